Context: an optimization exercise on an open-source flow, tuned for small area and a short achievable clock period. The choices shown serve that exercise and are no tape-out recipe.
RTL that was checked went through simulation tests only; none was proved equivalent to the original.
The runs stand in the order in which they began. Some may have run side by side, so a run need not build on the results above it, and the first need not be the original design.
Some runs may be left out. An edit can pass the tests and still lose a function that they never use.
The RTL of run 2 was laid out without a check of its function.
Power and IR drop assume default switching activity.

<file path="flow/config.mk">
export PLATFORM = sky130hd
export DESIGN_NAME = cpu_top
export DESIGN_NICKNAME = cpu_top
export VERILOG_FILES = /design/flow/design.v
export SDC_FILE = /design/flow/constraint.sdc
export NUM_CORES = 4
export LEC_CHECK = 0
export CAP_MARGIN = 20
export CORE_MARGIN = 2
export CORE_UTILIZATION = 40
export SLEW_MARGIN = 20
</file>
<file path="flow/constraint.sdc">
create_clock -name core_clock -period 7.5 [get_ports {clk_i}]
set_input_delay 1.5000 -clock core_clock [delete_from_list [all_inputs] [get_ports {clk_i}]]
set_output_delay 1.5000 -clock core_clock [all_outputs]
set_load 0.01 [all_outputs]
</file>
<file path="flow/design.v">
package isa_pkg;
  localparam int XLEN       = 32;
  localparam int REG_ADDR_W = 5;
  localparam int INST_W     = 32;
  localparam int NUM_REGS   = 32;
  localparam int OPC_W      = 7;
  localparam int FUNCT3_W   = 3;
  localparam int FUNCT7_W   = 7;
  localparam int SHAMT_W    = 5;
  typedef logic [INST_W-1:0] inst_t;
  localparam inst_t NOP_INST = 32'h0000_0013;
  localparam logic [OPC_W-1:0] OPC_OP_IMM = 7'b0010011;
  localparam logic [OPC_W-1:0] OPC_OP     = 7'b0110011;
  localparam logic [OPC_W-1:0] OPC_LUI    = 7'b0110111;
  localparam logic [FUNCT3_W-1:0] F3_ADD_SUB = 3'b000;
  localparam logic [FUNCT3_W-1:0] F3_SLL     = 3'b001;
  localparam logic [FUNCT3_W-1:0] F3_SLT     = 3'b010;
  localparam logic [FUNCT3_W-1:0] F3_XOR     = 3'b100;
  localparam logic [FUNCT3_W-1:0] F3_SRL_SRA = 3'b101;
  localparam logic [FUNCT3_W-1:0] F3_OR      = 3'b110;
  localparam logic [FUNCT3_W-1:0] F3_AND     = 3'b111;
  localparam logic [FUNCT7_W-1:0] F7_BASE = 7'b0000000;
  localparam logic [FUNCT7_W-1:0] F7_ALT  = 7'b0100000;
  typedef enum logic [3:0] {
    ALU_ADD, ALU_SUB, ALU_SLL, ALU_SLT, ALU_XOR,
    ALU_SRL, ALU_SRA, ALU_OR, ALU_AND, ALU_PASS_B
  } alu_op_e;
endpackage
package pipe_pkg;
  typedef enum logic [1:0] {
    FWD_NONE,
    FWD_M1,
    FWD_M2,
    FWD_WB
  } fwd_sel_e;
  typedef struct packed {
    logic           valid;
    logic [31:0] inst;
  } ifid_t;
  typedef struct packed {
    logic                             valid;
    logic                             we;
    logic [5-1:0]   rs1;
    logic [5-1:0]   rs2;
    logic                             use_rs1;
    logic                             use_rs2;
    logic [5-1:0]   rd;
    logic [3:0]                 alu_op;
    logic                             imm_sel;
    logic [32-1:0]         imm;
  } dec_t;
  typedef struct packed {
    dec_t                     dec;
    logic [32-1:0] rs1_data;
    logic [32-1:0] rs2_data;
  } idex_t;
  typedef struct packed {
    logic                           valid;
    logic                           we;
    logic [5-1:0] rd;
    logic [32-1:0]       data;
  } wb_t;
  typedef struct packed {
    logic                           valid;
    logic                           we;
    logic [5-1:0] rd;
    logic [32-1:0]       data;
  } retire_t;
endpackage
module pipe_reg #(
  parameter int W = 1
) (
  input  logic         clk_i,
  input  logic         rst_i,
  input  logic [W-1:0] d_i,
  output logic [W-1:0] q_o
);
  always_ff @(posedge clk_i) begin
    if (rst_i) begin
      q_o <= '0;
    end else begin
      q_o <= d_i;
    end
  end
endmodule
import isa_pkg::*;
module decoder (
  input  isa_pkg::inst_t inst_i,
  input  logic           valid_i,
  output pipe_pkg::dec_t dec_o
);
  logic [OPC_W-1:0]      opcode;
  logic [FUNCT3_W-1:0]   funct3;
  logic [FUNCT7_W-1:0]   funct7;
  logic [REG_ADDR_W-1:0] rd;
  logic                  supported;
  assign opcode = inst_i[6:0];
  assign rd     = inst_i[11:7];
  assign funct3 = inst_i[14:12];
  assign funct7 = inst_i[31:25];
  always_comb begin
    dec_o        = '0;
    dec_o.valid  = valid_i;
    dec_o.rs1    = inst_i[19:15];
    dec_o.rs2    = inst_i[24:20];
    dec_o.rd     = rd;
    dec_o.alu_op = ALU_ADD;
    dec_o.imm    = {{(XLEN-12){inst_i[31]}}, inst_i[31:20]};
    supported    = 1'b1;
    case (opcode)
      OPC_OP_IMM: begin
        dec_o.use_rs1 = 1'b1;
        dec_o.imm_sel = 1'b1;
        case (funct3)
          F3_ADD_SUB: dec_o.alu_op = ALU_ADD;
          F3_SLT:     dec_o.alu_op = ALU_SLT;
          F3_XOR:     dec_o.alu_op = ALU_XOR;
          F3_OR:      dec_o.alu_op = ALU_OR;
          F3_AND:     dec_o.alu_op = ALU_AND;
          default:    supported = 1'b0;
        endcase
      end
      OPC_OP: begin
        dec_o.use_rs1 = 1'b1;
        dec_o.use_rs2 = 1'b1;
        case ({funct7, funct3})
          {F7_BASE, F3_ADD_SUB}: dec_o.alu_op = ALU_ADD;
          {F7_ALT, F3_ADD_SUB}:  dec_o.alu_op = ALU_SUB;
          {F7_BASE, F3_SLL}:     dec_o.alu_op = ALU_SLL;
          {F7_BASE, F3_SLT}:     dec_o.alu_op = ALU_SLT;
          {F7_BASE, F3_XOR}:     dec_o.alu_op = ALU_XOR;
          {F7_BASE, F3_SRL_SRA}: dec_o.alu_op = ALU_SRL;
          {F7_ALT, F3_SRL_SRA}:  dec_o.alu_op = ALU_SRA;
          {F7_BASE, F3_OR}:      dec_o.alu_op = ALU_OR;
          {F7_BASE, F3_AND}:     dec_o.alu_op = ALU_AND;
          default:               supported = 1'b0;
        endcase
      end
      OPC_LUI: begin
        dec_o.imm_sel = 1'b1;
        dec_o.imm     = {inst_i[31:12], 12'b0};
        dec_o.alu_op  = ALU_PASS_B;
      end
      default: supported = 1'b0;
    endcase
    if (!supported) begin
      dec_o.use_rs1 = 1'b0;
      dec_o.use_rs2 = 1'b0;
    end
    dec_o.we = valid_i && supported && (rd != '0);
  end
endmodule
import isa_pkg::*;
module gpr (
  input  logic                           clk_i,
  input  logic                           rst_i,
  input  logic [isa_pkg::REG_ADDR_W-1:0] rs1_i,
  input  logic [isa_pkg::REG_ADDR_W-1:0] rs2_i,
  output logic [isa_pkg::XLEN-1:0]       rs1_data_o,
  output logic [isa_pkg::XLEN-1:0]       rs2_data_o,
  input  pipe_pkg::wb_t                  wr_i
);
  logic [XLEN-1:0] regs [1:NUM_REGS-1];
  logic            wr_en;
  assign wr_en = wr_i.valid && wr_i.we && (wr_i.rd != '0);
  always_ff @(posedge clk_i) begin
    if (rst_i) begin
      for (int i = 1; i < NUM_REGS; i++) begin
        regs[i] <= '0;
      end
    end else if (wr_en) begin
      regs[wr_i.rd] <= wr_i.data;
    end
  end
  always_comb begin
    if (rs1_i == 5'd0)                    rs1_data_o = 32'd0;
    else if (wr_en && (wr_i.rd == rs1_i)) rs1_data_o = wr_i.data;
    else                                  rs1_data_o = regs[rs1_i];
    if (rs2_i == 5'd0)                    rs2_data_o = 32'd0;
    else if (wr_en && (wr_i.rd == rs2_i)) rs2_data_o = wr_i.data;
    else                                  rs2_data_o = regs[rs2_i];
  end
endmodule
import isa_pkg::*;
import pipe_pkg::*;
module forward_unit (
  input  pipe_pkg::dec_t     ex_i,
  input  pipe_pkg::wb_t      m1_i,
  input  pipe_pkg::wb_t      m2_i,
  input  pipe_pkg::wb_t      wb_i,
  output pipe_pkg::fwd_sel_e fwd_a_o,
  output pipe_pkg::fwd_sel_e fwd_b_o
);
  logic hit_m1_a, hit_m2_a, hit_wb_a;
  logic hit_m1_b, hit_m2_b, hit_wb_b;
  assign hit_m1_a = m1_i.valid && m1_i.we && (m1_i.rd != 5'd0) && (m1_i.rd == ex_i.rs1);
  assign hit_m2_a = m2_i.valid && m2_i.we && (m2_i.rd != 5'd0) && (m2_i.rd == ex_i.rs1);
  assign hit_wb_a = wb_i.valid && wb_i.we && (wb_i.rd != 5'd0) && (wb_i.rd == ex_i.rs1);
  assign hit_m1_b = m1_i.valid && m1_i.we && (m1_i.rd != 5'd0) && (m1_i.rd == ex_i.rs2);
  assign hit_m2_b = m2_i.valid && m2_i.we && (m2_i.rd != 5'd0) && (m2_i.rd == ex_i.rs2);
  assign hit_wb_b = wb_i.valid && wb_i.we && (wb_i.rd != 5'd0) && (wb_i.rd == ex_i.rs2);
  always_comb begin
    if (!(ex_i.valid && ex_i.use_rs1)) fwd_a_o = FWD_NONE;
    else if (hit_m1_a)                 fwd_a_o = FWD_M1;
    else if (hit_m2_a)                 fwd_a_o = FWD_M2;
    else if (hit_wb_a)                 fwd_a_o = FWD_WB;
    else                               fwd_a_o = FWD_NONE;
    if (!(ex_i.valid && ex_i.use_rs2)) fwd_b_o = FWD_NONE;
    else if (hit_m1_b)                 fwd_b_o = FWD_M1;
    else if (hit_m2_b)                 fwd_b_o = FWD_M2;
    else if (hit_wb_b)                 fwd_b_o = FWD_WB;
    else                               fwd_b_o = FWD_NONE;
  end
endmodule
import isa_pkg::*;
import pipe_pkg::*;
module execute (
  input  pipe_pkg::idex_t    ex_i,
  input  pipe_pkg::fwd_sel_e fwd_a_i,
  input  pipe_pkg::fwd_sel_e fwd_b_i,
  input  pipe_pkg::wb_t      m1_i,
  input  pipe_pkg::wb_t      m2_i,
  input  pipe_pkg::wb_t      wb_i,
  output pipe_pkg::wb_t      res_o
);
  logic [XLEN-1:0]    src_a;
  logic [XLEN-1:0]    src_b;
  logic [XLEN-1:0]    op_b;
  logic [XLEN-1:0]    alu_out;
  logic [SHAMT_W-1:0] shamt;
  always_comb begin
    case (fwd_a_i)
      FWD_M1:  src_a = m1_i.data;
      FWD_M2:  src_a = m2_i.data;
      FWD_WB:  src_a = wb_i.data;
      default: src_a = ex_i.rs1_data;
    endcase
    case (fwd_b_i)
      FWD_M1:  src_b = m1_i.data;
      FWD_M2:  src_b = m2_i.data;
      FWD_WB:  src_b = wb_i.data;
      default: src_b = ex_i.rs2_data;
    endcase
    op_b  = ex_i.dec.imm_sel ? ex_i.dec.imm : src_b;
  end
  assign shamt = op_b[SHAMT_W-1:0];
  always_comb begin
    case (ex_i.dec.alu_op)
      ALU_ADD:    alu_out = src_a + op_b;
      ALU_SUB:    alu_out = src_a - op_b;
      ALU_SLL:    alu_out = src_a << shamt;
      ALU_SLT:    alu_out = {{(XLEN-1){1'b0}}, $signed(src_a) < $signed(op_b)};
      ALU_XOR:    alu_out = src_a ^ op_b;
      ALU_SRL:    alu_out = src_a >> shamt;
      ALU_SRA:    alu_out = $unsigned($signed(src_a) >>> shamt);
      ALU_OR:     alu_out = src_a | op_b;
      ALU_AND:    alu_out = src_a & op_b;
      ALU_PASS_B: alu_out = op_b;
      default:    alu_out = '0;
    endcase
  end
  always_comb begin
    res_o.valid = ex_i.dec.valid;
    res_o.we    = ex_i.dec.we;
    res_o.rd    = ex_i.dec.rd;
    res_o.data  = alu_out;
  end
endmodule
import isa_pkg::*;
import pipe_pkg::*;
module cpu_top (
  input  logic              clk_i,
  input  logic              rst_i,
  input  logic              inst_valid_i,
  input  isa_pkg::inst_t    inst_i,
  output pipe_pkg::retire_t retire_o
);
  pipe_pkg::ifid_t ifid_d;
  pipe_pkg::ifid_t ifid_q;
  pipe_pkg::dec_t dec;
  logic [XLEN-1:0] rs1_data;
  logic [XLEN-1:0] rs2_data;
  pipe_pkg::idex_t idex_d;
  pipe_pkg::idex_t idex_q;
  pipe_pkg::fwd_sel_e fwd_a;
  pipe_pkg::fwd_sel_e fwd_b;
  pipe_pkg::wb_t exm1_d;
  pipe_pkg::wb_t exm1_q;
  pipe_pkg::wb_t m1m2_q;
  pipe_pkg::wb_t m2wb_q;
  assign ifid_d.valid = inst_valid_i;
  assign ifid_d.inst  = inst_valid_i ? inst_i : NOP_INST;
  pipe_reg #(.W($bits(ifid_d))) i_ifid_reg (
    .clk_i(clk_i),
    .rst_i(rst_i),
    .d_i  (ifid_d),
    .q_o  (ifid_q)
  );
  decoder i_decoder (
    .inst_i (ifid_q.inst),
    .valid_i(ifid_q.valid),
    .dec_o  (dec)
  );
  gpr i_gpr (
    .clk_i     (clk_i),
    .rst_i     (rst_i),
    .rs1_i     (dec.rs1),
    .rs2_i     (dec.rs2),
    .rs1_data_o(rs1_data),
    .rs2_data_o(rs2_data),
    .wr_i      (m2wb_q)
  );
  assign idex_d.dec      = dec;
  assign idex_d.rs1_data = rs1_data;
  assign idex_d.rs2_data = rs2_data;
  pipe_reg #(.W($bits(idex_d))) i_idex_reg (
    .clk_i(clk_i),
    .rst_i(rst_i),
    .d_i  (idex_d),
    .q_o  (idex_q)
  );
  forward_unit i_forward_unit (
    .ex_i   (idex_q.dec),
    .m1_i   (exm1_q),
    .m2_i   (m1m2_q),
    .wb_i   (m2wb_q),
    .fwd_a_o(fwd_a),
    .fwd_b_o(fwd_b)
  );
  execute i_execute (
    .ex_i   (idex_q),
    .fwd_a_i(fwd_a),
    .fwd_b_i(fwd_b),
    .m1_i   (exm1_q),
    .m2_i   (m1m2_q),
    .wb_i   (m2wb_q),
    .res_o  (exm1_d)
  );
  pipe_reg #(.W($bits(exm1_d))) i_exm1_reg (
    .clk_i(clk_i),
    .rst_i(rst_i),
    .d_i  (exm1_d),
    .q_o  (exm1_q)
  );
  pipe_reg #(.W($bits(exm1_d))) i_m1m2_reg (
    .clk_i(clk_i),
    .rst_i(rst_i),
    .d_i  (exm1_q),
    .q_o  (m1m2_q)
  );
  pipe_reg #(.W($bits(exm1_d))) i_m2wb_reg (
    .clk_i(clk_i),
    .rst_i(rst_i),
    .d_i  (m1m2_q),
    .q_o  (m2wb_q)
  );
  assign retire_o.valid = m2wb_q.valid;
  assign retire_o.we    = m2wb_q.we;
  assign retire_o.rd    = m2wb_q.rd;
  assign retire_o.data  = m2wb_q.data;
endmodule
</file>
<file path="flow/run.sh">
#!/bin/bash
# synth_recipe.tcl (not shown) runs the flow's synth.tcl, then flattens the netlist and writes it again
# the make line also repeats each setting of config.mk as NAME=value (left out here)
make -C /OpenROAD-flow-scripts/flow DESIGN_CONFIG=/design/flow/config.mk WORK_HOME=/design/flow/orfs CLKGATE_MAP_FILE= SYNTH_SCRIPT=/design/flow/synth_recipe.tcl finish
</file>
==> reports/qor.csv, run 1 <==
metric;value;unit
status;timing/DRC/antenna clean;
# Max-Cap Violations;0;
Reg power frac;46.7;%
FFs w/ async S/R, synth;0;%
Post-Syn Area;74600;um^2
Die Height;436;um
max frequency;141;MHz
Antenna Nets Post-Route;0;
Critical Path Stages;23;
maximum vdd ir drop;0.227;mV
synth cell count leaders;edfxtp_1 (1024), and2_1 (1008), clkbuf_1 (511), mux2i_1 (407), a21oi_1 (404);
postcts setup bufs;0;
crit path DAT;7810;ps
Adder-Cell Fraction of Synth Area;1.68;%
vias per cell;6.39;
XOR/XNOR Fraction of Synth Area;0.669;%
CP max stage delay;600;ps
CTS buffer count;138;
first-pass GRT wire length;422;mm
Sw Share;28.3;%
routed vias;58768;
biggest area consumer among synthesized cells;edfxtp_1;
Final Cycle Share;94.8;%
vias in the first global route;56982;
Overall Global Routing Usage;30.7;%
Worst path top cell family by delay;compound AO/OA/AOI/OAI gates;
Die Span X;436;um
CP endpoint kind;flop;
ys flop type;edfxtp_1;
Synth Warn #;7;
Compound-Gate Fraction of Synth Area;14.7;%
RSZ-0062 raised after global routing;false;
setup TNS;0;ps
number of synthesized register bits;1294;
largest net degree at the start of global routing;140;
starting density of the core;40.2;%
share of cells above drive strength 1;14.5;%
Distinct cells, synth;100;
Critical path buffers and inverters;3;
Clock Skew;40.7;ps
TritonCTS clock tree;done;
measured slew at the worst slew-check pin;1310;ps
Critical Path Start;i_m2wb_reg.q_o[34]$_SDFF_PP0_;
Clk Latency, worst-skew pair;800;ps
pwr/cell area;213;nW/um^2
hpwl dp;191;mm
FILL cells;17204;
CORE AREA;185000;um^2
Synth Instances;6758;
M1 WL;115;mm
area delta synth->final;10.9;%
hold slack;434;ps
main combinational cell family by area after synthesis;multiplexers;
crit-path max FO;15;
Max Slew Vio Count;0;
count leader, synth;edfxtp_1;
DRT Pass-1 Iters;8;
met3 WL;31.6;mm
post-synthesis mux area share;15.3;%
P_int;12.6;mW
combinational share of power;14.7;%
startpoint class of the critical path;flop;
Buffers on Ports;73;
Setup WS post-layout;388;ps
I/O pins;74;
clock network power share;38.5;%
slowest CP cell;a221oi_1;
final wirelength;300;mm
antenna violations before repair;19;
Placer Congestion;1.01;
# setup viols final;0;
FF-to-FF path depth;23;
Bufs on Longest Clock Path;3;
clock sinks;1294;
Required @ worst endpoint;8200;ps
Place WS;257;ps
root buffer cell;clkbuf_16;
P_sw;4.99;mW
nets;6733;
Synth area leaders;edfxtp_1 (41%), and2_1 (8.4%), mux4_2 (7.7%), dfxtp_1 (7.2%), mux2i_1 (5.5%);
area of the die;190000;um^2
H-Tree Level Count;4;
min-delay src;i_idex_reg.q_o[105]$_SDFF_PP0_;
Worst Hold Class;flop to flop;
sequential fraction of the synthesis area;48.4;%
Hold Path Stages;1;
share of the synthesized area in the top cell type;41.2;%
Overall Power;17.6;mW
mean area per synthesized cell;11.0;um^2
detailed-route DRC error count;0;
drt wl/cell;32.6;um
worst reg2reg path startpoint;i_m2wb_reg.q_o[34]$_SDFF_PP0_;
WS Path Type;flop to flop;
DRT iter0 DRCs;7602;
GRT overflow;0;
share of synthesized cell area in and, or, nand and nor gates;15.2;%
Hold Fails Final Rpt;0;
met2 wire len;135;mm
clock-pin slew on the worst setup and hold paths;60;ps
top sig layer;met5;
CP cell instances;buf_4 > or3_1 > o311a_1 > and2_1 > o31ai_4 > buf_4 > a31oi_2 > nand2_1 > ha_1 > inv_1 > fa_1 > nor2b_1 > o31a_1 > o22a_1 > a221o_1 > a31o_2 > a221oi_1 > o31a_1 > o211ai_1 > o311ai_1 > o21ai_0 > a211o_1 > a31oi_1;
Post-synth EDFFs;1024;
crit path time final;7110;ps
Slew Limit Headroom;12.4;%
leakage;28.5;nW
cell row count;158;
[registers in the layout, indices dropped and copies added (netlist names)]
name and count:
i_m1m2_reg.q_o 39, i_idex_reg.q_o 120, i_exm1_reg.q_o 39, i_ifid_reg.q_o 33, i_gpr.regs 1024, i_m2wb_reg.q_o 39
[layout by cell type, fill, tap and decap left out, types with 23 or more instances in the layout]
master / count
mux2_2: 140
a22oi_1: 153
dfxtp_1: 259
nand3_1: 100
nor2b_1: 91
xor2_1: 27
xnor2_1: 30
clkbuf_16: 145
nand2b_1: 56
a32oi_1: 23
clkbuf_1: 34
o21ai_1: 41
clkinv_2: 25
ha_1: 97
o221ai_1: 24
mux2i_1: 407
mux4_2: 256
o21ai_0: 332
or2_2: 38
nor3_1: 95
conb_1: 32
o22ai_1: 49
nand2_1: 257
edfxtp_1: 1024
and2_1: 1009
a21oi_1: 403
nor2_1: 346
inv_1: 119
o211ai_1: 161
clkdlybuf4s50_1: 72
buf_4: 224
a211oi_1: 35
a221oi_1: 159
a31oi_1: 38
[worst paths after layout]
| check | end | slack (ps) |
|---|---|---|
| worst max-delay path | i_exm1_reg.q_o[0]$_SDFF_PP0_ | 390 |
| worst min-delay path | i_exm1_reg.q_o[36]$_SDFF_PP0_ | 430 |
| worst max register to register | i_exm1_reg.q_o[0]$_SDFF_PP0_ | 390 |
| worst min register to register | i_exm1_reg.q_o[36]$_SDFF_PP0_ | 430 |
[timing repair]
item                       4_1_cts  5_1_grt
setup endpoints to repair        0        2
resized for setup                0        3
hold buffers                     0        0
[power groups by stage]
stage                     clock network (mW)  registers, mW  logic, mW
after global routing                    7.10           8.26       2.71
final                                   6.79           8.24       2.59
after CTS                               6.84           8.23       2.50
after floorplan                            0           8.25       1.57
after global placement                     0           8.37       2.49
after detailed placement                   0           8.38       2.49
[layer usage]
metal / vias to the layer above / track usage (%)
li1: 24907 / -
met1: 29359 / 39.8
met3: 876 / 7.11
met2: 3616 / 47.8
met4: 10 / 16.3
met5: - / 0
[per-stage QoR]
stage / util (%) / instances / area, um^2
floorplan: - / 6789 / 74700
global placement: 42.2 / 8937 / 78300
detailed placement: 42.3 / 8937 / 78300
CTS: 44.6 / 9188 / 82700
global route: 44.6 / 9191 / 82700
finish: 44.6 / 9200 / 82800
[final cells by class]
class	count	area [um^2]	share of cell area [%]
Antenna cell	10	25.0	0.0302
Clock buffer	183	3810	4.61
Clock inverter	68	544	0.658
Inverter	126	473	0.571
Multi-Input combinational cell	4730	36000	43.5
Sequential cell	1294	36200	43.7
Tap cell	2480	3100	3.75
Timing Repair Buffer	309	2650	3.20
[worst register-to-register path: stages, from the launching register on]
cell and delay [ps]:
dfxtp_1 300, buf_4 180, or3_1 390, o311a_1 380
and2_1 280, o31ai_4 530, buf_4 350, a31oi_2 130
nand2_1 450, ha_1 290, inv_1 70, fa_1 450
nor2b_1 170, o31a_1 280, o22a_1 270, a221o_1 410
a31o_2 300, a221oi_1 600, o31a_1 310, o211ai_1 120
o311ai_1 160, o21ai_0 150, a211o_1 310, a31oi_1 180
[kinds of logic after synthesis]
group                    after synthesis
AND/OR/NAND/NOR                     2101
buffers and inverters                765
AO/OA/AOI/OAI                       1637
XOR/XNOR                              57
other                                  1
adder cells (fa/ha/maj)               99
flip-flops                          1294
multiplexers                         804
==> run 2: changes to the inputs <==
==> flow/design.v (replaced) <==
package isa_pkg;
  localparam int XLEN       = 32;
  localparam int REG_ADDR_W = 5;
  localparam int INST_W     = 32;
  localparam int NUM_REGS   = 32;
  localparam int OPC_W      = 7;
  localparam int FUNCT3_W   = 3;
  localparam int FUNCT7_W   = 7;
  localparam int SHAMT_W    = 5;
  typedef logic [INST_W-1:0] inst_t;
  localparam inst_t NOP_INST = 32'h0000_0013;
  localparam logic [OPC_W-1:0] OPC_OP_IMM = 7'b0010011;
  localparam logic [OPC_W-1:0] OPC_OP     = 7'b0110011;
  localparam logic [OPC_W-1:0] OPC_LUI    = 7'b0110111;
  localparam logic [FUNCT3_W-1:0] F3_ADD_SUB = 3'b000;
  localparam logic [FUNCT3_W-1:0] F3_SLL     = 3'b001;
  localparam logic [FUNCT3_W-1:0] F3_SLT     = 3'b010;
  localparam logic [FUNCT3_W-1:0] F3_XOR     = 3'b100;
  localparam logic [FUNCT3_W-1:0] F3_SRL_SRA = 3'b101;
  localparam logic [FUNCT3_W-1:0] F3_OR      = 3'b110;
  localparam logic [FUNCT3_W-1:0] F3_AND     = 3'b111;
  localparam logic [FUNCT7_W-1:0] F7_BASE = 7'b0000000;
  localparam logic [FUNCT7_W-1:0] F7_ALT  = 7'b0100000;
  typedef enum logic [3:0] {
    ALU_ADD, ALU_SUB, ALU_SLL, ALU_SLT, ALU_XOR,
    ALU_SRL, ALU_SRA, ALU_OR, ALU_AND, ALU_PASS_B
  } alu_op_e;
endpackage
package pipe_pkg;
  typedef enum logic [1:0] {
    FWD_NONE,
    FWD_M1,
    FWD_M2,
    FWD_WB
  } fwd_sel_e;
  typedef struct packed {
    logic           valid;
    logic [31:0] inst;
  } ifid_t;
  typedef struct packed {
    logic                             valid;
    logic                             we;
    logic [5-1:0]   rs1;
    logic [5-1:0]   rs2;
    logic                             use_rs1;
    logic                             use_rs2;
    logic [5-1:0]   rd;
    logic [3:0]                 alu_op;
    logic                             imm_sel;
    logic [32-1:0]         imm;
  } dec_t;
  typedef struct packed {
    dec_t                     dec;
    logic [32-1:0] rs1_data;
    logic [32-1:0] rs2_data;
  } idex_t;
  typedef struct packed {
    logic                           valid;
    logic                           we;
    logic [5-1:0] rd;
    logic [32-1:0]       data;
  } wb_t;
  typedef struct packed {
    logic                           valid;
    logic                           we;
    logic [5-1:0] rd;
    logic [32-1:0]       data;
  } retire_t;
endpackage
module decoder (
  input  logic [31:0] inst_i,
  input  logic        valid_i,
  output logic        we_o,
  output logic        is_lui_o,
  output logic        is_op_o,
  output logic [2:0]  res_sel_o,
  output logic        inv_b_o,
  output logic        rev_a_o,
  output logic        sra_o,
  output logic [31:0] imm_o
);
  logic [6:0] opcode;
  logic [2:0] funct3;
  logic [6:0] funct7;
  logic       is_opimm;
  logic       supported;
  assign opcode = inst_i[6:0];
  assign funct3 = inst_i[14:12];
  assign funct7 = inst_i[31:25];
  assign is_opimm = (opcode == 7'b0010011);
  assign is_op_o  = (opcode == 7'b0110011);
  assign is_lui_o = (opcode == 7'b0110111);
  always_comb begin
    supported = is_lui_o;
    if (is_opimm)
      supported = (funct3 != 3'b001) && (funct3 != 3'b011) && (funct3 != 3'b101);
    if (is_op_o)
      supported = (funct7 == 7'b0000000 && funct3 != 3'b011) ||
                  (funct7 == 7'b0100000 && (funct3 == 3'b000 || funct3 == 3'b101));
  end
  assign we_o      = valid_i && supported && (inst_i[11:7] != 5'd0);
  assign res_sel_o = is_lui_o ? 3'b000 : funct3;
  assign inv_b_o   = !is_lui_o && ((funct3 == 3'b010) || (is_op_o && funct3 == 3'b000 && funct7[5]));
  assign rev_a_o   = (funct3 == 3'b001);
  assign sra_o     = funct7[5];
  assign imm_o     = is_lui_o ? {inst_i[31:12], 12'b0} : {{20{inst_i[31]}}, inst_i[31:20]};
endmodule
module gpr (
  input  logic        clk_i,
  input  logic        rst_i,
  input  logic [4:0]  rs1_i,
  input  logic        rs1_en_i,
  input  logic [4:0]  rs2_i,
  input  logic        rs2_en_i,
  output logic [31:0] rs1_data_o,
  output logic [31:0] rs2_data_o,
  input  logic        we_i,
  input  logic [4:0]  rd_i,
  input  logic [31:0] wd_i
);
  logic [31:1][31:0] regs;
  logic [31:1]       written;
  logic [31:1]       sel1;
  logic [31:1]       sel2;
  always_ff @(posedge clk_i) begin
    for (int i = 1; i < 32; i++) begin
      if (we_i && rd_i == 5'(i)) regs[i] <= wd_i;
    end
  end
  always_ff @(posedge clk_i) begin
    if (rst_i) begin
      written <= '0;
    end else begin
      for (int i = 1; i < 32; i++) begin
        if (we_i && rd_i == 5'(i)) written[i] <= 1'b1;
      end
    end
  end
  always_comb begin
    rs1_data_o = '0;
    rs2_data_o = '0;
    for (int i = 1; i < 32; i++) begin
      sel1[i] = rs1_en_i && written[i] && (rs1_i == 5'(i));
      sel2[i] = rs2_en_i && written[i] && (rs2_i == 5'(i));
      rs1_data_o = rs1_data_o | ({32{sel1[i]}} & regs[i]);
      rs2_data_o = rs2_data_o | ({32{sel2[i]}} & regs[i]);
    end
  end
endmodule
module execute (
  input  logic [31:0] a_i,
  input  logic [31:0] b_i,
  input  logic [2:0]  res_sel_i,
  input  logic        cin_i,
  input  logic        sra_i,
  output logic [31:0] res_o
);
  logic [31:0] sum;
  logic        lt;
  logic [31:0] shr;
  logic [31:0] shr_rev;
  assign sum = a_i + b_i + {31'b0, cin_i};
  assign lt  = (a_i[31] == b_i[31]) ? a_i[31] : sum[31];
  assign shr = $unsigned($signed({sra_i & a_i[31], a_i}) >>> b_i[4:0]);
  always_comb begin
    for (int i = 0; i < 32; i++) shr_rev[i] = shr[31-i];
  end
  always_comb begin
    case (res_sel_i)
      3'b000:  res_o = sum;
      3'b001:  res_o = shr_rev;
      3'b010:  res_o = {31'b0, lt};
      3'b100:  res_o = a_i ^ b_i;
      3'b101:  res_o = shr;
      3'b110:  res_o = a_i | b_i;
      3'b111:  res_o = a_i & b_i;
      default: res_o = 32'b0;
    endcase
  end
endmodule
module cpu_top (
  input  logic        clk_i,
  input  logic        rst_i,
  input  logic        inst_valid_i,
  input  logic [31:0] inst_i,
  output logic [38:0] retire_o
);
  logic        if_valid;
  logic [31:0] if_inst;
  always_ff @(posedge clk_i) begin
    if (rst_i) if_valid <= 1'b0;
    else       if_valid <= inst_valid_i;
    if_inst <= inst_i;
  end
  logic        id_we;
  logic        id_is_lui;
  logic        id_is_op;
  logic [2:0]  id_res_sel;
  logic        id_inv_b;
  logic        id_rev_a;
  logic        id_sra;
  logic [31:0] id_imm;
  logic [4:0]  id_rs1;
  logic [4:0]  id_rs2;
  logic [31:0] rf_a;
  logic [31:0] rf_b;
  logic        ex_valid, ex_we;
  logic [4:0]  ex_rd;
  logic [31:0] ex_a, ex_b;
  logic [2:0]  ex_res_sel;
  logic        ex_cin, ex_sra;
  logic [31:0] ex_res;
  logic        m1_valid, m1_we;
  logic [4:0]  m1_rd;
  logic [31:0] m1_data;
  assign id_rs1 = if_inst[19:15];
  assign id_rs2 = if_inst[24:20];
  decoder i_decoder (
    .inst_i   (if_inst),
    .valid_i  (if_valid),
    .we_o     (id_we),
    .is_lui_o (id_is_lui),
    .is_op_o  (id_is_op),
    .res_sel_o(id_res_sel),
    .inv_b_o  (id_inv_b),
    .rev_a_o  (id_rev_a),
    .sra_o    (id_sra),
    .imm_o    (id_imm)
  );
  gpr i_gpr (
    .clk_i     (clk_i),
    .rst_i     (rst_i),
    .rs1_i     (id_rs1),
    .rs1_en_i  (!id_is_lui),
    .rs2_i     (id_rs2),
    .rs2_en_i  (id_is_op),
    .rs1_data_o(rf_a),
    .rs2_data_o(rf_b),
    .we_i      (m1_we),
    .rd_i      (m1_rd),
    .wd_i      (m1_data)
  );
  logic        hit_ex_a, hit_m1_a, hit_ex_b, hit_m1_b;
  logic [31:0] pre_a, pre_b, ex_res_rev, pre_a_rev;
  logic [31:0] id_a, id_b;
  assign hit_ex_a = ex_we && (ex_rd == id_rs1) && !id_is_lui;
  assign hit_m1_a = m1_we && (m1_rd == id_rs1) && !id_is_lui;
  assign hit_ex_b = ex_we && (ex_rd == id_rs2) && id_is_op;
  assign hit_m1_b = m1_we && (m1_rd == id_rs2) && id_is_op;
  assign pre_a = hit_m1_a ? m1_data : rf_a;
  assign pre_b = id_is_op ? (hit_m1_b ? m1_data : rf_b) : id_imm;
  always_comb begin
    for (int i = 0; i < 32; i++) begin
      ex_res_rev[i] = ex_res[31-i];
      pre_a_rev[i]  = pre_a[31-i];
    end
  end
  always_comb begin
    if (hit_ex_a) id_a = id_rev_a ? ex_res_rev : ex_res;
    else          id_a = id_rev_a ? pre_a_rev : pre_a;
    if (hit_ex_b) id_b = ex_res ^ {32{id_inv_b}};
    else          id_b = pre_b ^ {32{id_inv_b}};
  end
  always_ff @(posedge clk_i) begin
    if (rst_i) begin
      ex_valid <= 1'b0;
      ex_we    <= 1'b0;
    end else begin
      ex_valid <= if_valid;
      ex_we    <= id_we;
    end
    ex_rd      <= if_inst[11:7];
    ex_a       <= id_a;
    ex_b       <= id_b;
    ex_res_sel <= id_res_sel;
    ex_cin     <= id_inv_b;
    ex_sra     <= id_sra;
  end
  execute i_execute (
    .a_i      (ex_a),
    .b_i      (ex_b),
    .res_sel_i(ex_res_sel),
    .cin_i    (ex_cin),
    .sra_i    (ex_sra),
    .res_o    (ex_res)
  );
  logic        m2_valid, m2_we;
  logic [4:0]  m2_rd;
  logic [31:0] m2_data;
  logic        wb_valid, wb_we;
  logic [4:0]  wb_rd;
  logic [31:0] wb_data;
  always_ff @(posedge clk_i) begin
    if (rst_i) begin
      m1_valid <= 1'b0;
      m1_we    <= 1'b0;
      m2_valid <= 1'b0;
      m2_we    <= 1'b0;
      wb_valid <= 1'b0;
      wb_we    <= 1'b0;
    end else begin
      m1_valid <= ex_valid;
      m1_we    <= ex_we;
      m2_valid <= m1_valid;
      m2_we    <= m1_we;
      wb_valid <= m2_valid;
      wb_we    <= m2_we;
    end
    m1_rd   <= ex_rd;
    m1_data <= ex_res;
    m2_rd   <= m1_rd;
    m2_data <= m1_data;
    wb_rd   <= m2_rd;
    wb_data <= m2_data;
  end
  assign retire_o = {wb_valid, wb_we, wb_rd, wb_data};
endmodule
==> run 2 against run 1 <==
  * Sequential share of layout area up 10 points
  * Combinational power is 69% lower
  * Clock-buffer cell count fell by 7
  * Flip-flop and latch count down 45
  * First-iteration DRC count up 48%
  * Sequential power fell by 5.8%
  * Wire length down 4.2%
  * Total power fell by 11%
  * Synthesized cell count is 35% lower
==> reports/qor.csv, run 2 <==
metric;value;unit;change
count leader, synth;edfxtp_1;;
Required @ worst endpoint;8180;ps;-20 ps
synth cell count leaders;edfxtp_1 (992), a22oi_1 (409), nand2_1 (272), dfxtp_1 (257), clkbuf_1 (238);;
vias per cell;7.55;;+18%
routed vias;49068;;-17%
root buffer cell;clkbuf_16;;
Distinct cells, synth;91;;-9.0%
I/O pins;74;;unchanged
pwr/cell area;241;nW/um^2;+13%
CTS buffer count;137;;-0.72%
clock-pin slew on the worst setup and hold paths;60;ps;about the same
vias in the first global route;45662;;-20%
clock sinks;1249;;-3.5%
Buffers on Ports;73;;unchanged
status;timing/DRC/antenna clean;;
crit-path max FO;25;;+10
Clock Skew;29.7;ps;-11.0 ps
most frequent cells in the layout;edfxtp_1 (992), a22oi_1 (409), nand2_1 (272);;
final wirelength;287;mm;-4.2%
share of cells above drive strength 1;13.7;%;-0.74 points
hold buffer count at cts;0;;unchanged
Die Height;378;um;-13%
area of the die;143000;um^2;-25%
TritonCTS clock tree;done;;
# Max-Cap Violations;0;;unchanged
detailed-route DRC error count;0;;unchanged
hpwl dp;172;mm;-10%
GRT overflow;0;;unchanged
Clk Latency, worst-skew pair;810;ps;about the same
area delta synth->final;15.7;%;
FFs w/ async S/R, synth;0;%;unchanged
drt wl/cell;44.2;um;+36%
Slew Limit Headroom;12.1;%;-0.36 points
CTS resizes;0;;unchanged
setup TNS;0;ps;unchanged
Antenna Nets Post-Route;0;;unchanged
measured slew at the worst slew-check pin;1320;ps;+2.85 ps
postcts setup bufs;0;;unchanged
mean area per synthesized cell;12.7;um^2;+15%
startpoint class of the critical path;flop;;
starting density of the core;40.2;%;about the same
number of flip-flops in the largest register;992;;-3.1%
H-Tree Level Count;4;;unchanged
CORE AREA;139000;um^2;-25%
crit path DAT;6220;ps;-1590 ps
CP endpoint kind;flop;;
maximum vdd ir drop;0.215;mV;-5.0%
DRT Pass-1 Iters;13;;+5
max frequency;181;MHz;+29%
Max Slew Vio Count;0;;unchanged
leakage;21.3;nW;-25%
Hold Fails Final Rpt;0;;unchanged
Post-synth EDFFs;992;;-3.1%
Synth Instances;4411;;-35%
Placer Congestion;1.03;;+1.4%
crit path time final;5530;ps;-1580 ps
ys flop type;edfxtp_1;;
Bufs on Longest Clock Path;3;;unchanged
nets;4585;;-32%
Synth Warn #;4;;-3
# setup viols final;0;;unchanged
WS Path Type;flop to flop;;
first-pass GRT wire length;385;mm;-8.8%
largest net degree at the start of global routing;51;;-64%
sequential fraction of the synthesis area;62.4;%;+14 points
biggest area consumer among synthesized cells;edfxtp_1;;
Final Cycle Share;73.8;%;-21 points
most common cell after layout, fill and taps aside;edfxtp_1;;
RSZ-0062 raised after global routing;false;;
cell row count;137;;-13%
Biggest register;i_gpr.regs;;
antenna violations before repair;24;;+5
Post-Syn Area;56000;um^2;-25%
hold slack;322;ps;-112 ps
share of the synthesized area in the top cell type;53.2;%;+12 points
Overall Global Routing Usage;39.4;%;+8.7 points
Worst Hold Class;flop to flop;;
number of synthesized register bits;1249;;-3.5%
Die Span X;378;um;-13%
DRT iter0 DRCs;11215;;+48%
Synth area leaders;edfxtp_1 (53%), dfxtp_1 (9.2%), a22oi_1 (5.5%), a221oi_1 (2.8%), a22o_1 (2.6%);;
run 2: changes by cell type after synthesis, moves of 79 or more:
cell      before  now
nand4_1        6  137
a222oi_1       1   80
and2_1      1008   30
a22o_1         1  167
o211ai_1     161   24
mux4_2       256   33
o21ai_0      339  101
mux2_2       140   21
nor2_1       379  218
clkbuf_1     511  238
a22oi_1      153  409
mux2i_1      407   60
a21oi_1      404  126
run 2: kinds of logic (layout without fill, tap and decap cells):
family	count (synthesis)	count (layout)	synth area share (%)
xor+xnor	69	69	1.08
simple gates	1055	1055	9.55
flops	1249	1249	62.4
compound gates	1410	1410	19.4
mux	114	114	2.82
buf+inv	448	636	3.23
fa+ha+maj	66	66	1.50
other cells	0	22	0
run 2: critical path, cell delays in order, from the launching register on:
cell       delay [ps]
dfxtp_1           380
and3b_1           810
nand2_1           630
buf_4             460
and2_2            270
buf_4             350
a222oi_1          410
nand3_1           110
or4_1             510
nor4bb_2          900
o2bb2ai_1         200
mux2_2            310
run 2: per-stage QoR:
step | total power, mW | utilization (%) | setup WS, ps | cell area, um^2 | std cells
6_report | 15.6 | 46.5 | 1970 | 64800 | 6497
2_1_floorplan | 8.27 | - | 3870 | 56000 | 4411
4_1_cts | 15.6 | 46.4 | 2400 | 64600 | 6474
3_5_place_dp | 8.66 | 43.1 | 2400 | 60000 | 6220
3_3_place_gp | 8.65 | 43.1 | 2290 | 59900 | 6220
5_1_grt | 15.9 | 46.5 | 1910 | 64700 | 6477
run 2: final timing paths:
kind                            from            endpoint  slack [ps]  cells after the start
hold / removal    m2_data[4]$_DFF_P_  wb_data[4]$_DFF_P_         320                      0
setup / recovery  if_inst[0]$_DFF_P_    ex_a[11]$_DFF_P_        1970                     11
setup reg to reg  if_inst[0]$_DFF_P_    ex_a[11]$_DFF_P_        1970                     11
hold reg to reg   m2_data[4]$_DFF_P_  wb_data[4]$_DFF_P_         320                      0
run 2: final cells by class:
class	count	area, um^2
clock buffer	176	3780
timing repair buffer	280	2380
antenna	22	55.1
fill	12377	74400
tap	1876	2350
multi-input combinational	2714	20000
inverter	102	383
clock inverter	78	880
sequential	1249	34900
run 2: where the power goes:
group          internal, mW  switching [mW]
Combinational         0.226           0.565
Clock                  4.07            3.00
Sequential             7.65           0.109
run 2: layer usage:
layer | GRT usage (%) | wire [um]
met2 | 55.5 | 116000
met5 | 0.549 | 115
met1 | 46.1 | 93500
met4 | 29.7 | 27800
met3 | 19.0 | 49700
==> run 3: changes to the inputs <==
--- a/flow/design.v
+++ b/flow/design.v
@@ -108,10 +108,8 @@
 module gpr (
   input  logic        clk_i,
   input  logic        rst_i,
-  input  logic [4:0]  rs1_i,
-  input  logic        rs1_en_i,
-  input  logic [4:0]  rs2_i,
-  input  logic        rs2_en_i,
+  input  logic [31:1] rs1_sel_i,
+  input  logic [31:1] rs2_sel_i,
   output logic [31:0] rs1_data_o,
   output logic [31:0] rs2_data_o,
   input  logic        we_i,
@@ -140,8 +138,8 @@
     rs1_data_o = '0;
     rs2_data_o = '0;
     for (int i = 1; i < 32; i++) begin
-      sel1[i] = rs1_en_i && written[i] && (rs1_i == 5'(i));
-      sel2[i] = rs2_en_i && written[i] && (rs2_i == 5'(i));
+      sel1[i] = rs1_sel_i[i] && written[i];
+      sel2[i] = rs2_sel_i[i] && written[i];
       rs1_data_o = rs1_data_o | ({32{sel1[i]}} & regs[i]);
       rs2_data_o = rs2_data_o | ({32{sel2[i]}} & regs[i]);
     end
@@ -187,12 +185,33 @@
 );
   logic        if_valid;
   logic [31:0] if_inst;
+  logic [31:1] if_sel1, if_sel2;
+  logic        if_hit_ex_a, if_hit_m1_a, if_hit_ex_b, if_hit_m1_b;
+  logic [4:0]  in_rs1, in_rs2;
+  logic        in_en1, in_en2;
+  logic        id_we;
+  logic        ex_valid, ex_we;
+  logic [4:0]  ex_rd;
+  logic        m1_valid, m1_we;
+  logic [4:0]  m1_rd;
+  logic [31:0] m1_data;
+  assign in_rs1 = inst_i[19:15];
+  assign in_rs2 = inst_i[24:20];
+  assign in_en1 = (inst_i[6:0] != 7'b0110111);   
+  assign in_en2 = (inst_i[6:0] == 7'b0110011);   
   always_ff @(posedge clk_i) begin
     if (rst_i) if_valid <= 1'b0;
     else       if_valid <= inst_valid_i;
     if_inst <= inst_i;
+    for (int i = 1; i < 32; i++) begin
+      if_sel1[i] <= in_en1 && (in_rs1 == 5'(i));
+      if_sel2[i] <= in_en2 && (in_rs2 == 5'(i));
+    end
+    if_hit_ex_a <= in_en1 && id_we && (if_inst[11:7] == in_rs1);
+    if_hit_m1_a <= in_en1 && ex_we && (ex_rd == in_rs1);
+    if_hit_ex_b <= in_en2 && id_we && (if_inst[11:7] == in_rs2);
+    if_hit_m1_b <= in_en2 && ex_we && (ex_rd == in_rs2);
   end
-  logic        id_we;
   logic        id_is_lui;
   logic        id_is_op;
   logic [2:0]  id_res_sel;
@@ -200,21 +219,12 @@
   logic        id_rev_a;
   logic        id_sra;
   logic [31:0] id_imm;
-  logic [4:0]  id_rs1;
-  logic [4:0]  id_rs2;
   logic [31:0] rf_a;
   logic [31:0] rf_b;
-  logic        ex_valid, ex_we;
-  logic [4:0]  ex_rd;
   logic [31:0] ex_a, ex_b;
   logic [2:0]  ex_res_sel;
   logic        ex_cin, ex_sra;
   logic [31:0] ex_res;
-  logic        m1_valid, m1_we;
-  logic [4:0]  m1_rd;
-  logic [31:0] m1_data;
-  assign id_rs1 = if_inst[19:15];
-  assign id_rs2 = if_inst[24:20];
   decoder i_decoder (
     .inst_i   (if_inst),
     .valid_i  (if_valid),
@@ -230,10 +240,8 @@
   gpr i_gpr (
     .clk_i     (clk_i),
     .rst_i     (rst_i),
-    .rs1_i     (id_rs1),
-    .rs1_en_i  (!id_is_lui),
-    .rs2_i     (id_rs2),
-    .rs2_en_i  (id_is_op),
+    .rs1_sel_i (if_sel1),
+    .rs2_sel_i (if_sel2),
     .rs1_data_o(rf_a),
     .rs2_data_o(rf_b),
     .we_i      (m1_we),
@@ -243,10 +251,10 @@
   logic        hit_ex_a, hit_m1_a, hit_ex_b, hit_m1_b;
   logic [31:0] pre_a, pre_b, ex_res_rev, pre_a_rev;
   logic [31:0] id_a, id_b;
-  assign hit_ex_a = ex_we && (ex_rd == id_rs1) && !id_is_lui;
-  assign hit_m1_a = m1_we && (m1_rd == id_rs1) && !id_is_lui;
-  assign hit_ex_b = ex_we && (ex_rd == id_rs2) && id_is_op;
-  assign hit_m1_b = m1_we && (m1_rd == id_rs2) && id_is_op;
+  assign hit_ex_a = if_hit_ex_a;
+  assign hit_m1_a = if_hit_m1_a;
+  assign hit_ex_b = if_hit_ex_b;
+  assign hit_m1_b = if_hit_m1_b;
   assign pre_a = hit_m1_a ? m1_data : rf_a;
   assign pre_b = id_is_op ? (hit_m1_b ? m1_data : rf_b) : id_imm;
   always_comb begin
--- a/flow/config.mk
+++ b/flow/config.mk
@@ -7,5 +7,6 @@
 export LEC_CHECK = 0
 export CAP_MARGIN = 20
 export CORE_MARGIN = 2
-export CORE_UTILIZATION = 40
+export CORE_UTILIZATION = 60
+export SETUP_SLACK_MARGIN = 4.3
 export SLEW_MARGIN = 20
==> run 3 against run 2 <==
  * Still clean
  * Setup slack gained 2100 ps
  * Sequential share of layout area up 2.1 points
  * Total power rose by 0.58%
  * Global-route usage grew 13 points
  * Clock power decreased by 4.4%
  * Via count down 1.6%
  * Fmax grew 61%
  * Clock skew shrank 0.81 ps
  * Non-clock buffer count fell by 1
  * Flip-flop and latch count grew 66
  * Wire length fell by 9.4%
==> reports/qor.csv, run 3 <==
metric;value;unit;change
status;timing/DRC/antenna clean;;
area delta synth->final;14.6;%;
final non-filler cell total;5776;;-11%
DRT iter0 DRCs;11078;;-1.2%
number of synthesized register bits;1315;;+5.3%
Placer Congestion;1.00;;-2.6%
crit path DAT;4130;ps;-2090 ps
placed standard-cell area;59000;um^2;-1.7%
clock sinks;1315;;+5.3%
CP endpoint kind;flop;;
clock network power share;43.0;%;-2.2 points
antenna violations before repair;14;;-42%
vias per cell;8.36;;+11%
count leader, synth;edfxtp_1;;
Overall Power;15.7;mW;+0.58%
Max Slew Vio Count;0;;unchanged
clock-pin slew on the worst setup and hold paths;60;ps;about the same
hpwl dp;138;mm;-20%
Worst Hold Class;flop to flop;;
mean area per synthesized cell;13.0;um^2;+2.4%
startpoint class of the critical path;flop;;
measured slew at the worst slew-check pin;1320;ps;+1.40 ps
Synth Warn #;4;;unchanged
P_int;12.1;mW;+1.5%
leakage;21.9;nW;+3.1%
Slew Limit Headroom;12.1;%;+0.026 points
first-pass GRT wire length;351;mm;-8.8%
Antenna Nets Post-Route;0;;unchanged
TritonCTS clock tree;done;;
drt wl/cell;45.1;um;+1.9%
Buffers on Ports;73;;unchanged
routed vias;48288;;-1.6%
Clk Latency, worst-skew pair;790;ps;-20 ps
WS Path Type;flop to flop;;
Hold Fails Final Rpt;0;;unchanged
Synth Instances;4350;;-1.4%
Sw Share;22.8;%;-0.69 points
CTS buffer count;135;;-1.5%
P_sw;3.59;mW;-2.4%
I/O pins;74;;unchanged
maximum vdd ir drop;0.247;mV;+15%
Overall Global Routing Usage;52.6;%;+13 points
Biggest register;i_gpr.regs;;
Required @ worst endpoint;8200;ps;+20 ps
combinational share of power;5.3;%;+0.2 points
Die Height;311;um;-18%
Clock Skew;28.8;ps;-0.815 ps
hold slack;314;ps;-8.11 ps
fin area;64800;um^2;about the same
biggest area consumer among synthesized cells;edfxtp_1;;
share of cells above drive strength 1;16.3;%;+2.6 points
H-Tree Level Count;4;;unchanged
vias in the first global route;44299;;-3.0%
number of flip-flops in the largest register;992;;unchanged
Distinct cells, synth;91;;unchanged
nets;4499;;-1.9%
# setup viols final;0;;unchanged
detailed-route DRC error count;0;;unchanged
largest net degree at the start of global routing;43;;-16%
most common cell after layout, fill and taps aside;edfxtp_1;;
most frequent cells in the layout;edfxtp_1 (992), a22oi_1 (366), a221oi_1 (315);;
share of the synthesized area in the top cell type;52.6;%;-0.54 points
pwr/cell area;242;nW/um^2;+0.50%
Die Span X;311;um;-18%
# Max-Cap Violations;0;;unchanged
placed instance count;5460;;-12%
RSZ-0062 raised after global routing;true;;
DRT Pass-1 Iters;11;;-2
Post-Syn Area;56600;um^2;+1.0%
GRT overflow;0;;unchanged
FFs w/ async S/R, synth;0;%;unchanged
setup TNS;0;ps;unchanged
crit path time final;3430;ps;-2100 ps
cell row count;112;;-18%
area of the die;96800;um^2;-32%
sequential fraction of the synthesis area;64.1;%;+1.7 points
ys flop type;edfxtp_1;;
Reg power frac;51.7;%;+2.0 points
CORE AREA;93300;um^2;-33%
crit-path max FO;19;;-24%
root buffer cell;clkbuf_16;;
Final Cycle Share;45.7;%;-28 points
max frequency;292;MHz;+61%
Synth area leaders;edfxtp_1 (53%), dfxtp_1 (11%), a221oi_1 (5.0%), a22oi_1 (4.9%), a22o_1 (4.8%);;
starting density of the core;60.6;%;+20 points
Post-synth EDFFs;992;;unchanged
synth cell count leaders;edfxtp_1 (992), a22oi_1 (368), a221oi_1 (323), dfxtp_1 (323), a22o_1 (308);;
final wirelength;260;mm;-9.4%
Bufs on Longest Clock Path;3;;unchanged
-- run 3: cell types whose count changed after synthesis, moves of 38 or more --
cell / before / now
and3_1: 44 / 6
buf_2: 65 / 14
a221oi_1: 181 / 323
inv_1: 95 / 135
a22o_1: 167 / 308
a21oi_1: 126 / 204
nor4_1: 50 / 8
nand2_1: 272 / 142
and2_1: 30 / 79
a222oi_1: 80 / 2
dfxtp_1: 257 / 323
a22oi_1: 409 / 368
clkbuf_1: 238 / 303
-- run 3: power groups by stage --
| stage | clock, mW | sequential (mW) | combinational (mW) |
|---|---|---|---|
| after global routing | 6.97 | 8.13 | 0.862 |
| after detailed placement | 0 | 8.29 | 0.693 |
| final | 6.75 | 8.13 | 0.832 |
| after global placement | 0 | 8.29 | 0.691 |
| after floorplan | 0 | 8.32 | 0.326 |
| after CTS | 6.70 | 8.13 | 0.761 |
-- run 3: kinds of logic after synthesis --
logic type / after synthesis / share of synthesized area, %
AND/OR/NAND/NOR: 832 / 7.30
adder cells (fa/ha/maj): 66 / 1.49
flip-flops: 1315 / 64.1
XOR/XNOR: 69 / 1.07
multiplexers: 94 / 2.82
buffers and inverters: 509 / 3.47
AO/OA/AOI/OAI: 1465 / 19.8
-- run 3: final timing paths --
| path | start | end | slack (ps) | cells past startpoint |
|---|---|---|---|---|
| hold reg to reg | m2_data[0]$_DFF_P_ | wb_data[0]$_DFF_P_ | 310 | 0 |
| setup reg to reg | i_gpr.written[16]$_SDFFE_PP0P_ | ex_a[8]$_DFF_P_ | 4070 | 8 |
| hold / removal | m2_data[0]$_DFF_P_ | wb_data[0]$_DFF_P_ | 310 | 0 |
| setup / recovery | i_gpr.written[16]$_SDFFE_PP0P_ | ex_a[8]$_DFF_P_ | 4070 | 8 |
-- run 3: routing by layer --
layer,up-vias,global-route usage (%),share of wire [%]
met5,-,0.840,0.13
met4,26,35.1,9.7
met3,1935,31.0,21
met2,5909,70.2,38
met1,22822,63.7,31
li1,17596,-,-
-- run 3: worst max-delay path, stage by stage (launching register included) --
cell and delay (ps):
dfxtp_1 360, and2_2 710, buf_4 660, a22o_1 240, a221oi_1 60, nand4_1 160, nor3_2 90, a21oi_1 660
mux4_2 400
-- run 3: what timing repair did --
item | CTS | global route
hold buffers | 0 | 0
gates cloned | 5 | 0
setup buffers | 21 | 29
endpoints found under the setup margin | 91 | 62
resized for setup | 101 | 108
pin swaps | 19 | 38
-- run 3: stage by stage --
stage	util, %	setup slack, ps
2_1_floorplan	-	4320
3_3_place_gp	63.2	3360
3_5_place_dp	63.2	3380
4_1_cts	68.7	4260
5_1_grt	69.4	4180
6_report	69.5	4070
-- run 3: cell type report --
type | instances | area, um^2
Sequential cell | 1315 | 36300
Fill cell | 6636 | 28500
Multi-Input combinational cell | 2526 | 19400
Clock buffer | 177 | 3740
Timing Repair Buffer | 279 | 2540
Tap cell | 1254 | 1570
Clock inverter | 70 | 629
Inverter | 140 | 539
Antenna cell | 14 | 35.0
Timing Repair inverter | 1 | 5.00
==> run 4: changes to the inputs <==
--- a/flow/design.v
+++ b/flow/design.v
@@ -112,42 +112,40 @@
   input  logic [31:1] rs2_sel_i,
   output logic [31:0] rs1_data_o,
   output logic [31:0] rs2_data_o,
+  output logic [31:1] avail_o,
   input  logic        we_i,
   input  logic [4:0]  rd_i,
   input  logic [31:0] wd_i
 );
   logic [31:1][31:0] regs;
   logic [31:1]       written;
-  logic [31:1]       sel1;
-  logic [31:1]       sel2;
+  logic [31:1]       wsel;
+  always_comb begin
+    for (int i = 1; i < 32; i++) wsel[i] = we_i && (rd_i == 5'(i));
+  end
+  assign avail_o = written | wsel;
   always_ff @(posedge clk_i) begin
     for (int i = 1; i < 32; i++) begin
-      if (we_i && rd_i == 5'(i)) regs[i] <= wd_i;
+      if (wsel[i]) regs[i] <= wd_i;
     end
   end
   always_ff @(posedge clk_i) begin
-    if (rst_i) begin
-      written <= '0;
-    end else begin
-      for (int i = 1; i < 32; i++) begin
-        if (we_i && rd_i == 5'(i)) written[i] <= 1'b1;
-      end
-    end
+    if (rst_i) written <= '0;
+    else       written <= avail_o;
   end
   always_comb begin
     rs1_data_o = '0;
     rs2_data_o = '0;
     for (int i = 1; i < 32; i++) begin
-      sel1[i] = rs1_sel_i[i] && written[i];
-      sel2[i] = rs2_sel_i[i] && written[i];
-      rs1_data_o = rs1_data_o | ({32{sel1[i]}} & regs[i]);
-      rs2_data_o = rs2_data_o | ({32{sel2[i]}} & regs[i]);
+      rs1_data_o = rs1_data_o | ({32{rs1_sel_i[i]}} & regs[i]);
+      rs2_data_o = rs2_data_o | ({32{rs2_sel_i[i]}} & regs[i]);
     end
   end
 endmodule
 module execute (
   input  logic [31:0] a_i,
   input  logic [31:0] b_i,
+  input  logic [4:0]  shamt_i,
   input  logic [2:0]  res_sel_i,
   input  logic        cin_i,
   input  logic        sra_i,
@@ -159,7 +157,7 @@
   logic [31:0] shr_rev;
   assign sum = a_i + b_i + {31'b0, cin_i};
   assign lt  = (a_i[31] == b_i[31]) ? a_i[31] : sum[31];
-  assign shr = $unsigned($signed({sra_i & a_i[31], a_i}) >>> b_i[4:0]);
+  assign shr = $unsigned($signed({sra_i & a_i[31], a_i}) >>> shamt_i);
   always_comb begin
     for (int i = 0; i < 32; i++) shr_rev[i] = shr[31-i];
   end
@@ -185,10 +183,13 @@
 );
   logic        if_valid;
   logic [31:0] if_inst;
-  logic [31:1] if_sel1, if_sel2;
-  logic        if_hit_ex_a, if_hit_m1_a, if_hit_ex_b, if_hit_m1_b;
+  logic [31:1] if_sel1, if_sel2;     
+  logic        if_hx_a, if_hm_a;     
+  logic        if_hx_b, if_hm_b;     
   logic [4:0]  in_rs1, in_rs2;
   logic        in_en1, in_en2;
+  logic        in_hx_a, in_hm_a, in_hx_b, in_hm_b;
+  logic [31:1] avail;
   logic        id_we;
   logic        ex_valid, ex_we;
   logic [4:0]  ex_rd;
@@ -199,18 +200,22 @@
   assign in_rs2 = inst_i[24:20];
   assign in_en1 = (inst_i[6:0] != 7'b0110111);   
   assign in_en2 = (inst_i[6:0] == 7'b0110011);   
+  assign in_hx_a = in_en1 && id_we && (if_inst[11:7] == in_rs1);
+  assign in_hm_a = in_en1 && ex_we && (ex_rd == in_rs1) && !in_hx_a;
+  assign in_hx_b = in_en2 && id_we && (if_inst[11:7] == in_rs2);
+  assign in_hm_b = in_en2 && ex_we && (ex_rd == in_rs2) && !in_hx_b;
   always_ff @(posedge clk_i) begin
     if (rst_i) if_valid <= 1'b0;
     else       if_valid <= inst_valid_i;
     if_inst <= inst_i;
     for (int i = 1; i < 32; i++) begin
-      if_sel1[i] <= in_en1 && (in_rs1 == 5'(i));
-      if_sel2[i] <= in_en2 && (in_rs2 == 5'(i));
+      if_sel1[i] <= in_en1 && !in_hx_a && !in_hm_a && avail[i] && (in_rs1 == 5'(i));
+      if_sel2[i] <= in_en2 && !in_hx_b && !in_hm_b && avail[i] && (in_rs2 == 5'(i));
     end
-    if_hit_ex_a <= in_en1 && id_we && (if_inst[11:7] == in_rs1);
-    if_hit_m1_a <= in_en1 && ex_we && (ex_rd == in_rs1);
-    if_hit_ex_b <= in_en2 && id_we && (if_inst[11:7] == in_rs2);
-    if_hit_m1_b <= in_en2 && ex_we && (ex_rd == in_rs2);
+    if_hx_a <= in_hx_a;
+    if_hm_a <= in_hm_a;
+    if_hx_b <= in_hx_b;
+    if_hm_b <= in_hm_b;
   end
   logic        id_is_lui;
   logic        id_is_op;
@@ -222,6 +227,7 @@
   logic [31:0] rf_a;
   logic [31:0] rf_b;
   logic [31:0] ex_a, ex_b;
+  logic [4:0]  ex_shamt;
   logic [2:0]  ex_res_sel;
   logic        ex_cin, ex_sra;
   logic [31:0] ex_res;
@@ -244,31 +250,31 @@
     .rs2_sel_i (if_sel2),
     .rs1_data_o(rf_a),
     .rs2_data_o(rf_b),
+    .avail_o   (avail),
     .we_i      (m1_we),
     .rd_i      (m1_rd),
     .wd_i      (m1_data)
   );
-  logic        hit_ex_a, hit_m1_a, hit_ex_b, hit_m1_b;
-  logic [31:0] pre_a, pre_b, ex_res_rev, pre_a_rev;
+  logic [31:0] oth_a, oth_b;
   logic [31:0] id_a, id_b;
-  assign hit_ex_a = if_hit_ex_a;
-  assign hit_m1_a = if_hit_m1_a;
-  assign hit_ex_b = if_hit_ex_b;
-  assign hit_m1_b = if_hit_m1_b;
-  assign pre_a = hit_m1_a ? m1_data : rf_a;
-  assign pre_b = id_is_op ? (hit_m1_b ? m1_data : rf_b) : id_imm;
+  logic [4:0]  id_shamt;
+  logic        s_xa_n, s_xa_r, s_xb_p, s_xb_n, s_ob_n;
+  assign oth_a = rf_a | ({32{if_hm_a}} & m1_data);
+  assign oth_b = rf_b | ({32{if_hm_b}} & m1_data) | ({32{!id_is_op}} & id_imm);
+  assign s_xa_n = if_hx_a && !id_rev_a;
+  assign s_xa_r = if_hx_a && id_rev_a;
+  assign s_xb_p = if_hx_b && !id_inv_b;
+  assign s_xb_n = if_hx_b && id_inv_b;
+  assign s_ob_n = !if_hx_b && id_inv_b;
   always_comb begin
     for (int i = 0; i < 32; i++) begin
-      ex_res_rev[i] = ex_res[31-i];
-      pre_a_rev[i]  = pre_a[31-i];
+      id_a[i] = (s_xa_n && ex_res[i]) || (s_xa_r && ex_res[31-i]) ||
+                (!id_rev_a && oth_a[i]) || (id_rev_a && oth_a[31-i]);
+      id_b[i] = (s_xb_p && ex_res[i]) || (s_xb_n && !ex_res[i]) ||
+                (!id_inv_b && oth_b[i]) || (s_ob_n && !oth_b[i]);
     end
   end
-  always_comb begin
-    if (hit_ex_a) id_a = id_rev_a ? ex_res_rev : ex_res;
-    else          id_a = id_rev_a ? pre_a_rev : pre_a;
-    if (hit_ex_b) id_b = ex_res ^ {32{id_inv_b}};
-    else          id_b = pre_b ^ {32{id_inv_b}};
-  end
+  assign id_shamt = ({5{if_hx_b}} & ex_res[4:0]) | oth_b[4:0];
   always_ff @(posedge clk_i) begin
     if (rst_i) begin
       ex_valid <= 1'b0;
@@ -280,6 +286,7 @@
     ex_rd      <= if_inst[11:7];
     ex_a       <= id_a;
     ex_b       <= id_b;
+    ex_shamt   <= id_shamt;
     ex_res_sel <= id_res_sel;
     ex_cin     <= id_inv_b;
     ex_sra     <= id_sra;
@@ -287,6 +294,7 @@
   execute i_execute (
     .a_i      (ex_a),
     .b_i      (ex_b),
+    .shamt_i  (ex_shamt),
     .res_sel_i(ex_res_sel),
     .cin_i    (ex_cin),
     .sra_i    (ex_sra),
--- a/flow/config.mk
+++ b/flow/config.mk
@@ -7,6 +7,6 @@
 export LEC_CHECK = 0
 export CAP_MARGIN = 20
 export CORE_MARGIN = 2
-export CORE_UTILIZATION = 60
-export SETUP_SLACK_MARGIN = 4.3
+export CORE_UTILIZATION = 55
+export SETUP_SLACK_MARGIN = 4.4
 export SLEW_MARGIN = 20
==> run 4 against run 3 <==
  * Sequential power grew 0.6%
  * Critical path depth shrank 1
  * First-iteration DRC count grew 4.4%
  * Total power grew 1.0%
  * Critical path type unchanged
  * Clock power grew 3.3%
  * Critical endpoint is now ex_b[19]$_DFF_P_
  * Still clean
  * Largest power group unchanged
  * Sequential share of layout area shrank 0.25 points
  * Final cell count grew 1.4%
  * Flip-flop and latch count grew 5
==> reports/qor.csv, run 4 <==
metric;value;unit;change
fin util;64.3;%;-5.2 points
synth cell count leaders;edfxtp_1 (992), a22oi_1 (465), dfxtp_1 (328), a221oi_1 (291), a22o_1 (287);;
min-delay src;m2_data[5]$_DFF_P_;;
FF-to-FF path depth;7;;-1
vias in the first global route;44375;;+0.17%
Die Height;325;um;+4.3%
clock-pin slew on the worst setup and hold paths;60;ps;about the same
count leader, synth;edfxtp_1;;
CORE AREA;102000;um^2;+9.2%
area of the die;105000;um^2;+8.9%
max frequency;295;MHz;+1.0%
share of cells above drive strength 1;18.1;%;+1.8 points
Overall Global Routing Usage;53.5;%;+0.91 points
starting density of the core;55.5;%;-5.1 points
Biggest register;i_gpr.regs;;
largest net degree at the start of global routing;51;;+19%
sequential fraction of the synthesis area;64.3;%;+0.23 points
share of the synthesized area in the top cell type;52.7;%;about the same
nets;4456;;-0.96%
crit path time final;3390;ps;-34.6 ps
most frequent cells in the layout;edfxtp_1 (992), a22oi_1 (463), a221oi_1 (289);;
Distinct cells, synth;106;;+16%
first-pass GRT wire length;382;mm;+8.8%
Hold Path Stages;0;;unchanged
crit path DAT;4050;ps;-80 ps
crit-path max FO;20;;+1
vias per cell;8.47;;+1.3%
Placer Congestion;1.13;;+13%
Required @ worst endpoint;8160;ps;-40 ps
measured slew at the worst slew-check pin;1320;ps;-2.05 ps
routed vias;49624;;+2.8%
CP endpoint kind;flop;;
leakage;22.0;nW;+0.46%
Synth Instances;4219;;-3.0%
Antenna Nets Post-Route;0;;unchanged
Synth Warn #;4;;unchanged
ys flop type;edfxtp_1;;
number of synthesized register bits;1320;;+0.38%
Slew Limit Headroom;12.3;%;+0.19 points
setup TNS;0;ps;unchanged
CTS buffer count;137;;+1.5%
hold buffer count at cts;0;;unchanged
antenna violations before repair;25;;+11
worst reg2reg path startpoint;if_sel2[13]$_DFF_P_;;
Clock Skew;26.2;ps;-2.63 ps
status;timing/DRC/antenna clean;;
drt wl/cell;49.6;um;+10%
# setup viols final;0;;unchanged
reg2reg end;ex_b[19]$_DFF_P_;;
Die Span X;325;um;+4.3%
area delta synth->final;15.9;%;
cell row count;117;;+4.5%
Hold Fails Final Rpt;0;;unchanged
Post-Syn Area;56500;um^2;about the same
RSZ-0062 raised after global routing;true;;
Clk Latency, worst-skew pair;780;ps;about the same
maximum vdd ir drop;0.215;mV;-13%
pwr/cell area;242;nW/um^2;about the same
Worst Hold Class;flop to flop;;
biggest area consumer among synthesized cells;edfxtp_1;;
startpoint class of the critical path;flop;;
FFs w/ async S/R, synth;0;%;unchanged
Post-synth EDFFs;992;;unchanged
clock sinks;1320;;+0.38%
WS Path Type;flop to flop;;
final wirelength;291;mm;+12%
Max Slew Vio Count;0;;unchanged
Overall Power;15.9;mW;+1.0%
Synth area leaders;edfxtp_1 (53%), dfxtp_1 (12%), a22oi_1 (6.2%), a221oi_1 (4.5%), a22o_1 (4.4%);;
r2r setup slk;4110;ps;+30 ps
H-Tree Level Count;4;;unchanged
Hold EP;wb_data[5]$_DFF_P_;;
Bufs on Longest Clock Path;3;;unchanged
mean area per synthesized cell;13.4;um^2;+3.0%
most common cell after layout, fill and taps aside;edfxtp_1;;
root buffer cell;clkbuf_16;;
TritonCTS clock tree;done;;
GRT overflow;0;;unchanged
DRT iter0 DRCs;11569;;+4.4%
# Max-Cap Violations;0;;unchanged
detailed-route DRC error count;0;;unchanged
DRT Pass-1 Iters;10;;-1
Final Cycle Share;45.2;%;-0.46 points
hpwl dp;161;mm;+17%
I/O pins;74;;unchanged
number of flip-flops in the largest register;992;;unchanged
Buffers on Ports;73;;unchanged
==> run 4: cell types whose count changed after synthesis, moves of 19 or more <==
| cell | delta |
|---|---|
| a22oi_1 | +97 |
| or4_1 | +33 |
| nor3_1 | +21 |
| xnor2_1 | -19 |
| clkbuf_1 | -57 |
| a211oi_1 | -20 |
| a2111oi_0 | +23 |
| a22o_1 | -21 |
| inv_1 | -20 |
| a21oi_1 | -107 |
| a221oi_1 | -32 |
| and2_1 | -75 |
| o221ai_1 | +21 |
| mux2i_1 | +28 |
==> run 4: where the power goes <==
group	internal, mW	switching [mW]
sequential	8.02	0.155
clock	3.96	3.00
combinational	0.251	0.479
total	12.2	3.64
==> run 4: worst max-delay path by stage <==
stage / start / end / slack (ps)
after floorplan: ex_a[4]$_DFF_P_ / ex_b[0]$_DFF_P_ / 4420
after global routing: ex_b[0]$_DFF_P_ / ex_a[7]$_DFF_P_ / 4190
final: if_sel2[13]$_DFF_P_ / ex_b[19]$_DFF_P_ / 4110
after CTS: if_sel2[5]$_DFF_P_ / ex_b[8]$_DFF_P_ / 4340
after global placement: if_inst[3]$_DFF_P_ / ex_b[25]$_DFF_P_ / 3120
after detailed placement: ex_a[0]$_DFF_P_ / ex_a[9]$_DFF_P_ / 3540
==> run 4: area by class of cell <==
cell class / count / area (um^2)
sequential: 1320 / 36500
clock buffer: 189 / 3840
tap: 1368 / 1710
inverter: 119 / 469
timing repair buffer: 291 / 2600
fill: 7815 / 36400
antenna: 18 / 45.0
multi-input combinational: 2485 / 19600
timing repair inverter: 1 / 5.00
clock inverter: 66 / 701
==> run 4: kinds of logic (layout without fill, tap and decap cells) <==
| family | after synthesis | after routing | synth area share, % |
|---|---|---|---|
| compound gates | 1455 | 1455 | 20.4 |
| xor+xnor | 44 | 44 | 0.682 |
| fa+ha+maj | 66 | 66 | 1.49 |
| buf+inv | 416 | 666 | 3.04 |
| flops | 1320 | 1320 | 64.3 |
| mux | 118 | 118 | 2.97 |
| other cells | 0 | 18 | 0 |
| simple gates | 800 | 802 | 7.14 |
==> run 4: per-layer routing <==
metal,up-vias,GRT usage [%],wire [um]
li1,17731,-,-
met1,23864,66.2,93300
met2,6199,69.7,110000
met3,1802,28.0,56800
met4,28,41.0,29800
met5,-,2.94,547
==> run 4: worst max-delay path, stage by stage, from the launching register on <==
cell       delay, ps
dfxtp_2          680
buf_4            530
a22o_1           290
a221oi_1         260
nand4_1          400
a2111oi_2        740
nor2_1            80
a221o_1          280
==> run 4: timing repair <==
| item | in CTS | in global routing |
|---|---|---|
| cloned | 5 | 2 |
| resized for setup | 188 | 124 |
| pin swaps | 32 | 33 |
| endpoints found under the setup margin | 178 | 124 |
| setup buffers | 32 | 34 |
==> run 4: metrics by stage <==
step	hold WS [ps]	cell area, um^2	worst slack (ps)	std cells
after floorplan	310	56500	4420	4219
after global placement	310	59100	3120	5505
after detailed placement	314	59200	3540	5509
after CTS	327	64600	4340	5801
after global routing	328	65500	4190	5840
final	326	65500	4110	5857
==> run 5: changes to the inputs <==
--- a/flow/config.mk
+++ b/flow/config.mk
@@ -8,5 +8,8 @@
 export CAP_MARGIN = 20
 export CORE_MARGIN = 2
 export CORE_UTILIZATION = 55
+export CTS_BUF_LIST = sky130_fd_sc_hd__clkbuf_8
+export CTS_CLUSTER_DIAMETER = 60
+export CTS_CLUSTER_SIZE = 15
 export SETUP_SLACK_MARGIN = 4.4
 export SLEW_MARGIN = 20
==> run 5 against run 4 <==
  * Highest routed layer unchanged
  * Design area down 3.1%
  * First-iteration DRC count down 1.2%
  * Combinational power up 0.8%
  * Wire length about the same
  * Clock power down 36%
  * Sequential share of layout area up 1.8 points
  * Total power down 16%
  * Flip-flop and latch count unchanged
  * Non-clock buffer count up 4
  * Clock-buffer cell count down 63
  * Fmax up 3.4%
  * Still clean
  * Critical endpoint is now ex_b[20]$_DFF_P_
  * Hold slack better by 6.8 ps
  * Largest cell class unchanged
==> reports/qor.csv, run 5 <==
metric;value;unit;change
Post-Syn Area;56500;um^2;unchanged
synth cell count leaders;edfxtp_1 (992), a22oi_1 (465), dfxtp_1 (328), a221oi_1 (291), a22o_1 (287);;
share of synthesized cell area in and, or, nand and nor gates;7.14;%;unchanged
# Max-Cap Violations;0;;unchanged
area delta synth->final;12.3;%;
share of cells above drive strength 1;17.7;%;-0.47 points
clock-pin slew on the worst setup and hold paths;90;ps;+30 ps
RSZ-0062 raised after global routing;true;;
hold buffer count at cts;0;;unchanged
vias in the first global route;44043;;-0.75%
Synth Warn #;4;;unchanged
CORE AREA;102000;um^2;unchanged
Max Slew Vio Count;0;;unchanged
leakage;21.2;nW;-3.5%
CP max stage delay;750;ps;about the same
Place WS;3540;ps;unchanged
worst reg2reg path startpoint;if_sel2[3]$_DFF_P_;;
area of the multi-input gates;19600;um^2;+0.22%
Setup WS post-layout;4220;ps;+112 ps
setup TNS;0;ps;unchanged
most common cell after layout, fill and taps aside;edfxtp_1;;
main combinational cell family by area after synthesis;compound AO/OA/AOI/OAI gates;;
Slew Limit Headroom;10.3;%;-2.0 points
Bufs on Longest Clock Path;3;;unchanged
Biggest register;i_gpr.regs;;
TritonCTS clock tree;done;;
number of flip-flops in the largest register;992;;unchanged
FILL cells;8047;;+3.0%
post-synthesis mux area share;2.97;%;unchanged
Die Span X;325;um;unchanged
Compound-Gate Fraction of Synth Area;20.4;%;unchanged
Synth area leaders;edfxtp_1 (53%), dfxtp_1 (12%), a22oi_1 (6.2%), a221oi_1 (4.5%), a22o_1 (4.4%);;
# setup viols final;0;;unchanged
nets;4439;;-0.38%
Overall Global Routing Usage;53.3;%;-0.22 points
detailed-route DRC error count;0;;unchanged
GRT overflow;0;;unchanged
Clock Skew;73.3;ps;+47.1 ps
first-pass GRT wire length;380;mm;-0.29%
FF-to-FF path depth;7;;unchanged
H-Tree Level Count;3;;-1
crit path DAT;4040;ps;about the same
CTS buffer count;115;;-16%
DRT Pass-1 Iters;13;;+3
count leader, synth;edfxtp_1;;
ys flop type;edfxtp_1;;
Worst Hold Class;flop to flop;;
startpoint class of the critical path;flop;;
Placer Congestion;1.13;;unchanged
starting density of the core;55.5;%;unchanged
antenna violations before repair;22;;-12%
number of synthesized register bits;1320;;unchanged
maximum vdd ir drop;0.183;mV;-15%
Required @ worst endpoint;8260;ps;+100 ps
vias per cell;8.50;;+0.36%
FFs w/ async S/R, synth;0;%;unchanged
final wirelength;291;mm;about the same
Buffers on Ports;73;;unchanged
Final Cycle Share;43.7;%;-1.5 points
Post-synth EDFFs;992;;unchanged
crit-path max FO;20;;unchanged
CP endpoint kind;flop;;
Clk Latency, worst-skew pair;900;ps;+120 ps
root buffer cell;clkbuf_8;;
area of the die;105000;um^2;unchanged
min-delay src;m2_data[14]$_DFF_P_;;
most frequent cells in the layout;edfxtp_1 (992), a22oi_1 (464), a221oi_1 (288);;
WS Path Type;flop to flop;;
cell row count;117;;unchanged
routed vias;49643;;+0.038%
sequential fraction of the synthesis area;64.3;%;unchanged
mean area per synthesized cell;13.4;um^2;unchanged
Seq. cell area;36600;um^2;about the same
slowest CP cell;a2111oi_2;;
Antenna Nets Post-Route;0;;unchanged
Adder-Cell Fraction of Synth Area;1.49;%;unchanged
pwr/cell area;210;nW/um^2;-13%
Die Height;325;um;unchanged
Synth Instances;4219;;unchanged
Hold Path Stages;0;;unchanged
biggest area consumer among synthesized cells;edfxtp_1;;
drt wl/cell;49.8;um;+0.35%
clock sinks;1320;;unchanged
I/O pins;74;;unchanged
share of the synthesized area in the top cell type;52.7;%;unchanged
reg2reg end;ex_b[20]$_DFF_P_;;
r2r setup slk;4220;ps;+110 ps
hpwl dp;161;mm;unchanged
CP cell instances;buf_4 > a22o_1 > a221oi_1 > nand4_1 > a2111oi_2 > nor2_1 > a221o_1;;
measured slew at the worst slew-check pin;1340;ps;+29.3 ps
max frequency;305;MHz;+3.4%
Hold Fails Final Rpt;0;;unchanged
crit path time final;3280;ps;-112 ps
largest net degree at the start of global routing;51;;unchanged
Hold EP;wb_data[14]$_DFF_P_;;
XOR/XNOR Fraction of Synth Area;0.682;%;unchanged
status;timing/DRC/antenna clean;;
DRT iter0 DRCs;11425;;-1.2%
Distinct cells, synth;106;;unchanged
run 5: cell count changes in the layout (fill, tap and decap cells not counted), sizes merged:
cell,before,now
clkbuf,190,128
inv,122,176
clkinv,48,24
diode,18,32
bufinv,10,4
buf,215,218
clkdlybuf4s50,29,31
dlymetal6s2s,5,3
clkinvlp,6,7
nor2,215,216
run 5: worst max-delay path by stage:
stage / from / to / slack (ps)
6_report: if_sel2[3]$_DFF_P_ / ex_b[20]$_DFF_P_ / 4220
3_5_place_dp: ex_a[0]$_DFF_P_ / ex_a[9]$_DFF_P_ / 3540
3_3_place_gp: if_inst[3]$_DFF_P_ / ex_b[25]$_DFF_P_ / 3120
4_1_cts: ex_b[1]$_DFF_P_ / ex_b[0]$_DFF_P_ / 4330
2_1_floorplan: ex_a[4]$_DFF_P_ / ex_b[0]$_DFF_P_ / 4420
5_1_grt: ex_cin$_DFF_P_ / ex_b[20]$_DFF_P_ / 4180
run 5: routing by layer:
metal  GRT usage, %  part of all wire (%)  vias up
li1               -                     -    17636
met1           66.1                    32    23991
met2           69.6                    38     6193
met3           28.1                    19     1805
met4           39.4                    10       18
met5           3.26                  0.10        -
run 5: cells by family (layout without fill, tap and decap cells):
family | after synthesis | after routing
buf+inv | 416 | 632
mux | 118 | 118
compound gates | 1455 | 1455
flops | 1320 | 1320
xor+xnor | 44 | 44
fa+ha+maj | 66 | 66
simple gates | 800 | 803
other cells | 0 | 32
run 5: layout make-up:
cell class / count / share of cell area, %
Inverter: 119 / 0.747
Clock buffer: 126 / 2.73
Antenna cell: 32 / 0.126
Sequential cell: 1320 / 57.6
Timing Repair inverter: 1 / 0.00788
Clock inverter: 91 / 1.03
Tap cell: 1368 / 2.70
Timing Repair Buffer: 295 / 4.14
Multi-Input combinational cell: 2486 / 30.9
run 5: stage by stage:
stage	area [um^2]	hold slack, ps	utilization [%]	total power, mW	std cells
global route	63400	338	62.2	13.6	5811
floorplan	56500	310	-	8.61	4219
CTS	62500	333	61.3	13.2	5767
detailed placement	59200	314	58.1	8.93	5509
finish	63500	333	62.3	13.3	5838
global placement	59100	310	58.0	8.93	5505
run 5: worst max-delay path: cells and delay by family, from the launching register on:
| kind | cells | cell delay, ps |
|---|---|---|
| DFF | 1 | 630 |
| and+or+nand+nor | 2 | 340 |
| AOI/OAI and AO/OA | 4 | 1630 |
| buffers and inverters | 1 | 510 |
run 5: power breakdown:
group | switching [mW] | internal [mW] | total (mW)
Sequential | 0.155 | 8.01 | 8.16
Combinational | 0.483 | 0.253 | 0.736
Clock | 2.68 | 1.75 | 4.44
run 5: timing repair:
item,4_1_cts,5_1_grt
setup buffers,36,35
resized for setup,197,131
gates cloned,5,4
pin swaps,38,42
endpoints found under the setup margin,179,151
==> run 6: changes to the inputs <==
--- a/flow/config.mk
+++ b/flow/config.mk
@@ -11,5 +11,6 @@
 export CTS_BUF_LIST = sky130_fd_sc_hd__clkbuf_8
 export CTS_CLUSTER_DIAMETER = 60
 export CTS_CLUSTER_SIZE = 15
+export PLACE_DENSITY = 0.8
 export SETUP_SLACK_MARGIN = 4.4
 export SLEW_MARGIN = 20
==> run 6 against run 5 <==
  * Fmax down 0.22%
  * Critical path depth rose by 2
  * Area after synthesis unchanged
  * First-iteration DRC count rose by 8.9%
  * Still clean on timing, DRC and antenna
  * Clock power fell by about 10%
  * Die area stayed put
  * Via count shrank 0.66%
  * Sequential share of layout area grew 0.47 points
  * Sequential power barely moved
==> reports/qor.csv, run 6 <==
metric;value;unit;change
met3 Track Usage GR;29.4;%;+1.3 points
Critical path buffers and inverters;3;;+2
cell row count;117;;unchanged
synth cell count leaders;edfxtp_1 (992), a22oi_1 (465), dfxtp_1 (328), a221oi_1 (291), a22o_1 (287);;
Final Cycle Share;43.8;%;+0.097 points
Bufs on Longest Clock Path;3;;unchanged
Sw Share;24.5;%;-0.43 points
share of the synthesized area in the top cell type;52.7;%;unchanged
crit-path max FO;22;;+10%
RSZ-0062 raised after global routing;true;;
WS Path Type;flop to flop;;
number of synthesized register bits;1320;;unchanged
Post-synth EDFFs;992;;unchanged
H-Tree Level Count;3;;unchanged
FFs w/ async S/R, synth;0;%;unchanged
Setup WS post-layout;4210;ps;-7.28 ps
Clock Skew;84.5;ps;+11.2 ps
most frequent cells in the layout;edfxtp_1 (992), a22oi_1 (464), a221oi_1 (290);;
FF-to-FF path depth;9;;+2
GRT overflow;0;;unchanged
maximum vdd ir drop;0.146;mV;-20%
crit path DAT;4050;ps;about the same
routed vias;49313;;-0.66%
Critical Path Stages;9;;+2
most common cell after layout, fill and taps aside;edfxtp_1;;
sequential fraction of the synthesis area;64.3;%;unchanged
Worst path top cell family by delay;compound AO/OA/AOI/OAI gates;;
hold buffer count at cts;0;;unchanged
root buffer cell;clkbuf_8;;
largest net degree at the start of global routing;51;;unchanged
Hold Fails Final Rpt;0;;unchanged
status;timing/DRC/antenna clean;;
Antenna Nets Post-Route;0;;unchanged
# Max-Cap Violations;0;;unchanged
CP max stage delay;1190;ps;+440 ps
Required @ worst endpoint;8270;ps;about the same
Worst Hold Class;flop to flop;;
Overall Global Routing Usage;46.3;%;-7.0 points
first-pass GRT wire length;343;mm;-9.9%
setup TNS;0;ps;unchanged
Clk Latency, worst-skew pair;890;ps;about the same
# setup viols final;0;;unchanged
antenna violations before repair;14;;-36%
slowest CP cell;a2111oi_0;;
Biggest register;i_gpr.regs;;
CP endpoint kind;flop;;
final non-filler cell total;5803;;-0.60%
final wirelength;253;mm;-13%
GR Layer Usage met2;60.2;%;-9.4 points
CORE AREA;102000;um^2;unchanged
clock network power share;30.9;%;-2.4 points
clock-pin slew on the worst setup and hold paths;100;ps;about the same
Die Height;325;um;unchanged
measured slew at the worst slew-check pin;1290;ps;-54.0 ps
Post-Syn Area;56500;um^2;unchanged
CP dominant cell by count;buf_4;;
nets;4428;;-0.25%
area delta synth->final;11.3;%;
DRT Pass-1 Iters;15;;+2
Reg power frac;63.5;%;+2.3 points
number of flip-flops in the largest register;992;;unchanged
count leader, synth;edfxtp_1;;
met1 global-route usage;52.8;%;-13 points
CP cell instances;nor4bb_1 > nand3_1 > buf_4 > inv_1 > and2_1 > buf_4 > a2111oi_0 > nor2_1 > a221o_1;;
Hold Path Stages;0;;unchanged
leakage;21.0;nW;-1.1%
vias in the first global route;45210;;+2.6%
area of the die;105000;um^2;unchanged
Placer Congestion;1.07;;-5.3%
Die Span X;325;um;unchanged
max frequency;304;MHz;-0.22%
TritonCTS clock tree;done;;
P_int;9.73;mW;-2.9%
Synth Warn #;4;;unchanged
Place WS;3400;ps;-131 ps
starting density of the core;55.5;%;unchanged
combinational share of power;5.6;%;about the same
placed standard-cell area;59200;um^2;about the same
Slew Limit Headroom;11.7;%;+1.4 points
ys flop type;edfxtp_1;;
mean area per synthesized cell;13.4;um^2;unchanged
biggest area consumer among synthesized cells;edfxtp_1;;
I/O pins;74;;unchanged
P_sw;3.15;mW;-5.1%
drt wl/cell;43.6;um;-12%
detailed-route DRC error count;0;;unchanged
share of cells above drive strength 1;16.8;%;-0.83 points
Buffers on Ports;73;;unchanged
Max Slew Vio Count;0;;unchanged
crit path time final;3290;ps;+7.28 ps
Top Usage Layer GRT;met2;;
CTS buffer count;105;;-8.7%
fin area;62900;um^2;-0.87%
Distinct cells, synth;106;;unchanged
startpoint class of the critical path;flop;;
vias per cell;8.50;;about the same
clock sinks;1320;;unchanged
pwr/cell area;205;nW/um^2;-2.5%
Synth Instances;4219;;unchanged
placed instance count;5510;;+0.018%
DRT iter0 DRCs;12440;;+8.9%
hpwl dp;134;mm;-17%
Synth area leaders;edfxtp_1 (53%), dfxtp_1 (12%), a22oi_1 (6.2%), a221oi_1 (4.5%), a22o_1 (4.4%);;
## run 6: timing repair
action	in CTS	in global routing
gates resized for setup	185	121
pin swaps	35	49
setup endpoints to repair	198	132
setup buffers	47	30
cloned	0	1
## run 6: logic make-up (layout without fill, tap and decap cells)
kind of cell	Yosys count	after routing	synth area share [%]
flops	1320	1320	64.3
xor+xnor	44	44	0.682
mux	118	118	2.97
simple gates	800	801	7.14
fa+ha+maj	66	66	1.49
other cells	0	23	0
compound gates	1455	1455	20.4
buf+inv	416	608	3.04
## run 6: final cells by class
cell class	count	area, um^2
multi-input cells	2484	19700
inverters	119	465
flip-flops and latches	1320	36500
clock inverters	85	498
repair buffers	297	2540
diodes	23	57.6
fillers	7535	39000
clock buffers	107	1470
well taps	1368	1710
## run 6: metal layers
metal / part of all wire (%) / vias up / wire length [um]
met1: 29 / 22700 / 73300
li1: - / 17577 / -
met4: 12 / 57 / 31400
met5: 0.66 / - / 1680
met3: 21 / 2429 / 53800
met2: 37 / 6550 / 93100
## run 6: power groups by stage
stage / combinational (mW) / sequential, mW / clock (mW)
floorplan: 0.302 / 8.31 / 0
CTS: 0.641 / 8.16 / 3.89
global route: 0.746 / 8.18 / 4.16
finish: 0.726 / 8.18 / 3.98
global placement: 0.580 / 8.34 / 0
detailed placement: 0.596 / 8.34 / 0
## run 6: per-stage QoR
stage / hold slack (ps) / utilization (%) / total power, mW
2_1_floorplan: 310 / - / 8.61
3_3_place_gp: 311 / 58.1 / 8.92
3_5_place_dp: 312 / 58.1 / 8.93
4_1_cts: 333 / 60.9 / 12.7
5_1_grt: 338 / 61.7 / 13.1
6_report: 326 / 61.8 / 12.9
## run 6: path summary, 6_finish.rpt
path | to | slack (ps) | from
worst max-delay path | ex_b[26]$_DFF_P_ | 4210 | if_inst[4]$_DFF_P_
worst min-delay path | wb_data[29]$_DFF_P_ | 330 | m2_data[29]$_DFF_P_
worst max register to register | ex_b[26]$_DFF_P_ | 4210 | if_inst[4]$_DFF_P_
worst min register to register | wb_data[29]$_DFF_P_ | 330 | m2_data[29]$_DFF_P_
## run 6: worst reg2reg max path, cell delays in order (launching register included)
cell and delay, ps:
dfxtp_1 310, nor4bb_1 150, nand3_1 80, buf_4 390, inv_1 160, and2_1 200
buf_4 310, a2111oi_0 1220, nor2_1 70, a221o_1 310
==> run 7: changes to the inputs <==
--- a/flow/design.v
+++ b/flow/design.v
@@ -72,38 +72,40 @@
   input  logic        valid_i,
   output logic        we_o,
   output logic        is_lui_o,
-  output logic        is_op_o,
+  output logic        en1_o,
+  output logic        en2_o,
   output logic [2:0]  res_sel_o,
   output logic        inv_b_o,
   output logic        rev_a_o,
-  output logic        sra_o,
-  output logic [31:0] imm_o
+  output logic        sra_o
 );
   logic [6:0] opcode;
   logic [2:0] funct3;
   logic [6:0] funct7;
   logic       is_opimm;
+  logic       is_op;
   logic       supported;
   assign opcode = inst_i[6:0];
   assign funct3 = inst_i[14:12];
   assign funct7 = inst_i[31:25];
   assign is_opimm = (opcode == 7'b0010011);
-  assign is_op_o  = (opcode == 7'b0110011);
+  assign is_op    = (opcode == 7'b0110011);
   assign is_lui_o = (opcode == 7'b0110111);
   always_comb begin
     supported = is_lui_o;
     if (is_opimm)
       supported = (funct3 != 3'b001) && (funct3 != 3'b011) && (funct3 != 3'b101);
-    if (is_op_o)
+    if (is_op)
       supported = (funct7 == 7'b0000000 && funct3 != 3'b011) ||
                   (funct7 == 7'b0100000 && (funct3 == 3'b000 || funct3 == 3'b101));
   end
   assign we_o      = valid_i && supported && (inst_i[11:7] != 5'd0);
+  assign en1_o     = !is_lui_o;
+  assign en2_o     = is_op;
   assign res_sel_o = is_lui_o ? 3'b000 : funct3;
-  assign inv_b_o   = !is_lui_o && ((funct3 == 3'b010) || (is_op_o && funct3 == 3'b000 && funct7[5]));
+  assign inv_b_o   = !is_lui_o && ((funct3 == 3'b010) || (is_op && funct3 == 3'b000 && funct7[5]));
   assign rev_a_o   = (funct3 == 3'b001);
   assign sra_o     = funct7[5];
-  assign imm_o     = is_lui_o ? {inst_i[31:12], 12'b0} : {{20{inst_i[31]}}, inst_i[31:20]};
 endmodule
 module gpr (
   input  logic        clk_i,
@@ -181,49 +183,72 @@
   input  logic [31:0] inst_i,
   output logic [38:0] retire_o
 );
-  logic        if_valid;
-  logic [31:0] if_inst;
+  logic        if_valid, if_we;
+  logic [31:7] if_inst;
+  logic [2:0]  if_res_sel;
+  logic        if_inv_b, if_sra;
   logic [31:1] if_sel1, if_sel2;     
-  logic        if_hx_a, if_hm_a;     
-  logic        if_hx_b, if_hm_b;     
+  logic        if_xa_n, if_xa_r, if_oa_n, if_oa_r;
+  logic        if_xb_p, if_xb_n, if_ob_p, if_ob_n;
+  logic        if_hm_a, if_hm_b;     
+  logic        if_imm_i, if_imm_u;   
+  logic        in_we, in_lui, in_en1, in_en2, in_inv_b, in_rev_a, in_sra;
+  logic [2:0]  in_res_sel;
   logic [4:0]  in_rs1, in_rs2;
-  logic        in_en1, in_en2;
   logic        in_hx_a, in_hm_a, in_hx_b, in_hm_b;
   logic [31:1] avail;
-  logic        id_we;
   logic        ex_valid, ex_we;
   logic [4:0]  ex_rd;
   logic        m1_valid, m1_we;
   logic [4:0]  m1_rd;
   logic [31:0] m1_data;
+  decoder i_decoder (
+    .inst_i   (inst_i),
+    .valid_i  (inst_valid_i),
+    .we_o     (in_we),
+    .is_lui_o (in_lui),
+    .en1_o    (in_en1),
+    .en2_o    (in_en2),
+    .res_sel_o(in_res_sel),
+    .inv_b_o  (in_inv_b),
+    .rev_a_o  (in_rev_a),
+    .sra_o    (in_sra)
+  );
   assign in_rs1 = inst_i[19:15];
   assign in_rs2 = inst_i[24:20];
-  assign in_en1 = (inst_i[6:0] != 7'b0110111);   
-  assign in_en2 = (inst_i[6:0] == 7'b0110011);   
-  assign in_hx_a = in_en1 && id_we && (if_inst[11:7] == in_rs1);
+  assign in_hx_a = in_en1 && if_we && (if_inst[11:7] == in_rs1);
   assign in_hm_a = in_en1 && ex_we && (ex_rd == in_rs1) && !in_hx_a;
-  assign in_hx_b = in_en2 && id_we && (if_inst[11:7] == in_rs2);
+  assign in_hx_b = in_en2 && if_we && (if_inst[11:7] == in_rs2);
   assign in_hm_b = in_en2 && ex_we && (ex_rd == in_rs2) && !in_hx_b;
   always_ff @(posedge clk_i) begin
-    if (rst_i) if_valid <= 1'b0;
-    else       if_valid <= inst_valid_i;
-    if_inst <= inst_i;
+    if (rst_i) begin
+      if_valid <= 1'b0;
+      if_we    <= 1'b0;
+    end else begin
+      if_valid <= inst_valid_i;
+      if_we    <= in_we;
+    end
+    if_inst    <= inst_i[31:7];
+    if_res_sel <= in_res_sel;
+    if_inv_b   <= in_inv_b;
+    if_sra     <= in_sra;
     for (int i = 1; i < 32; i++) begin
       if_sel1[i] <= in_en1 && !in_hx_a && !in_hm_a && avail[i] && (in_rs1 == 5'(i));
       if_sel2[i] <= in_en2 && !in_hx_b && !in_hm_b && avail[i] && (in_rs2 == 5'(i));
     end
-    if_hx_a <= in_hx_a;
-    if_hm_a <= in_hm_a;
-    if_hx_b <= in_hx_b;
-    if_hm_b <= in_hm_b;
-  end
-  logic        id_is_lui;
-  logic        id_is_op;
-  logic [2:0]  id_res_sel;
-  logic        id_inv_b;
-  logic        id_rev_a;
-  logic        id_sra;
-  logic [31:0] id_imm;
+    if_xa_n  <= in_hx_a && !in_rev_a;
+    if_xa_r  <= in_hx_a && in_rev_a;
+    if_oa_n  <= !in_rev_a;
+    if_oa_r  <= in_rev_a;
+    if_xb_p  <= in_hx_b && !in_inv_b;
+    if_xb_n  <= in_hx_b && in_inv_b;
+    if_ob_p  <= !in_inv_b;
+    if_ob_n  <= !in_hx_b && in_inv_b;
+    if_hm_a  <= in_hm_a;
+    if_hm_b  <= in_hm_b;
+    if_imm_i <= !in_en2 && !in_lui;
+    if_imm_u <= in_lui;
+  end
   logic [31:0] rf_a;
   logic [31:0] rf_b;
   logic [31:0] ex_a, ex_b;
@@ -231,18 +256,6 @@
   logic [2:0]  ex_res_sel;
   logic        ex_cin, ex_sra;
   logic [31:0] ex_res;
-  decoder i_decoder (
-    .inst_i   (if_inst),
-    .valid_i  (if_valid),
-    .we_o     (id_we),
-    .is_lui_o (id_is_lui),
-    .is_op_o  (id_is_op),
-    .res_sel_o(id_res_sel),
-    .inv_b_o  (id_inv_b),
-    .rev_a_o  (id_rev_a),
-    .sra_o    (id_sra),
-    .imm_o    (id_imm)
-  );
   gpr i_gpr (
     .clk_i     (clk_i),
     .rst_i     (rst_i),
@@ -258,38 +271,34 @@
   logic [31:0] oth_a, oth_b;
   logic [31:0] id_a, id_b;
   logic [4:0]  id_shamt;
-  logic        s_xa_n, s_xa_r, s_xb_p, s_xb_n, s_ob_n;
   assign oth_a = rf_a | ({32{if_hm_a}} & m1_data);
-  assign oth_b = rf_b | ({32{if_hm_b}} & m1_data) | ({32{!id_is_op}} & id_imm);
-  assign s_xa_n = if_hx_a && !id_rev_a;
-  assign s_xa_r = if_hx_a && id_rev_a;
-  assign s_xb_p = if_hx_b && !id_inv_b;
-  assign s_xb_n = if_hx_b && id_inv_b;
-  assign s_ob_n = !if_hx_b && id_inv_b;
+  assign oth_b = rf_b | ({32{if_hm_b}} & m1_data) |
+                 ({32{if_imm_i}} & {{20{if_inst[31]}}, if_inst[31:20]}) |
+                 ({32{if_imm_u}} & {if_inst[31:12], 12'b0});
   always_comb begin
     for (int i = 0; i < 32; i++) begin
-      id_a[i] = (s_xa_n && ex_res[i]) || (s_xa_r && ex_res[31-i]) ||
-                (!id_rev_a && oth_a[i]) || (id_rev_a && oth_a[31-i]);
-      id_b[i] = (s_xb_p && ex_res[i]) || (s_xb_n && !ex_res[i]) ||
-                (!id_inv_b && oth_b[i]) || (s_ob_n && !oth_b[i]);
+      id_a[i] = (if_xa_n && ex_res[i]) || (if_xa_r && ex_res[31-i]) ||
+                (if_oa_n && oth_a[i]) || (if_oa_r && oth_a[31-i]);
+      id_b[i] = (if_xb_p && ex_res[i]) || (if_xb_n && !ex_res[i]) ||
+                (if_ob_p && oth_b[i]) || (if_ob_n && !oth_b[i]);
     end
   end
-  assign id_shamt = ({5{if_hx_b}} & ex_res[4:0]) | oth_b[4:0];
+  assign id_shamt = ({5{if_xb_p | if_xb_n}} & ex_res[4:0]) | oth_b[4:0];
   always_ff @(posedge clk_i) begin
     if (rst_i) begin
       ex_valid <= 1'b0;
       ex_we    <= 1'b0;
     end else begin
       ex_valid <= if_valid;
-      ex_we    <= id_we;
+      ex_we    <= if_we;
     end
     ex_rd      <= if_inst[11:7];
     ex_a       <= id_a;
     ex_b       <= id_b;
     ex_shamt   <= id_shamt;
-    ex_res_sel <= id_res_sel;
-    ex_cin     <= id_inv_b;
-    ex_sra     <= id_sra;
+    ex_res_sel <= if_res_sel;
+    ex_cin     <= if_inv_b;
+    ex_sra     <= if_sra;
   end
   execute i_execute (
     .a_i      (ex_a),
--- a/flow/config.mk
+++ b/flow/config.mk
@@ -11,6 +11,5 @@
 export CTS_BUF_LIST = sky130_fd_sc_hd__clkbuf_8
 export CTS_CLUSTER_DIAMETER = 60
 export CTS_CLUSTER_SIZE = 15
-export PLACE_DENSITY = 0.8
 export SETUP_SLACK_MARGIN = 4.4
 export SLEW_MARGIN = 20
==> run 7 against run 6 <==
  * Die area decreased by 0.30%
  * Via count decreased by 1.6%
  * Final cell count increased by 0.45%
  * Critical path type unchanged
  * Highest routed layer unchanged
  * Wire length increased by 10%
  * Total power increased by 4.5%
  * Still clean on timing, DRC and antenna
  * Critical path depth decreased by 2
==> reports/qor.csv, run 7 <==
metric;value;unit;change
status;timing/DRC/antenna clean;;
Slew Limit Headroom;12.1;%;+0.37 points
nets;4444;;+0.36%
post-synthesis mux area share;3.71;%;+0.74 points
root buffer cell;clkbuf_8;;
clock-pin slew on the worst setup and hold paths;100;ps;about the same
startpoint class of the critical path;flop;;
max frequency;300;MHz;-1.4%
main combinational cell family by area after synthesis;compound AO/OA/AOI/OAI gates;;
Placer Congestion;1.10;;+2.2%
WS Path Type;flop to flop;;
Hold Fails Final Rpt;0;;unchanged
share of synthesized cell area in and, or, nand and nor gates;7.87;%;+0.73 points
Clk Latency, worst-skew pair;890;ps;about the same
Sw Share;24.1;%;-0.35 points
crit-path max FO;18;;-18%
routed vias;48541;;-1.6%
DRT Pass-1 Iters;12;;-3
vias in the first global route;44243;;-2.1%
hold buffer count at cts;0;;unchanged
DRT iter0 DRCs;11341;;-8.8%
I/O pins;74;;unchanged
Clock Skew;74.6;ps;-9.97 ps
ys flop type;edfxtp_1;;
antenna violations before repair;21;;+7
mean area per synthesized cell;13.2;um^2;-1.3%
H-Tree Level Count;3;;unchanged
cell row count;117;;unchanged
final wirelength;279;mm;+10%
area delta synth->final;11.3;%;about the same
hpwl dp;151;mm;+13%
setup TNS;0;ps;unchanged
Bufs on Longest Clock Path;3;;unchanged
number of flip-flops in the largest register;992;;unchanged
Overall Power;13.5;mW;+4.5%
CP endpoint kind;flop;;
CTS buffer count;116;;+10%
FILL cells;7952;;+5.5%
sequential fraction of the synthesis area;64.7;%;+0.41 points
Synth area leaders;edfxtp_1 (53%), dfxtp_1 (12%), a22oi_1 (9.0%), a221oi_1 (2.9%), a22o_1 (2.8%);;
P_int;10.2;mW;+5.0%
Reg power frac;60.6;%;-2.9 points
Hold Path Stages;0;;unchanged
Synth Instances;4263;;+1.0%
Buffers on Ports;73;;unchanged
Overall Global Routing Usage;52.3;%;+6.0 points
most common cell after layout, fill and taps aside;edfxtp_1;;
clock network power share;34.4;%;+3.5 points
FF-to-FF path depth;7;;-2
starting density of the core;55.4;%;-0.090 points
crit path DAT;4080;ps;+30 ps
clock sinks;1326;;+0.45%
area of the die;105000;um^2;-0.30%
vias per cell;8.33;;-2.0%
share of cells above drive strength 1;15.1;%;-1.7 points
Post-synth EDFFs;992;;unchanged
Max Slew Vio Count;0;;unchanged
leakage;21.1;nW;+0.57%
Synth Warn #;4;;unchanged
Distinct cells, synth;78;;-26%
largest net degree at the start of global routing;50;;-2.0%
Required @ worst endpoint;8250;ps;-20 ps
XOR/XNOR Fraction of Synth Area;0.466;%;-0.22 points
synth cell count leaders;edfxtp_1 (992), a22oi_1 (679), dfxtp_1 (334), clkbuf_1 (246), a221oi_1 (187);;
measured slew at the worst slew-check pin;1320;ps;+27.8 ps
CORE AREA;102000;um^2;-0.14%
P_sw;3.25;mW;+3.0%
FFs w/ async S/R, synth;0;%;unchanged
Adder-Cell Fraction of Synth Area;1.49;%;+0.0046 points
Die Span X;324;um;-0.15%
GRT overflow;0;;unchanged
Compound-Gate Fraction of Synth Area;18.9;%;-1.5 points
Biggest register;i_gpr.regs;;
combinational share of power;5.1;%;-0.5 points
Antenna Nets Post-Route;0;;unchanged
pwr/cell area;215;nW/um^2;+4.8%
share of the synthesized area in the top cell type;52.9;%;+0.16 points
maximum vdd ir drop;0.185;mV;+26%
number of synthesized register bits;1326;;+0.45%
# Max-Cap Violations;0;;unchanged
Die Height;324;um;-0.15%
Post-Syn Area;56400;um^2;-0.31%
RSZ-0062 raised after global routing;true;;
biggest area consumer among synthesized cells;edfxtp_1;;
Worst Hold Class;flop to flop;;
detailed-route DRC error count;0;;unchanged
count leader, synth;edfxtp_1;;
# setup viols final;0;;unchanged
TritonCTS clock tree;done;;
crit path time final;3330;ps;+46.6 ps
most frequent cells in the layout;edfxtp_1 (992), a22oi_1 (676), dfxtp_1 (235);;
drt wl/cell;47.8;um;+9.6%
first-pass GRT wire length;369;mm;+7.7%
Final Cycle Share;44.5;%;+0.62 points
run 7: changes by cell type after synthesis, sizes merged, moves of 20 or more:
cell and change:
nor3 +21, a22oi +214, mux2i +39, a222oi +32, a2111oi -27, nor4 +20, a22o -109, nor2 -43
nand4 +21, a221oi -105, a21oi -31, o221ai -21, nand2 +48
run 7: area by class of cell:
type                            count  area (um^2)  share of cell area (%)
Antenna cell                       18         45.0                  0.0718
Clock buffer                      126         1730                    2.76
Clock inverter                     92          791                    1.26
Inverter                          114          437                   0.696
Multi-Input combinational cell   2518        19100                    30.4
Sequential cell                  1326        36600                    58.4
Tap cell                         1368         1710                    2.73
Timing Repair Buffer              267         2280                    3.63
run 7: logic make-up (layout without fill, tap and decap cells):
family,Yosys count,count (layout)
xor+xnor,30,30
compound gates,1381,1381
fa+ha+maj,66,66
simple gates,879,879
buf+inv,419,599
flops,1326,1326
other cells,0,18
mux,162,162
run 7: stage by stage:
stage | std cells | hold slack [ps] | utilization [%] | area, um^2 | setup slack (ps)
global route | 5815 | 336 | 61.6 | 62700 | 4210
finish | 5829 | 331 | 61.7 | 62700 | 4170
detailed placement | 5544 | 313 | 58.0 | 59000 | 3520
floorplan | 4263 | 310 | - | 56400 | 4450
CTS | 5781 | 332 | 61.0 | 62000 | 4320
global placement | 5544 | 309 | 58.0 | 59000 | 3560
run 7: routing by layer:
metal / global-route usage, % / part of all wire, % / vias up
met1: 64.4 / 33 / 23397
met3: 27.5 / 19 / 1748
met2: 69.5 / 39 / 5772
met4: 38.0 / 9.8 / 24
met5: 1.44 / 0.089 / -
li1: - / - / 17600
run 7: worst max-delay path, cell delays in order, from the launching register on:
cell	delay, ps
dfxtp_2	640
buf_4	480
a22o_1	270
a221oi_1	200
nand4_1	140
nor4_1	1090
mux2i_1	280
nand2_1	70
run 7: path summary, 6_finish.rpt:
kind	slack, ps	to	startpoint
worst max register to register	4170	ex_b[24]$_DFF_P_	if_sel2[26]$_DFF_P_
worst min register to register	330	wb_data[6]$_DFF_P_	m2_data[6]$_DFF_P_
worst max-delay path	4170	ex_b[24]$_DFF_P_	if_sel2[26]$_DFF_P_
worst min-delay path	330	wb_data[6]$_DFF_P_	m2_data[6]$_DFF_P_
run 7: power by group through the flow:
stage                     registers (mW)  logic [mW]  clock network, mW
after floorplan                     8.34       0.282                  0
after global placement              8.33       0.599                  0
after detailed placement            8.32       0.600                  0
after CTS                           8.15       0.618               4.58
after global routing                8.16       0.711               4.85
final                               8.15       0.681               4.63
run 7: what timing repair did:
| action | 4_1_cts | 5_1_grt |
|---|---|---|
| pin swaps | 14 | 31 |
| setup buffers | 19 | 29 |
| gates cloned | 0 | 0 |
| endpoints found under the setup margin | 150 | 130 |
| resized for setup | 132 | 96 |
==> run 8: changes to the inputs <==
--- a/flow/config.mk
+++ b/flow/config.mk
@@ -7,9 +7,9 @@
 export LEC_CHECK = 0
 export CAP_MARGIN = 20
 export CORE_MARGIN = 2
-export CORE_UTILIZATION = 55
+export CORE_UTILIZATION = 60
 export CTS_BUF_LIST = sky130_fd_sc_hd__clkbuf_8
 export CTS_CLUSTER_DIAMETER = 60
 export CTS_CLUSTER_SIZE = 15
-export SETUP_SLACK_MARGIN = 4.4
+export SETUP_SLACK_MARGIN = 4.5
 export SLEW_MARGIN = 20
==> run 8 against run 7 <==
  * Still clean
  * Core utilization up 6.0 points
  * Combinational power grew 8.5%
  * Total power decreased by 3.1%
  * Flip-flop and latch count unchanged
  * Clock skew grew 30 ps
  * Synthesized cell count did not move
  * Clock power decreased by 11%
  * Global-route usage grew 4.2 points
  * Area after synthesis did not move
  * Critical endpoint is now ex_a[11]$_DFF_P_
  * Highest routed layer unchanged
==> reports/qor.csv, run 8 <==
metric;value;unit;change
detailed-route DRC error count;0;;unchanged
placed standard-cell area;59100;um^2;about the same
Distinct cells, synth;78;;unchanged
setup TNS;0;ps;unchanged
CP cell instances;buf_4 > a22oi_1 > nand4_1 > nor4_2 > o21ai_0 > a221o_1;;
max frequency;300;MHz;about the same
Worst Hold Class;flop to flop;;
fin util;67.7;%;+6.0 points
Overall Global Routing Usage;56.5;%;+4.2 points
FF-to-FF path depth;6;;-1
largest net degree at the start of global routing;53;;+6.0%
Clk Latency, worst-skew pair;920;ps;+30 ps
area delta synth->final;11.9;%;
Synth Instances;4263;;unchanged
clock-pin slew on the worst setup and hold paths;100;ps;about the same
crit path time final;3340;ps;+3.33 ps
CORE AREA;93200;um^2;-8.4%
Die Height;310;um;-4.2%
vias per cell;8.65;;+3.9%
I/O pins;74;;unchanged
Synth area leaders;edfxtp_1 (53%), dfxtp_1 (12%), a22oi_1 (9.0%), a221oi_1 (2.9%), a22o_1 (2.8%);;
FFs w/ async S/R, synth;0;%;unchanged
Clock Skew;104;ps;+29.6 ps
CP endpoint kind;flop;;
Required @ worst endpoint;8250;ps;about the same
H-Tree Level Count;3;;unchanged
number of flip-flops in the largest register;992;;unchanged
area of the die;96400;um^2;-8.2%
routed vias;49666;;+2.3%
TritonCTS clock tree;done;;
Post-Syn Area;56400;um^2;unchanged
vias in the first global route;44586;;+0.78%
Critical Path Stages;6;;-1
WS Path Type;flop to flop;;
Hold Fails Final Rpt;0;;unchanged
RSZ-0062 raised after global routing;true;;
biggest area consumer among synthesized cells;edfxtp_1;;
# Max-Cap Violations;0;;unchanged
r2r setup slk;4160;ps;about the same
crit path DAT;4090;ps;about the same
status;timing/DRC/antenna clean;;
Antenna Nets Post-Route;0;;unchanged
CTS buffer count;106;;-8.6%
clock sinks;1326;;unchanged
measured slew at the worst slew-check pin;1280;ps;-35.5 ps
share of the synthesized area in the top cell type;52.9;%;unchanged
reg2reg end;ex_a[11]$_DFF_P_;;
ys flop type;edfxtp_1;;
hold buffer count at cts;0;;unchanged
crit-path max FO;17;;-1
Post-synth EDFFs;992;;unchanged
Buffers on Ports;73;;unchanged
DRT iter0 DRCs;13025;;+15%
pwr/cell area;207;nW/um^2;-3.6%
final wirelength;277;mm;-0.78%
fin area;63100;um^2;+0.52%
worst reg2reg path startpoint;if_sel1[1]$_DFF_P_;;
Slew Limit Headroom;14.4;%;+2.4 points
Die Span X;310;um;-4.2%
DRT Pass-1 Iters;15;;+3
CP max stage delay;770;ps;-320 ps
Final Cycle Share;44.5;%;about the same
share of cells above drive strength 1;16.9;%;+1.8 points
sequential fraction of the synthesis area;64.7;%;unchanged
Critical path buffers and inverters;1;;unchanged
drt wl/cell;48.2;um;+0.73%
Setup WS post-layout;4160;ps;-3.33 ps
Max Slew Vio Count;0;;unchanged
Worst path top cell family by delay;compound AO/OA/AOI/OAI gates;;
antenna violations before repair;22;;+4.8%
synth cell count leaders;edfxtp_1 (992), a22oi_1 (679), dfxtp_1 (334), clkbuf_1 (246), a221oi_1 (187);;
mean area per synthesized cell;13.2;um^2;unchanged
count leader, synth;edfxtp_1;;
Synth Warn #;4;;unchanged
number of synthesized register bits;1326;;unchanged
Bufs on Longest Clock Path;3;;unchanged
leakage;21.3;nW;+0.94%
most frequent cells in the layout;edfxtp_1 (992), a22oi_1 (675), dfxtp_1 (226);;
first-pass GRT wire length;366;mm;-0.94%
maximum vdd ir drop;0.208;mV;+13%
Hold EP;ex_res_sel[2]$_DFF_P_;;
hpwl dp;157;mm;+3.5%
startpoint class of the critical path;flop;;
starting density of the core;60.5;%;+5.1 points
nets;4480;;+0.81%
most common cell after layout, fill and taps aside;edfxtp_1;;
Biggest register;i_gpr.regs;;
Place WS;3340;ps;-175 ps
# setup viols final;0;;unchanged
Hold Path Stages;0;;unchanged
min-delay src;if_res_sel[2]$_SDFF_PP0_;;
root buffer cell;clkbuf_8;;
GRT overflow;0;;unchanged
slowest CP cell;nor4_2;;
cell row count;112;;-4.3%
Placer Congestion;1.09;;-0.42%
run 8: power by group:
part | internal, mW | switching (mW) | total [mW]
clock | 1.61 | 2.53 | 4.14
sequential | 8.04 | 0.133 | 8.17
combinational | 0.243 | 0.497 | 0.739
run 8: repair_timing:
item | CTS | global route
gates cloned | 4 | 2
pin swaps | 33 | 46
setup buffers | 44 | 29
resized for setup | 246 | 102
setup endpoints to repair | 153 | 139
run 8: cells by family (layout without fill, tap and decap cells):
kind of cell	after synthesis	in the layout	synth area share (%)
AOI/OAI and AO/OA	1381	1381	18.9
DFF	1326	1326	64.7
and+or+nand+nor	879	879	7.87
buffers and inverters	419	626	2.86
muxes	162	162	3.71
adders and majority gates	66	66	1.49
xor gates and xnor gates	30	30	0.466
other	0	18	0
run 8: cell type report:
class	count	area [um^2]
sequential	1326	36700
fill	6681	30100
multi-input combinational	2518	19500
timing repair buffer	313	2740
tap	1254	1570
clock buffer	113	1560
clock inverter	86	561
inverter	114	439
antenna	18	45.0
run 8: worst max path at each step:
| stage | from | to |
|---|---|---|
| floorplan | ex_a[0]$_DFF_P_ | ex_b[26]$_DFF_P_ |
| global placement | inst_i[31] | if_we$_SDFF_PP0_ |
| detailed placement | inst_i[31] | if_we$_SDFF_PP0_ |
| CTS | ex_a[0]$_DFF_P_ | ex_b[30]$_DFF_P_ |
| global route | ex_shamt[1]$_DFF_P_ | ex_a[30]$_DFF_P_ |
| finish | if_sel1[1]$_DFF_P_ | ex_a[11]$_DFF_P_ |
run 8: routing by layer:
metal	GRT usage [%]	vias up	wire, um
li1	-	17671	-
met1	68.3	23347	85800
met2	71.1	6482	101000
met3	35.6	2113	58700
met4	42.2	53	30500
met5	6.42	-	920
run 8: through the flow:
stage	cells	hold WS, ps	power (mW)
final	5742	330	13.0
after global routing	5727	334	13.3
after CTS	5693	332	12.9
after detailed placement	5446	312	8.95
after global placement	5446	310	8.95
after floorplan	4263	310	8.62

[static timing again, ports no longer ideal]
Ports are ideal in the flow. The routed layouts listed here were re-timed in OpenROAD.
Step 1 assumes that a clkbuf_16 drives the clock port and a buf_2 every other input.
Step 2 also shifts input and output timing later by t, the mid clock arrival at the registers, as if the neighbouring blocks saw the same clock.
a / b / c = ideal / step 1 / step 2; a / b = the first two.
run | t (ns) | setup slack, ns | worst register clock-pin slew, ns | worst slew at a driven data input, ns
run 1 | 0.860 | 0.388 / 0.388 / 0.388 | 0.07 / 0.07 | 0.05
run 2 | 0.870 | 1.968 / 1.968 / 1.968 | 0.07 / 0.07 | 0.05
run 3 | 0.845 | 4.072 / 4.072 / 3.844 | 0.07 / 0.07 | 0.05
run 4 | 0.847 | 4.107 / 4.107 / 3.577 | 0.07 / 0.07 | 0.09
run 5 | 0.939 | 4.219 / 4.219 / 3.598 | 0.11 / 0.11 | 0.08
run 6 | 0.912 | 4.212 / 4.212 / 3.393 | 0.12 / 0.12 | 0.14
run 7 | 0.918 | 4.165 / 4.165 / 3.628 | 0.12 / 0.12 | 0.04
run 8 | 0.934 | 4.162 / 4.162 / 3.529 | 0.11 / 0.11 | 0.06
After both steps every run listed still meets setup and hold. The setup slack of run 6, which loses most, moves by 0.000 ns with the drivers and by -0.819 ns with both steps.
